This design comes from an exercise in tuning for small area on the open sky130 flow, not from production work.
In this exercise RTL edits were held to simulation tests only and were not proved equivalent to the original.
Runs are listed by start time; runs that overlapped did not see each other's results, and the first one shown may already differ from the original design.
Some runs may be left out. An edit can pass the tests and still lose a function that they never use.
No activity file was given, so power comes from the tool's default toggle rates.

`design/flow/config.mk`:
```
export PLATFORM = sky130hd
export DESIGN_NAME = commit_checker_top
export DESIGN_NICKNAME = commit_checker_top
export VERILOG_FILES = /design/flow/design.v
export SDC_FILE = /design/flow/constraint.sdc
export NUM_CORES = 4
export LEC_CHECK = 0
export CAP_MARGIN = 20
export CORE_MARGIN = 2
export CORE_UTILIZATION = 30
export SLEW_MARGIN = 20
```
`design/flow/constraint.sdc`:
```
create_clock -name core_clock -period 8.0 [get_ports {clk}]
set_input_delay 1.6000 -clock core_clock [delete_from_list [all_inputs] [get_ports {clk}]]
set_output_delay 1.6000 -clock core_clock [all_outputs]
set_load 0.01 [all_outputs]
```
`design/flow/design.v`:
```
`timescale 1ns/1ps
package isa_pkg;
  typedef logic [31:0] xlen_t;
  typedef logic [31:0] inst_t;
  typedef logic [4:0]  reg_idx_t;
  localparam xlen_t PC_STEP = 32'd4;
  localparam logic [6:0] OPC_OP_IMM = 7'b0010011;
  localparam logic [6:0] OPC_AUIPC  = 7'b0010111;
  localparam logic [6:0] OPC_LOAD   = 7'b0000011;
  localparam logic [6:0] OPC_JAL    = 7'b1101111;
  localparam logic [6:0] OPC_JALR   = 7'b1100111;
  localparam logic [6:0] OPC_BRANCH = 7'b1100011;
  localparam logic [2:0] F3_ANDI = 3'b111;
  localparam logic [2:0] F3_LBU  = 3'b100;
  localparam logic [2:0] F3_BGE  = 3'b101;
  typedef logic [1:0] err_kind_t;
  localparam err_kind_t ERR_NONE   = 2'd0;
  localparam err_kind_t ERR_RESULT = 2'd1;
  localparam err_kind_t ERR_FLOW   = 2'd2;
endpackage
`timescale 1ns/1ps
import isa_pkg::*;
module shadow_regfile (
  input  logic        clk,
  input  logic        rst_n,
  input  logic        commit_valid_i,
  input  logic [31:0] commit_inst_i,
  input  logic        commit_we_i,
  input  logic [4:0]  commit_rd_i,
  input  logic [31:0] commit_value_i,
  output logic [31:0] rs1_val_o,
  output logic [31:0] rs2_val_o
);
  logic [31:0] regs [1:31];
  logic [4:0]  rs1_idx;
  logic [4:0]  rs2_idx;
  logic        wr_en;
  assign rs1_idx = commit_inst_i[19:15];
  assign rs2_idx = commit_inst_i[24:20];
  assign rs1_val_o = (rs1_idx == '0) ? '0 : regs[rs1_idx];
  assign rs2_val_o = (rs2_idx == '0) ? '0 : regs[rs2_idx];
  assign wr_en = commit_valid_i && commit_we_i && (commit_rd_i != '0);
  always_ff @(posedge clk or negedge rst_n) begin
    if (!rst_n) begin
      for (int i = 1; i < 32; i++) begin
        regs[i] <= '0;
      end
    end else if (wr_en) begin
      regs[commit_rd_i] <= commit_value_i;
    end
  end
endmodule
`timescale 1ns/1ps
import isa_pkg::*;
module result_checker (
  input  logic        clk,
  input  logic        rst_n,
  input  logic        commit_valid_i,
  input  logic [31:0] commit_pc_i,
  input  logic [31:0] commit_inst_i,
  input  logic        commit_we_i,
  input  logic [4:0]  commit_rd_i,
  input  logic [31:0] commit_value_i,
  input  logic [31:0] commit_mem_addr_i,
  input  logic [31:0] commit_mem_data_i,
  input  logic [31:0] rs1_val_i,
  output logic        vd_fail_o,
  output logic [1:0]  vd_kind_o,
  output logic [31:0] vd_pc_o,
  output logic [31:0] vd_inst_o
);
  logic [6:0]  opcode;
  logic [2:0]  funct3;
  logic [4:0]  rd_field;
  logic [31:0] imm_i;
  logic [31:0] imm_u;
  logic        is_andi;
  logic        is_auipc;
  logic        is_lbu;
  logic        is_jal;
  logic [31:0] load_addr;
  logic [7:0]  load_byte;
  logic [31:0] golden_value;
  logic        mismatch;
  assign opcode   = commit_inst_i[6:0];
  assign funct3   = commit_inst_i[14:12];
  assign rd_field = commit_inst_i[11:7];
  assign imm_i = {{20{commit_inst_i[31]}}, commit_inst_i[31:20]};
  assign imm_u = {commit_inst_i[31:12], 12'b0};
  assign is_andi  = (opcode == OPC_OP_IMM) && (funct3 == F3_ANDI);
  assign is_auipc = (opcode == OPC_AUIPC);
  assign is_lbu   = (opcode == OPC_LOAD) && (funct3 == F3_LBU);
  assign is_jal   = (opcode == OPC_JAL);
  assign load_addr = rs1_val_i + imm_i;
  assign load_byte = commit_mem_data_i[{load_addr[1:0], 3'b000} +: 8];
  always_comb begin
    golden_value = '0;
    if (is_andi) golden_value = rs1_val_i & imm_i;
    if (is_auipc) golden_value = commit_pc_i + imm_u;
    if (is_lbu) golden_value = {24'b0, load_byte};
    if (is_jal) golden_value = commit_pc_i + PC_STEP;
  end
  assign mismatch = (commit_we_i != (rd_field != '0))
                 || (commit_rd_i != rd_field)
                 || (commit_value_i != golden_value)
                 || (is_lbu && (commit_mem_addr_i != load_addr));
  always_ff @(posedge clk or negedge rst_n) begin
    if (!rst_n) begin
      vd_fail_o <= 1'b0;
    end else begin
      vd_fail_o <= commit_valid_i && (is_andi || is_auipc || is_lbu || is_jal) && mismatch;
    end
  end
  always_ff @(posedge clk) begin
    vd_kind_o <= ERR_RESULT;
    vd_pc_o   <= commit_pc_i;
    vd_inst_o <= commit_inst_i;
  end
endmodule
`timescale 1ns/1ps
import isa_pkg::*;
module flow_checker #(
  parameter logic [31:0] RESET_PC = 32'h200
) (
  input  logic        clk,
  input  logic        rst_n,
  input  logic        commit_valid_i,
  input  logic [31:0] commit_pc_i,
  input  logic [31:0] commit_inst_i,
  input  logic [31:0] rs1_val_i,
  input  logic [31:0] rs2_val_i,
  output logic        vd_fail_o,
  output logic [1:0]  vd_kind_o,
  output logic [31:0] vd_pc_o,
  output logic [31:0] vd_inst_o
);
  typedef enum logic [1:0] {
    FLOW_RESET,
    FLOW_TRACK,
    FLOW_FREE
  } flow_state_e;
  flow_state_e state_q;
  flow_state_e state_d;
  logic [31:0] expect_pc_q;
  logic [31:0] next_pc;
  logic [6:0]  opcode;
  logic        is_bge;
  logic        bge_taken;
  logic [31:0] imm_j;
  logic [31:0] imm_b;
  logic        pc_bad;
  assign opcode = commit_inst_i[6:0];
  assign is_bge = (opcode == OPC_BRANCH) && (commit_inst_i[14:12] == F3_BGE);
  assign imm_j = {{12{commit_inst_i[31]}}, commit_inst_i[19:12], commit_inst_i[20],
                  commit_inst_i[30:21], 1'b0};
  assign imm_b = {{20{commit_inst_i[31]}}, commit_inst_i[7], commit_inst_i[30:25],
                  commit_inst_i[11:8], 1'b0};
  assign bge_taken = $signed(rs1_val_i) >= $signed(rs2_val_i);
  always_comb begin
    case (state_q)
      FLOW_RESET: pc_bad = (commit_pc_i != RESET_PC);
      FLOW_TRACK: pc_bad = (commit_pc_i != expect_pc_q);
      default:    pc_bad = 1'b0;
    endcase
  end
  always_comb begin
    next_pc = commit_pc_i + PC_STEP;
    state_d = FLOW_TRACK;
    if (opcode == OPC_JAL) begin
      next_pc = (commit_pc_i + imm_j) & ~32'h3;
    end else if (is_bge && bge_taken) begin
      next_pc = commit_pc_i + imm_b;
    end else if (opcode == OPC_JALR) begin
      state_d = FLOW_FREE;
    end
  end
  always_ff @(posedge clk or negedge rst_n) begin
    if (!rst_n) begin
      state_q <= FLOW_RESET;
      vd_fail_o <= 1'b0;
    end else begin
      vd_fail_o <= commit_valid_i && pc_bad;
      if (commit_valid_i) state_q <= state_d;
    end
  end
  always_ff @(posedge clk) begin
    if (commit_valid_i) begin
      expect_pc_q <= next_pc;
    end
    vd_kind_o <= ERR_FLOW;
    vd_pc_o   <= commit_pc_i;
    vd_inst_o <= commit_inst_i;
  end
endmodule
`timescale 1ns/1ps
import isa_pkg::*;
module verdict_collector (
  input  logic        clk,
  input  logic        rst_n,
  input  logic        res_fail_i,
  input  logic [1:0]  res_kind_i,
  input  logic [31:0] res_pc_i,
  input  logic [31:0] res_inst_i,
  input  logic        flow_fail_i,
  input  logic [1:0]  flow_kind_i,
  input  logic [31:0] flow_pc_i,
  input  logic [31:0] flow_inst_i,
  output logic        error_o,
  output logic [1:0]  err_kind_o,
  output logic [31:0] err_pc_o,
  output logic [31:0] err_inst_o
);
  logic        new_fail;
  assign new_fail = !error_o && (res_fail_i || flow_fail_i);
  always_ff @(posedge clk or negedge rst_n) begin
    if (!rst_n) begin
      error_o    <= 1'b0;
      err_kind_o <= ERR_NONE;
      err_pc_o   <= '0;
      err_inst_o <= '0;
    end else if (new_fail) begin
      error_o <= 1'b1;
      if (res_fail_i) begin
        err_kind_o <= res_kind_i;
        err_pc_o   <= res_pc_i;
        err_inst_o <= res_inst_i;
      end else begin
        err_kind_o <= flow_kind_i;
        err_pc_o   <= flow_pc_i;
        err_inst_o <= flow_inst_i;
      end
    end
  end
endmodule
`timescale 1ns/1ps
import isa_pkg::*;
module commit_checker_top #(
  parameter logic [31:0] RESET_PC = 32'h200
) (
  input  logic        clk,
  input  logic        rst_n,
  input  logic        commit_valid_i,
  input  logic [31:0] commit_pc_i,
  input  logic [31:0] commit_inst_i,
  input  logic        commit_we_i,
  input  logic [4:0]  commit_rd_i,
  input  logic [31:0] commit_value_i,
  input  logic [31:0] commit_mem_addr_i,
  input  logic [31:0] commit_mem_data_i,
  output logic        error_o,
  output logic [1:0]  err_kind_o,
  output logic [31:0] err_pc_o,
  output logic [31:0] err_inst_o
);
  logic [31:0] rs1_val;
  logic [31:0] rs2_val;
  logic        res_fail;
  logic [1:0]  res_kind;
  logic [31:0] res_pc;
  logic [31:0] res_inst;
  logic        flow_fail;
  logic [1:0]  flow_kind;
  logic [31:0] flow_pc;
  logic [31:0] flow_inst;
  shadow_regfile shadow_regfile_inst (
    .clk            (clk),
    .rst_n          (rst_n),
    .commit_valid_i (commit_valid_i),
    .commit_inst_i  (commit_inst_i),
    .commit_we_i    (commit_we_i),
    .commit_rd_i    (commit_rd_i),
    .commit_value_i (commit_value_i),
    .rs1_val_o      (rs1_val),
    .rs2_val_o      (rs2_val)
  );
  result_checker result_checker_inst (
    .clk               (clk),
    .rst_n             (rst_n),
    .commit_valid_i    (commit_valid_i),
    .commit_pc_i       (commit_pc_i),
    .commit_inst_i     (commit_inst_i),
    .commit_we_i       (commit_we_i),
    .commit_rd_i       (commit_rd_i),
    .commit_value_i    (commit_value_i),
    .commit_mem_addr_i (commit_mem_addr_i),
    .commit_mem_data_i (commit_mem_data_i),
    .rs1_val_i         (rs1_val),
    .vd_fail_o         (res_fail),
    .vd_kind_o         (res_kind),
    .vd_pc_o           (res_pc),
    .vd_inst_o         (res_inst)
  );
  flow_checker #(
    .RESET_PC (RESET_PC)
  ) flow_checker_inst (
    .clk            (clk),
    .rst_n          (rst_n),
    .commit_valid_i (commit_valid_i),
    .commit_pc_i    (commit_pc_i),
    .commit_inst_i  (commit_inst_i),
    .rs1_val_i      (rs1_val),
    .rs2_val_i      (rs2_val),
    .vd_fail_o      (flow_fail),
    .vd_kind_o      (flow_kind),
    .vd_pc_o        (flow_pc),
    .vd_inst_o      (flow_inst)
  );
  verdict_collector verdict_collector_inst (
    .clk        (clk),
    .rst_n      (rst_n),
    .res_fail_i  (res_fail),
    .res_kind_i  (res_kind),
    .res_pc_i    (res_pc),
    .res_inst_i  (res_inst),
    .flow_fail_i (flow_fail),
    .flow_kind_i (flow_kind),
    .flow_pc_i   (flow_pc),
    .flow_inst_i (flow_inst),
    .error_o    (error_o),
    .err_kind_o (err_kind_o),
    .err_pc_o   (err_pc_o),
    .err_inst_o (err_inst_o)
  );
endmodule
```
`design/flow/run.sh`:
```
#!/bin/bash
# synth_recipe.tcl (not shown) runs the flow's synth.tcl, then flattens the netlist and writes it again
# the make line also repeats each setting of config.mk as NAME=value (left out here)
make -C /OpenROAD-flow-scripts/flow DESIGN_CONFIG=/design/flow/config.mk WORK_HOME=/design/flow/orfs CLKGATE_MAP_FILE= SYNTH_SCRIPT=/design/flow/synth_recipe.tcl finish
```
==> results_dict.tcl, run 1 <==
set metrics [dict create \
    ys_ff_latch 1159 \
    die_h_um 459 \
    min_path_cells 1 \
    drc 0 \
    busiest_layer "met2" \
    grt_use_met3 0.122 \
    clk_path_buf_depth 3 \
    start_util 0.303 \
    cts_root_buf "clkbuf_16" \
    dr.pass1.iters 11 \
    final-setup-viol-count 0 \
    min_to "verdict_collector_inst.err_pc_o[2]" \
    met1_usage 0.389 \
    multi_input_area_um2 32000 \
    synth_comb_area_leader "multiplexers" \
    cp-start-kind "input port" \
    cts_resized 0 \
    hold_viol 0 \
    yosys.area_share.simple 0.0735 \
    vias 57568 \
    peakVddDrop_uv 169 \
    synth.distinct_cells 94 \
    synth_adder_area_share 0.0251 \
    postRouteAntennaNets 0 \
    h-tree-depth 4 \
    power.total_mw 17.4 \
    async_flop_share 0.917 \
    yosysWarningCount 5 \
    synth_ff_type "dfrtp_1" \
    r2r-start "shadow_regfile_inst.regs[13][6]" \
    p_per_area_nw_per_um2 228 \
    yosys-mux-area-fraction 0.194 \
    routed_wl_mm 333 \
    synth_edf_count 32 \
    r2r-end "flow_checker_inst.expect_pc_q[30]" \
    cts_tree "done" \
    rrSetupSlack_ns 2.79 \
    grt_pass1_wl_mm 455 \
    vias_per_cell 6.70 \
    cap_violations 0 \
    worstHoldStart "flow_checker_inst.vd_pc_o[2]" \
    drive_gt1_frac 0.318 \
    endpoint_kind "flop" \
    yosysSeqAreaShare 0.465 \
    worst_ep_required_time_ns 8.68 \
    post-place-ws_ns 0.0148 \
    place.gp.congestion 1.00 \
    grt_max_degree 188 \
    synth_compound_area_frac 0.190 \
    num_io_pins 236 \
    routedWlPerCell_um 38.7 \
    final.setup.worst_slack_ns 0.594 \
    grt_util_all_layers 0.306 \
    dpl.hpwl_mm 214 \
    path_class "in -> reg" \
    avgSynthCellArea_um2 11.4 \
    nets 6086 \
    min_path_type "reg -> reg" \
    seq_area_um2 28800 \
    cts_buffers 136 \
    hold_buffers 0 \
    synth-xor-area-share 0.0213 \
    drtIter0Drc 10826 \
    path_max_fanout 10 \
    outcome "no timing/DRC/antenna violations" \
    first_global_vias 55396 \
    clock_latency_ns 0.86 \
    synth_cells 5444 \
    port_buffers 235 \
    ff2ff_path_depth 17 \
    grt_antenna_before_repair 26 \
    slew_violations 0 \
    fillers 20011 \
    rsz0062_at_grt "false" \
    num_rows 166 \
    clock.fmax_mhz 135 \
    cts.clk_slew.worst_paths_ns 0.06 \
    fin_crit_sh 0.926 \
    fin_crit_ns 7.41 \
    max_slew_margin 0.161 \
    postLayoutCoreUtil 0.371 \
    tightest_slew_ns 1.26 \
    dieWidth_um 459 \
    fin_skew_ns 0.0806 \
    clkSinkCount 1159 \
    dieArea_um2 211000 \
    grt_use_met2 0.438 \
    cts_setup_buffers 0 \
    p_leak_nw 32.6 \
    netlist_area_um2 62100 \
    worstPathArrival_ns 8.09 \
    setup_tns_ns 0 \
    core-area_um2 205000 \
    overflow 0 \
    syn2layout_area_growth_pct 22.6 \
]
[flip-flops by register name, indices dropped and copies added, names as in the netlist]
signal,cells
verdict_collector_inst.err_pc_o,32
verdict_collector_inst.err_inst_o,32
flow_checker_inst.state_q,2
verdict_collector_inst.err_kind_o,2
shadow_regfile_inst.regs,992
flow_checker_inst.expect_pc_q,32
flow_checker_inst.vd_pc_o,32
flow_checker_inst.vd_inst_o,32
flow_checker_inst.vd_fail_o,1
result_checker_inst.vd_fail_o,1
verdict_collector_inst.error_o,1
[synth_stat cells (15+ instances only)]
cell type,count,area [um2]
xor2_1,47,412
nand4_1,159,995
o32ai_1,15,131
a222oi_1,72,721
edfxtp_1,32,961
ha_1,118,1480
o31ai_1,38,285
a31oi_1,29,181
a21o_1,49,368
a21oi_1,221,1110
nor4_1,22,138
nor3_1,67,335
nor2b_1,16,100
o21ai_0,61,305
buf_1,68,255
o21bai_1,19,143
nor2_1,177,664
mux2_2,1046,11800
dfxtp_1,64,1280
dfrtp_1,1063,26600
nand3_1,126,631
nand2_1,221,830
clkbuf_1,392,1470
nand2b_1,16,100
a22o_1,254,2220
inv_1,37,139
a221oi_1,264,2310
a22oi_1,351,2640
and3_1,17,106
o211ai_1,16,120
xnor2_1,104,911
[layout by cell type (no fill, tap or decap), drive strengths merged, types with 104 or more instances in the layout]
master         Yosys  final
nand3            126    126
clkbuf           394    183
ha               118    118
nand4            159    159
nor2             177    177
a22o             254    254
xnor2            104    104
a221oi           264    264
nand2            222    222
mux2            1046   1046
dfrtp           1063   1063
a22oi            351    351
a21oi            224    224
buf               85    463
clkdlybuf4s50      0    229
[stage by stage]
| stage | cells | cell area [um2] | hold slack [ns] |
|---|---|---|---|
| 2_1_floorplan | 5444 | 62100 | 0.440 |
| 3_3_place_gp | 8342 | 71100 | 0.442 |
| 3_5_place_dp | 8344 | 71100 | 0.448 |
| 4_1_cts | 8592 | 76100 | 0.440 |
| 5_1_grt | 8595 | 76100 | 0.460 |
| 6_report | 8598 | 76100 | 0.440 |
[cells by family after synthesis]
| kind of cell | count (synthesis) |
|---|---|
| xor+xnor | 151 |
| fa+ha+maj | 122 |
| compound gates | 1529 |
| buf+inv | 516 |
| mux | 1063 |
| flops | 1159 |
| simple gates | 904 |
[how the worst max path moves through the flow]
stage                                              to  depth (start not counted)               from
finish                  result_checker_inst.vd_fail_o                         23  commit_inst_i[19]
global route            result_checker_inst.vd_fail_o                         24  commit_inst_i[19]
CTS                     result_checker_inst.vd_fail_o                         21  commit_inst_i[19]
detailed placement      result_checker_inst.vd_fail_o                         21  commit_inst_i[19]
global placement    flow_checker_inst.expect_pc_q[30]                         19  commit_inst_i[21]
floorplan           flow_checker_inst.expect_pc_q[30]                         21  commit_inst_i[21]
[critical path, cell delays in order]
cell             delay [ns]
clkdlybuf4s50_1        0.70
nand2b_1               0.62
buf_4                  0.28
nor2_4                 0.10
buf_12                 0.18
buf_4                  0.19
a22o_1                 0.27
a221oi_1               0.30
nand4_1                0.17
nor3_1                 0.31
a21oi_1                0.10
buf_4                  0.21
ha_1                   0.37
a41oi_1                0.24
nor3b_2                0.29
o32ai_2                0.17
o41ai_4                0.45
o21ai_1                0.19
xnor2_1                0.16
a311o_1                0.28
or4_4                  0.53
o311ai_4               0.23
o211ai_2               0.11
[cell type report]
type / instances / area share
Clock inverter: 65 / 0.0153
Timing Repair Buffer: 692 / 0.0894
Antenna cell: 5 / 0.000164
Sequential cell: 1159 / 0.379
Tap cell: 2688 / 0.0442
Inverter: 37 / 0.00182
Multi-Input combinational cell: 3769 / 0.420
Clock buffer: 183 / 0.0499
[report_power, final]
part	internal, mW	switching [mW]	total [mW]	leakage (nW)
Combinational	1.37	1.68	3.05	15.2
Sequential	6.64	0.789	7.43	14.9
Clock	4.05	2.84	6.89	2.40
Total	12.1	5.30	17.4	32.6
[routing by layer]
metal  part of all wire  vias up  routed length [um]
met5            0.00062        -                 207
met2               0.41     5268              135000
met1               0.38    28761              125000
li1                   -    21972                   -
met4              0.074       26               24700
met3               0.14     1541               47700
==> run 2: changes to the inputs <==
==> design/flow/design.v (replaced) <==
`timescale 1ns/1ps
package isa_pkg;
  localparam logic [31:0] PC_STEP = 32'd4;
  localparam logic [6:0] OPC_OP_IMM = 7'b0010011;
  localparam logic [6:0] OPC_AUIPC  = 7'b0010111;
  localparam logic [6:0] OPC_LOAD   = 7'b0000011;
  localparam logic [6:0] OPC_JAL    = 7'b1101111;
  localparam logic [6:0] OPC_JALR   = 7'b1100111;
  localparam logic [6:0] OPC_BRANCH = 7'b1100011;
  localparam logic [2:0] F3_ANDI = 3'b111;
  localparam logic [2:0] F3_LBU  = 3'b100;
  localparam logic [2:0] F3_BGE  = 3'b101;
  localparam logic [1:0] ERR_NONE   = 2'd0;
  localparam logic [1:0] ERR_RESULT = 2'd1;
  localparam logic [1:0] ERR_FLOW   = 2'd2;
endpackage
`timescale 1ns/1ps
import isa_pkg::*;
module shadow_regfile (
  input  logic        clk,
  input  logic        rst_n,
  input  logic        commit_valid_i,
  input  logic [31:0] commit_inst_i,
  input  logic        commit_we_i,
  input  logic [4:0]  commit_rd_i,
  input  logic [31:0] commit_value_i,
  output logic [31:0] rs1_val_o,
  output logic [31:0] rs2_val_o
);
  logic [31:1][31:0] regs;
  logic [31:1] valid_q;
  logic [31:1] wr_sel;
  logic [31:1] rd1_sel;
  logic [31:1] rd2_sel;
  always_comb begin
    for (int i = 1; i < 32; i++) begin
      wr_sel[i]  = commit_valid_i && commit_we_i && (commit_rd_i == i[4:0]);
      rd1_sel[i] = valid_q[i] && (commit_inst_i[19:15] == i[4:0]);
      rd2_sel[i] = valid_q[i] && (commit_inst_i[24:20] == i[4:0]);
    end
  end
  always_ff @(posedge clk or negedge rst_n) begin
    if (!rst_n) begin
      valid_q <= '0;
    end else begin
      valid_q <= valid_q | wr_sel;
    end
  end
  for (genvar r = 1; r < 32; r++) begin : g_word
    rf_word u_word (
      .clk  (clk),
      .we_i (wr_sel[r]),
      .d_i  (commit_value_i),
      .q_o  (regs[r])
    );
  end
  rf_read_port u_rd1 (.regs_i(regs), .sel_i(rd1_sel), .val_o(rs1_val_o));
  rf_read_port u_rd2 (.regs_i(regs), .sel_i(rd2_sel), .val_o(rs2_val_o));
endmodule
module rf_word (
  input  logic        clk,
  input  logic        we_i,
  input  logic [31:0] d_i,
  output logic [31:0] q_o
);
  always_ff @(posedge clk) begin
    if (we_i) q_o <= d_i;
  end
endmodule
module rf_read_port (
  input  logic [31:1][31:0] regs_i,
  input  logic [31:1] sel_i,
  output logic [31:0] val_o
);
  for (genvar b = 0; b < 32; b++) begin : g_bit
    logic [10:0] term_n;
    for (genvar k = 0; k < 10; k++) begin : g_aoi
      rf_aoi3 u_aoi (
        .s_i  (sel_i[3*k+3:3*k+1]),
        .d_i  ({regs_i[3*k+3][b], regs_i[3*k+2][b], regs_i[3*k+1][b]}),
        .y_no (term_n[k])
      );
    end
    rf_nand1 u_last (.s_i(sel_i[31]), .d_i(regs_i[31][b]), .y_no(term_n[10]));
    rf_nand_all u_or (.a_ni(term_n), .y_o(val_o[b]));
  end
endmodule
module rf_aoi3 (
  input  logic [2:0] s_i,
  input  logic [2:0] d_i,
  output logic       y_no
);
  assign y_no = ~|(s_i & d_i);
endmodule
module rf_nand1 (
  input  logic s_i,
  input  logic d_i,
  output logic y_no
);
  assign y_no = ~(s_i & d_i);
endmodule
module rf_nand_all (
  input  logic [10:0] a_ni,
  output logic        y_o
);
  assign y_o = ~&a_ni;
endmodule
`timescale 1ns/1ps
import isa_pkg::*;
module result_checker (
  input  logic        commit_valid_i,
  input  logic [31:0] commit_pc_i,
  input  logic [31:0] commit_inst_i,
  input  logic        commit_we_i,
  input  logic [4:0]  commit_rd_i,
  input  logic [31:0] commit_value_i,
  input  logic [31:0] commit_mem_addr_i,
  input  logic [31:0] commit_mem_data_i,
  input  logic [31:0] rs1_val_i,
  output logic        fail_o
);
  logic [6:0]  opcode;
  logic [2:0]  funct3;
  logic [4:0]  rd_field;
  logic [31:0] imm_i;
  logic        is_andi;
  logic        is_auipc;
  logic        is_lbu;
  logic        is_jal;
  logic [1:0]  lane;
  logic [7:0]  load_byte;
  logic [31:0] val_x;
  logic [31:0] val_y;
  logic [31:0] val_s;
  logic [31:0] val_c;
  logic [31:0] adr_s;
  logic [31:0] adr_c;
  logic        value_ok;
  logic        addr_ok;
  logic        mismatch;
  assign opcode   = commit_inst_i[6:0];
  assign funct3   = commit_inst_i[14:12];
  assign rd_field = commit_inst_i[11:7];
  assign imm_i = {{20{commit_inst_i[31]}}, commit_inst_i[31:20]};
  assign is_andi  = (opcode == OPC_OP_IMM) && (funct3 == F3_ANDI);
  assign is_auipc = (opcode == OPC_AUIPC);
  assign is_lbu   = (opcode == OPC_LOAD) && (funct3 == F3_LBU);
  assign is_jal   = (opcode == OPC_JAL);
  assign lane      = rs1_val_i[1:0] + commit_inst_i[21:20];
  assign load_byte = commit_mem_data_i[{lane, 3'b000} +: 8];
  always_comb begin
    if (is_andi)     val_x = rs1_val_i & imm_i;
    else if (is_lbu) val_x = {24'b0, load_byte};
    else             val_x = commit_pc_i;
  end
  assign val_y = {commit_inst_i[31:12] & {20{is_auipc}}, 9'b0, is_jal, 2'b0};
  for (genvar i = 0; i < 32; i++) begin : g_csa
    if (i < 12 && i != 2) begin : g_h
      csa_half u_val (.a_i(val_x[i]), .b_i(~commit_value_i[i]),
                      .s_o(val_s[i]), .c_o(val_c[i]));
    end else begin : g_f
      csa_full u_val (.a_i(val_x[i]), .b_i(val_y[i]), .c_i(~commit_value_i[i]),
                      .s_o(val_s[i]), .c_o(val_c[i]));
    end
    csa_full u_adr (.a_i(rs1_val_i[i]), .b_i(imm_i[i]), .c_i(~commit_mem_addr_i[i]),
                    .s_o(adr_s[i]), .c_o(adr_c[i]));
  end
  assign value_ok = &(val_s ^ {val_c[30:0], 1'b0});
  assign addr_ok  = &(adr_s ^ {adr_c[30:0], 1'b0});
  assign mismatch = (commit_we_i != (rd_field != '0))
                 || (commit_rd_i != rd_field)
                 || !value_ok
                 || (is_lbu && !addr_ok);
  assign fail_o = commit_valid_i && (is_andi || is_auipc || is_lbu || is_jal) && mismatch;
endmodule
module csa_full (
  input  logic a_i,
  input  logic b_i,
  input  logic c_i,
  output logic s_o,
  output logic c_o
);
  assign {c_o, s_o} = a_i + b_i + c_i;
endmodule
module csa_half (
  input  logic a_i,
  input  logic b_i,
  output logic s_o,
  output logic c_o
);
  assign {c_o, s_o} = a_i + b_i;
endmodule
`timescale 1ns/1ps
import isa_pkg::*;
module flow_checker #(
  parameter logic [31:0] RESET_PC = 32'h200
) (
  input  logic        clk,
  input  logic        rst_n,
  input  logic        commit_valid_i,
  input  logic [31:0] commit_pc_i,
  input  logic [31:0] commit_inst_i,
  input  logic [31:0] rs1_val_i,
  input  logic [31:0] rs2_val_i,
  output logic        fail_o
);
  logic        first_q;    
  logic        free_q;     
  logic [31:0] base_q;     
  logic [20:1] off_q;      
  logic        jal_q;      
  logic [20:1] offset;
  logic [6:0]  opcode;
  logic        is_jal;
  logic        is_bge;
  logic        bge_taken;
  logic [31:2] off_ext;
  logic        cin2;
  logic [31:2] sum_s;
  logic [31:2] sum_c;
  logic        hi_ok;
  logic        lo_ok;
  logic        pc_bad;
  assign opcode    = commit_inst_i[6:0];
  assign is_jal    = (opcode == OPC_JAL);
  assign is_bge    = (opcode == OPC_BRANCH) && (commit_inst_i[14:12] == F3_BGE);
  assign bge_taken = $signed(rs1_val_i) >= $signed(rs2_val_i);
  always_comb begin
    if (is_jal)
      offset = {commit_inst_i[31], commit_inst_i[19:12], commit_inst_i[20],
                commit_inst_i[30:21]};
    else if (is_bge && bge_taken)
      offset = {{9{commit_inst_i[31]}}, commit_inst_i[7], commit_inst_i[30:25],
                commit_inst_i[11:8]};
    else
      offset = 20'd2;    
  end
  assign off_ext = {{11{off_q[20]}}, off_q[20:2]};
  assign cin2    = base_q[1] & off_q[1];
  for (genvar i = 2; i < 32; i++) begin : g_csa
    csa_full u_pc (.a_i(base_q[i]), .b_i(off_ext[i]), .c_i(~commit_pc_i[i]),
                   .s_o(sum_s[i]), .c_o(sum_c[i]));
  end
  assign hi_ok = &(sum_s ^ {sum_c[30:2], cin2});
  assign lo_ok = jal_q ? (commit_pc_i[1:0] == 2'b00)
                       : (commit_pc_i[1:0] == {base_q[1] ^ off_q[1], base_q[0]});
  always_comb begin
    if (first_q)     pc_bad = (commit_pc_i != RESET_PC);
    else if (free_q) pc_bad = 1'b0;
    else             pc_bad = !(hi_ok && lo_ok);
  end
  assign fail_o = commit_valid_i && pc_bad;
  always_ff @(posedge clk or negedge rst_n) begin
    if (!rst_n) begin
      first_q <= 1'b1;
      free_q  <= 1'b0;
    end else if (commit_valid_i) begin
      first_q <= 1'b0;
      free_q  <= (opcode == OPC_JALR);
    end
  end
  always_ff @(posedge clk) begin
    if (commit_valid_i) begin
      base_q <= commit_pc_i;
      off_q  <= offset;
      jal_q  <= is_jal;
    end
  end
endmodule
`timescale 1ns/1ps
import isa_pkg::*;
module verdict_collector (
  input  logic        clk,
  input  logic        rst_n,
  input  logic [31:0] commit_pc_i,
  input  logic [31:0] commit_inst_i,
  input  logic        res_fail_i,
  input  logic        flow_fail_i,
  output logic        error_o,
  output logic [1:0]  err_kind_o,
  output logic [31:0] err_pc_o,
  output logic [31:0] err_inst_o
);
  logic        seen_q;
  logic        res_q;
  logic [31:0] pc_q;
  logic [31:0] inst_q;
  always_ff @(posedge clk or negedge rst_n) begin
    if (!rst_n) begin
      seen_q  <= 1'b0;
      error_o <= 1'b0;
    end else begin
      seen_q  <= seen_q || res_fail_i || flow_fail_i;
      error_o <= seen_q;
    end
  end
  always_ff @(posedge clk) begin
    if (!seen_q) begin
      res_q  <= res_fail_i;
      pc_q   <= commit_pc_i;
      inst_q <= commit_inst_i;
    end
  end
  assign err_kind_o = error_o ? (res_q ? ERR_RESULT : ERR_FLOW) : ERR_NONE;
  assign err_pc_o   = pc_q & {32{error_o}};
  assign err_inst_o = inst_q & {32{error_o}};
endmodule
`timescale 1ns/1ps
import isa_pkg::*;
module commit_checker_top #(
  parameter logic [31:0] RESET_PC = 32'h200
) (
  input  logic        clk,
  input  logic        rst_n,
  input  logic        commit_valid_i,
  input  logic [31:0] commit_pc_i,
  input  logic [31:0] commit_inst_i,
  input  logic        commit_we_i,
  input  logic [4:0]  commit_rd_i,
  input  logic [31:0] commit_value_i,
  input  logic [31:0] commit_mem_addr_i,
  input  logic [31:0] commit_mem_data_i,
  output logic        error_o,
  output logic [1:0]  err_kind_o,
  output logic [31:0] err_pc_o,
  output logic [31:0] err_inst_o
);
  logic [31:0] rs1_val;
  logic [31:0] rs2_val;
  logic        res_fail;
  logic        flow_fail;
  shadow_regfile shadow_regfile_inst (
    .clk            (clk),
    .rst_n          (rst_n),
    .commit_valid_i (commit_valid_i),
    .commit_inst_i  (commit_inst_i),
    .commit_we_i    (commit_we_i),
    .commit_rd_i    (commit_rd_i),
    .commit_value_i (commit_value_i),
    .rs1_val_o      (rs1_val),
    .rs2_val_o      (rs2_val)
  );
  result_checker result_checker_inst (
    .commit_valid_i    (commit_valid_i),
    .commit_pc_i       (commit_pc_i),
    .commit_inst_i     (commit_inst_i),
    .commit_we_i       (commit_we_i),
    .commit_rd_i       (commit_rd_i),
    .commit_value_i    (commit_value_i),
    .commit_mem_addr_i (commit_mem_addr_i),
    .commit_mem_data_i (commit_mem_data_i),
    .rs1_val_i         (rs1_val),
    .fail_o            (res_fail)
  );
  flow_checker #(
    .RESET_PC (RESET_PC)
  ) flow_checker_inst (
    .clk            (clk),
    .rst_n          (rst_n),
    .commit_valid_i (commit_valid_i),
    .commit_pc_i    (commit_pc_i),
    .commit_inst_i  (commit_inst_i),
    .rs1_val_i      (rs1_val),
    .rs2_val_i      (rs2_val),
    .fail_o         (flow_fail)
  );
  verdict_collector verdict_collector_inst (
    .clk           (clk),
    .rst_n         (rst_n),
    .commit_pc_i   (commit_pc_i),
    .commit_inst_i (commit_inst_i),
    .res_fail_i    (res_fail),
    .flow_fail_i   (flow_fail),
    .error_o       (error_o),
    .err_kind_o    (err_kind_o),
    .err_pc_o      (err_pc_o),
    .err_inst_o    (err_inst_o)
  );
endmodule
==> design/flow/flow/run.sh (new file) <==
#!/bin/bash
# The standard layout (standard.sh, unchanged synthesis, floorplan, power
# grid and routing) with two changes passed to ORFS as make variables:
#  - the input and output port buffers use the smallest buffer cell;
#  - clock tree synthesis uses clkbuf_16 clusters of up to 28 sinks and
#    inserts no dummy loads.
# The whole ORFS output goes to standard_flow.log; ORFS also keeps its
# per-step logs under orfs/logs/.
set -euo pipefail
bash standard.sh \
  "BUFFER_PORTS_ARGS=-buffer_cell sky130_fd_sc_hd__buf_1" \
  "CTS_ARGS=-sink_clustering_enable -repair_clock_nets -dont_use_dummy_load -buf_list sky130_fd_sc_hd__clkbuf_16 -sink_clustering_size 28 -sink_clustering_max_diameter 80" \
  finish > standard_flow.log 2>&1
==> design/flow/standard.sh (new file) <==
#!/bin/bash
# synth_recipe.tcl (not shown) runs the flow's synth.tcl, then flattens the netlist and writes it again
# the make line also repeats each setting of config.mk as NAME=value (left out here)
make -C /OpenROAD-flow-scripts/flow DESIGN_CONFIG=/design/flow/config.mk WORK_HOME=/design/flow/orfs CLKGATE_MAP_FILE= SYNTH_SCRIPT=/design/flow/synth_recipe.tcl "${@:-finish}"
--- a/design/flow/config.mk
+++ b/design/flow/config.mk
@@ -7,5 +7,9 @@
 export LEC_CHECK = 0
-export CAP_MARGIN = 20
+export CAP_MARGIN = 10
 export CORE_MARGIN = 2
-export CORE_UTILIZATION = 30
-export SLEW_MARGIN = 20
+export CORE_UTILIZATION = 65
+export GPL_TIMING_DRIVEN = 0
+export SETUP_SLACK_MARGIN = 0.2
+export SLEW_MARGIN = 10
+export SYNTH_HIERARCHICAL = 1
+export SYNTH_MINIMUM_KEEP_SIZE = 0
removed: design/flow/run.sh
==> run 2 against run 1 <==
Effect of this change: clock power down 59%; sequential power down 9.7%; highest routed layer unchanged; clock skew is 0.033 ns higher; critical path depth is 4 lower; first-iteration DRC count rose by 5.1%; still clean; sequential cell count down 14; via count is 35% lower; final area decreased by 27%; hold slack got worse by 0.073 ns; largest power group unchanged; core utilization increased by 36 points.
==> results_dict.tcl, run 2 <==
set metrics [dict create \
    outcome "no timing/DRC/antenna violations" \
    async_flop_share 0.0306 \
    grt_max_degree 43 \
    clkSinkCount 1145 \
    power_frac_seq 0.622 \
    p_switching_mw 2.62 \
    dieWidth_um 280 \
    slew_violations 0 \
    power_frac_comb 0.114 \
    regMostFlops "shadow_regfile_inst.g_word.u_word.q_o" \
    ff2ff_path_depth 16 \
    nets 3719 \
    routed_wl_mm 186 \
    routedWlPerCell_um 42.1 \
    cts_root_buf "clkbuf_16" \
    synth_ff_type "edfxtp_1" \
    num_rows 101 \
    min_path_cells 0 \
    highest_layer "met5" \
    dpl.hpwl_mm 123 \
    tightest_slew_ns 1.36 \
    final_cell_count_no_fill 4410 \
    drive_gt1_frac 0.102 \
    synth_cells 3018 \
    clock_latency_ns 0.69 \
    vias_per_cell 8.49 \
    worst_ep_required_time_ns 8.46 \
    p_clk_frac 0.263 \
    drc 0 \
    switching_share 0.243 \
    vias 37454 \
    place.gp.congestion 1.07 \
    final_common_cell "edfxtp_1" \
    cts_buffers 50 \
    cp-start-kind "input port" \
    netlist_area_um2 49700 \
    postRouteAntennaNets 0 \
    path_class "in -> reg" \
    min_path_type "reg -> reg" \
    worstHoldStart "verdict_collector_inst.seen_q" \
    worstPathArrival_ns 8.19 \
    yosysWarningCount 11 \
    rsz0062_at_grt "false" \
    fin_skew_ns 0.113 \
    final_cell_mix "edfxtp_1, a222oi_1, buf_1" \
    grt_util_all_layers 0.465 \
    path_max_fanout 14 \
    intPower_mw 8.16 \
    drtIter0Drc 11379 \
    r2r-start "shadow_regfile_inst.valid_q[19]" \
    syn2layout_area_growth_pct 12.1 \
    grt_antenna_before_repair 17 \
    clock.fmax_mhz 129 \
    clk_path_buf_depth 3 \
    fin_crit_ns 7.73 \
    r2r-end "verdict_collector_inst.seen_q" \
    hold_buffers 0 \
    synth.top_cells.by_area "edfxtp_1, a222oi_1, fa_1, nand4_1, dfrtp_1" \
    h-tree-depth 2 \
    wirelength_met1_mm 57.3 \
    synth_most_common_cell "edfxtp_1" \
    avgSynthCellArea_um2 16.5 \
    postLayoutCoreUtil 0.734 \
    die_h_um 280 \
    whs_ns 0.367 \
    power.total_mw 10.8 \
    p_leak_nw 18.1 \
    synth.distinct_cells 67 \
    cts_tree "done" \
    cap_violations 0 \
    fin_crit_sh 0.966 \
    largest_register_ffs 992 \
    dr.pass1.iters 13 \
    core-area_um2 75800 \
    dp_cells 4347 \
    first_global_vias 35435 \
    overflow 0 \
    netlist.area_leader.share 0.671 \
    p_per_area_nw_per_um2 194 \
    yosysSeqAreaShare 0.689 \
    hold_viol 0 \
    num_io_pins 236 \
    start_util 0.655 \
    synth_top_area_cell "edfxtp_1" \
    dieArea_um2 78600 \
    port_buffers 235 \
    max_slew_margin 0.0871 \
    synthTopCellsByCount "edfxtp_1, a222oi_1, nand4_1" \
    endpoint_kind "flop" \
    route.met3.wl_mm 33.2 \
    min_to "verdict_collector_inst.error_o" \
    ys_ff_latch 1145 \
    rrSetupSlack_ns 1.69 \
    cts.clk_slew.worst_paths_ns 0.10 \
    grt_pass1_wl_mm 255 \
    final-setup-viol-count 0 \
    synth_edf_count 1110 \
    peakVddDrop_uv 210 \
    wl_met2_mm 80.0 \
]
-- run 2: cell count changes in the layout (fill, tap and decap cells not counted), sizes merged, moves of 109 or more --
cell           delta
nor2            -134
a222oi          +568
a22o            -233
clkdlybuf4s50   -229
edfxtp         +1078
a22oi           -351
mux2           -1046
a221oi          -264
a21oi           -194
nand2           -129
clkbuf          -109
dfrtp          -1029
-- run 2: what timing repair did --
item	4_1_cts	5_1_grt
setup buffers	0	0
setup endpoints to repair	2	1
gates resized for setup	6	6
-- run 2: cell families (layout without fill, tap and decap cells) --
logic type               after synthesis  count (layout)  share of synthesized area
adder cells (fa/ha/maj)              129             129                     0.0451
AND/OR/NAND/NOR                      689             689                     0.0810
buffers and inverters                169             570                     0.0146
AO/OA/AOI/OAI                        769             769                      0.147
XOR/XNOR                             101             101                     0.0178
flip-flops                          1145            1145                      0.689
other                                  0              13                          0
multiplexers                          16              16                    0.00524
-- run 2: how the worst max path moves through the flow --
stage	startpoint	cells past startpoint	endpoint	slack (ns)
after floorplan	commit_inst_i[15]	18	verdict_collector_inst.seen_q	0.55
after global placement	commit_inst_i[17]	18	verdict_collector_inst.seen_q	-4.75
after detailed placement	commit_inst_i[16]	20	verdict_collector_inst.seen_q	-0.78
after CTS	commit_inst_i[18]	18	verdict_collector_inst.seen_q	0.23
after global routing	commit_inst_i[16]	20	verdict_collector_inst.seen_q	0.25
final	commit_inst_i[19]	19	verdict_collector_inst.seen_q	0.27
-- run 2: routing by layer --
layer | track usage | vias to the layer above
met4 | 0.286 | 18
li1 | - | 14376
met5 | 0.0194 | -
met3 | 0.162 | 908
met2 | 0.684 | 4167
met1 | 0.596 | 17985
-- run 2: metrics by stage --
step                setup slack, ns  TNS (ns)  area (um2)
detailed placement           -0.780     -1.34       54300
finish                        0.269         0       55700
CTS                           0.231         0       55600
floorplan                     0.549         0       49700
global placement              -4.75   -434.09       51800
global route                  0.251         0       55600
-- run 2: cell type report --
class,instances,area (um2)
Antenna cell,13,32.5
Tap cell,978,1220
Multi-Input combinational cell,1704,15100
Inverter,131,492
Fill cell,4651,20200
Timing Repair Buffer,351,3140
Clock buffer,50,1250
Sequential cell,1145,34200
Buffer,38,240
-- run 2: worst max-delay path, cell delays in order --
cell and delay (ns):
clkbuf_2 0.26, buf_2 0.28, and3_1 0.28, and3_2 0.48, a222oi_1 0.46, nand4_1 0.43, or3_1 0.71, ha_1 0.41
xor2_2 0.47, mux4_2 0.42, mux2i_1 0.20, o21ai_1 0.12, fa_1 0.45, xnor2_1 0.18, nor4_1 0.31, nand4_1 0.25
nor4_2 0.29, a21oi_1 0.16, or3_1 0.40
-- run 2: modules after synthesis, one instance, submodules excluded, a selection --
module	cell area (um2)	flip-flops and latches
verdict_collector	2490	67
shadow_regfile	1960	31
result_checker	1890	0
rf_word	961	32
rf_nand_all	23.8	0
csa_full	20.0	0
csa_half	12.5	0
rf_aoi3	10.0	0
rf_nand1	3.75	0
-- run 2: power groups by stage --
stage                     clock, mW  sequential, mW  combinational (mW)
after global routing           2.99            6.71                1.26
after detailed placement          0            6.84                1.15
final                          2.84            6.71                1.23
after floorplan                   0            6.82               0.578
after global placement            0            6.84                1.09
after CTS                      2.82            6.70                1.16
==> run 3: changes to the inputs <==
--- a/design/flow/design.v
+++ b/design/flow/design.v
@@ -30,12 +30,17 @@
   logic [31:1][31:0] regs;
-  logic [31:1] valid_q;
-  logic [31:1] wr_sel;
-  logic [31:1] rd1_sel;
-  logic [31:1] rd2_sel;
-  always_comb begin
-    for (int i = 1; i < 32; i++) begin
-      wr_sel[i]  = commit_valid_i && commit_we_i && (commit_rd_i == i[4:0]);
-      rd1_sel[i] = valid_q[i] && (commit_inst_i[19:15] == i[4:0]);
-      rd2_sel[i] = valid_q[i] && (commit_inst_i[24:20] == i[4:0]);
-    end
+  logic [31:1]       valid_q;
+  logic [1:0][31:1]  wr_sel;     
+  logic [1:0][31:1]  rd1_sel;
+  logic [1:0][31:1]  rd2_sel;
+  logic [1:0][31:1][15:0] regs_h;   
+  logic [3:0] wr_hi, rd1_hi, rd2_hi;    
+  logic [7:0] wr_lo, rd1_lo, rd2_lo;    
+  rf_predec u_pre_wr  (.idx_i(commit_rd_i), .en_i(commit_valid_i && commit_we_i),
+                       .hi_o(wr_hi), .lo_o(wr_lo));
+  rf_predec u_pre_rd1 (.idx_i(commit_inst_i[19:15]), .en_i(1'b1), .hi_o(rd1_hi), .lo_o(rd1_lo));
+  rf_predec u_pre_rd2 (.idx_i(commit_inst_i[24:20]), .en_i(1'b1), .hi_o(rd2_hi), .lo_o(rd2_lo));
+  for (genvar h = 0; h < 2; h++) begin : g_half
+    rf_sel u_wr  (.en_i({31{1'b1}}), .hi_i(wr_hi), .lo_i(wr_lo), .sel_o(wr_sel[h]));
+    rf_sel u_rd1 (.en_i(valid_q), .hi_i(rd1_hi), .lo_i(rd1_lo), .sel_o(rd1_sel[h]));
+    rf_sel u_rd2 (.en_i(valid_q), .hi_i(rd2_hi), .lo_i(rd2_lo), .sel_o(rd2_sel[h]));
   end
@@ -45,3 +50,3 @@
     end else begin
-      valid_q <= valid_q | wr_sel;
+      valid_q <= valid_q | wr_sel[0];
     end
@@ -51,3 +56,3 @@
       .clk  (clk),
-      .we_i (wr_sel[r]),
+      .we_i ({wr_sel[1][r], wr_sel[0][r]}),
       .d_i  (commit_value_i),
@@ -56,4 +61,30 @@
   end
-  rf_read_port u_rd1 (.regs_i(regs), .sel_i(rd1_sel), .val_o(rs1_val_o));
-  rf_read_port u_rd2 (.regs_i(regs), .sel_i(rd2_sel), .val_o(rs2_val_o));
+  for (genvar h = 0; h < 2; h++) begin : g_port
+    for (genvar r = 1; r < 32; r++) begin : g_r
+      assign regs_h[h][r] = regs[r][16*h +: 16];
+    end
+    rf_read_port u_rd1 (.regs_i(regs_h[h]), .sel_i(rd1_sel[h]), .val_o(rs1_val_o[16*h +: 16]));
+    rf_read_port u_rd2 (.regs_i(regs_h[h]), .sel_i(rd2_sel[h]), .val_o(rs2_val_o[16*h +: 16]));
+  end
+endmodule
+module rf_predec (
+  input  logic [4:0] idx_i,
+  input  logic       en_i,
+  output logic [3:0] hi_o,
+  output logic [7:0] lo_o
+);
+  always_comb begin
+    for (int i = 0; i < 4; i++) hi_o[i] = en_i && (idx_i[4:3] == i[1:0]);
+    for (int i = 0; i < 8; i++) lo_o[i] = (idx_i[2:0] == i[2:0]);
+  end
+endmodule
+module rf_sel (
+  input  logic [31:1] en_i,
+  input  logic [3:0]  hi_i,
+  input  logic [7:0]  lo_i,
+  output logic [31:1] sel_o
+);
+  always_comb begin
+    for (int i = 1; i < 32; i++) sel_o[i] = en_i[i] && hi_i[i / 8] && lo_i[i % 8];
+  end
 endmodule
@@ -61,3 +92,3 @@
   input  logic        clk,
-  input  logic        we_i,
+  input  logic [1:0]  we_i,
   input  logic [31:0] d_i,
@@ -66,3 +97,4 @@
   always_ff @(posedge clk) begin
-    if (we_i) q_o <= d_i;
+    if (we_i[0]) q_o[15:0]  <= d_i[15:0];
+    if (we_i[1]) q_o[31:16] <= d_i[31:16];
   end
@@ -70,7 +102,7 @@
 module rf_read_port (
-  input  logic [31:1][31:0] regs_i,
+  input  logic [31:1][15:0] regs_i,
   input  logic [31:1] sel_i,
-  output logic [31:0] val_o
+  output logic [15:0] val_o
 );
-  for (genvar b = 0; b < 32; b++) begin : g_bit
+  for (genvar b = 0; b < 16; b++) begin : g_bit
     logic [10:0] term_n;
@@ -130,3 +162,4 @@
   logic [1:0]  lane;
-  logic [7:0]  load_byte;
+  logic [3:0]  lane_eq;
+  logic        byte_ok;
   logic [31:0] val_x;
@@ -148,8 +181,10 @@
   assign is_jal   = (opcode == OPC_JAL);
-  assign lane      = rs1_val_i[1:0] + commit_inst_i[21:20];
-  assign load_byte = commit_mem_data_i[{lane, 3'b000} +: 8];
+  assign lane = rs1_val_i[1:0] + commit_inst_i[21:20];
+  for (genvar l = 0; l < 4; l++) begin : g_lane
+    assign lane_eq[l] = (commit_value_i[7:0] == commit_mem_data_i[8*l +: 8]);
+  end
+  assign byte_ok = (commit_value_i[31:8] == 24'b0) && lane_eq[lane];
   always_comb begin
-    if (is_andi)     val_x = rs1_val_i & imm_i;
-    else if (is_lbu) val_x = {24'b0, load_byte};
-    else             val_x = commit_pc_i;
+    if (is_andi) val_x = rs1_val_i & imm_i;
+    else         val_x = commit_pc_i;
   end
@@ -171,4 +206,3 @@
                  || (commit_rd_i != rd_field)
-                 || !value_ok
-                 || (is_lbu && !addr_ok);
+                 || (is_lbu ? !(byte_ok && addr_ok) : !value_ok);
   assign fail_o = commit_valid_i && (is_andi || is_auipc || is_lbu || is_jal) && mismatch;
@@ -204,2 +238,6 @@
   input  logic [31:0] rs2_val_i,
+  input  logic [31:0] last_pc_i,      
+  input  logic [31:0] last_inst_i,
+  input  logic        last_ge_i,
+  output logic        ge_o,           
   output logic        fail_o
@@ -207,11 +245,7 @@
   logic        first_q;    
-  logic        free_q;     
-  logic [31:0] base_q;     
-  logic [20:1] off_q;      
-  logic        jal_q;      
-  logic [20:1] offset;
-  logic [6:0]  opcode;
-  logic        is_jal;
-  logic        is_bge;
-  logic        bge_taken;
+  logic [6:0]  last_op;
+  logic        last_jal;
+  logic        last_jalr;
+  logic        last_bge;
+  logic [20:1] offset;     
   logic [31:2] off_ext;
@@ -223,13 +257,12 @@
   logic        pc_bad;
-  assign opcode    = commit_inst_i[6:0];
-  assign is_jal    = (opcode == OPC_JAL);
-  assign is_bge    = (opcode == OPC_BRANCH) && (commit_inst_i[14:12] == F3_BGE);
-  assign bge_taken = $signed(rs1_val_i) >= $signed(rs2_val_i);
+  assign ge_o = $signed(rs1_val_i) >= $signed(rs2_val_i);
+  assign last_op   = last_inst_i[6:0];
+  assign last_jal  = (last_op == OPC_JAL);
+  assign last_jalr = (last_op == OPC_JALR);
+  assign last_bge  = (last_op == OPC_BRANCH) && (last_inst_i[14:12] == F3_BGE);
   always_comb begin
-    if (is_jal)
-      offset = {commit_inst_i[31], commit_inst_i[19:12], commit_inst_i[20],
-                commit_inst_i[30:21]};
-    else if (is_bge && bge_taken)
-      offset = {{9{commit_inst_i[31]}}, commit_inst_i[7], commit_inst_i[30:25],
-                commit_inst_i[11:8]};
+    if (last_jal)
+      offset = {last_inst_i[31], last_inst_i[19:12], last_inst_i[20], last_inst_i[30:21]};
+    else if (last_bge && last_ge_i)
+      offset = {{9{last_inst_i[31]}}, last_inst_i[7], last_inst_i[30:25], last_inst_i[11:8]};
     else
@@ -237,6 +270,6 @@
   end
-  assign off_ext = {{11{off_q[20]}}, off_q[20:2]};
-  assign cin2    = base_q[1] & off_q[1];
+  assign off_ext = {{11{offset[20]}}, offset[20:2]};
+  assign cin2    = last_pc_i[1] & offset[1];
   for (genvar i = 2; i < 32; i++) begin : g_csa
-    csa_full u_pc (.a_i(base_q[i]), .b_i(off_ext[i]), .c_i(~commit_pc_i[i]),
+    csa_full u_pc (.a_i(last_pc_i[i]), .b_i(off_ext[i]), .c_i(~commit_pc_i[i]),
                    .s_o(sum_s[i]), .c_o(sum_c[i]));
@@ -244,8 +277,8 @@
   assign hi_ok = &(sum_s ^ {sum_c[30:2], cin2});
-  assign lo_ok = jal_q ? (commit_pc_i[1:0] == 2'b00)
-                       : (commit_pc_i[1:0] == {base_q[1] ^ off_q[1], base_q[0]});
+  assign lo_ok = last_jal ? (commit_pc_i[1:0] == 2'b00)
+                          : (commit_pc_i[1:0] == {last_pc_i[1] ^ offset[1], last_pc_i[0]});
   always_comb begin
-    if (first_q)     pc_bad = (commit_pc_i != RESET_PC);
-    else if (free_q) pc_bad = 1'b0;
-    else             pc_bad = !(hi_ok && lo_ok);
+    if (first_q)        pc_bad = (commit_pc_i != RESET_PC);
+    else if (last_jalr) pc_bad = 1'b0;
+    else                pc_bad = !(hi_ok && lo_ok);
   end
@@ -255,13 +288,4 @@
       first_q <= 1'b1;
-      free_q  <= 1'b0;
     end else if (commit_valid_i) begin
       first_q <= 1'b0;
-      free_q  <= (opcode == OPC_JALR);
-    end
-  end
-  always_ff @(posedge clk) begin
-    if (commit_valid_i) begin
-      base_q <= commit_pc_i;
-      off_q  <= offset;
-      jal_q  <= is_jal;
     end
@@ -274,2 +298,3 @@
   input  logic        rst_n,
+  input  logic        commit_valid_i,
   input  logic [31:0] commit_pc_i,
@@ -278,2 +303,6 @@
   input  logic        flow_fail_i,
+  input  logic        ge_i,           
+  output logic [31:0] last_pc_o,
+  output logic [31:0] last_inst_o,
+  output logic        last_ge_o,
   output logic        error_o,
@@ -283,6 +312,4 @@
 );
-  logic        seen_q;
-  logic        res_q;
-  logic [31:0] pc_q;
-  logic [31:0] inst_q;
+  logic seen_q;
+  logic res_q;
   always_ff @(posedge clk or negedge rst_n) begin
@@ -297,6 +324,7 @@
   always_ff @(posedge clk) begin
-    if (!seen_q) begin
-      res_q  <= res_fail_i;
-      pc_q   <= commit_pc_i;
-      inst_q <= commit_inst_i;
+    if (commit_valid_i && !seen_q) begin
+      res_q       <= res_fail_i;
+      last_ge_o   <= ge_i;
+      last_pc_o   <= commit_pc_i;
+      last_inst_o <= commit_inst_i;
     end
@@ -304,4 +332,4 @@
   assign err_kind_o = error_o ? (res_q ? ERR_RESULT : ERR_FLOW) : ERR_NONE;
-  assign err_pc_o   = pc_q & {32{error_o}};
-  assign err_inst_o = inst_q & {32{error_o}};
+  assign err_pc_o   = last_pc_o & {32{error_o}};
+  assign err_inst_o = last_inst_o & {32{error_o}};
 endmodule
@@ -331,2 +359,6 @@
   logic        flow_fail;
+  logic        ge;
+  logic [31:0] last_pc;
+  logic [31:0] last_inst;
+  logic        last_ge;
   shadow_regfile shadow_regfile_inst (
@@ -364,2 +396,6 @@
     .rs2_val_i      (rs2_val),
+    .last_pc_i      (last_pc),
+    .last_inst_i    (last_inst),
+    .last_ge_i      (last_ge),
+    .ge_o           (ge),
     .fail_o         (flow_fail)
@@ -367,12 +403,17 @@
   verdict_collector verdict_collector_inst (
-    .clk           (clk),
-    .rst_n         (rst_n),
-    .commit_pc_i   (commit_pc_i),
-    .commit_inst_i (commit_inst_i),
-    .res_fail_i    (res_fail),
-    .flow_fail_i   (flow_fail),
-    .error_o       (error_o),
-    .err_kind_o    (err_kind_o),
-    .err_pc_o      (err_pc_o),
-    .err_inst_o    (err_inst_o)
+    .clk            (clk),
+    .rst_n          (rst_n),
+    .commit_valid_i (commit_valid_i),
+    .commit_pc_i    (commit_pc_i),
+    .commit_inst_i  (commit_inst_i),
+    .res_fail_i     (res_fail),
+    .flow_fail_i    (flow_fail),
+    .ge_i           (ge),
+    .last_pc_o      (last_pc),
+    .last_inst_o    (last_inst),
+    .last_ge_o      (last_ge),
+    .error_o        (error_o),
+    .err_kind_o     (err_kind_o),
+    .err_pc_o       (err_pc_o),
+    .err_inst_o     (err_inst_o)
   );
==> run 3 against run 2 <==
Effect of this change: global-route usage down 1.5 points; combinational power down 44%; clock-buffer cell count down 1; area after synthesis down 2.3%; critical path depth down 5; die area down 2.3%; non-clock buffer count down 116; first-iteration DRC count down 7.7%; sequential share of layout area up 0.89 points; register-to-register slack better by 0.37 ns; via count down 1.1%; power down 8.8%; highest routed layer unchanged.
==> results_dict.tcl, run 3 <==
set metrics [dict create \
    nets 3736 \
    cp_slowest_cell "nor3b_1" \
    cpPeakStageDelay_ns 1.12 \
    path_cells "buf_1 -> nor3b_1 -> and3_1 -> a222oi_1 -> nand3_1 -> or3_1 -> fa_1 -> xnor2_1 -> nor4_1 -> nand4_1 -> nor4_1 -> o21ai_0 -> o2111a_1 -> or3_1" \
    ff2ff_path_depth 12 \
    path_class "in -> reg" \
    place.gp.congestion 1.00 \
    final_common_cell "edfxtp_1" \
    worstPathArrival_ns 8.15 \
    overflow 0 \
    fin_crit_ns 7.64 \
    cp-start-kind "input port" \
    reg_top3 "shadow_regfile_inst.g_word.u_word.q_o x992, verdict_collector_inst.last_inst_o x32, verdict_collector_inst.last_pc_o x32" \
    async_flop_share 0.0311 \
    dr.pass1.iters 14 \
    outcome "no timing/DRC/antenna violations" \
    num_io_pins 236 \
    path_max_fanout 16 \
    post-place-ws_ns 0.210 \
    final-setup-viol-count 0 \
    drtIter0Drc 10504 \
    die_h_um 277 \
    switching_share 0.226 \
    synth_cells 3074 \
    fin_area_um2 52300 \
    p_clk_frac 0.283 \
    postRouteAntennaNets 0 \
    netlist_area_um2 48500 \
    clock.fmax_mhz 131 \
    cap_violations 0 \
    dpl.hpwl_mm 115 \
    synthTopCellsByCount "edfxtp_1, a222oi_1, and3_1" \
    cts_setup_buffers 0 \
    min_path_cells 0 \
    cts_resized 0 \
    power_frac_comb 0.071 \
    drc 0 \
    routedWlPerCell_um 39.9 \
    worst-path-buf-inv 1 \
    path_depth 14 \
    min_path_type "reg -> reg" \
    grt_pass1_wl_mm 247 \
    rsz0062_at_grt "false" \
    slew_violations 0 \
    synth.distinct_cells 58 \
    largest_register_ffs 992 \
    max_slew_margin 0.0341 \
    synth_top_area_cell "edfxtp_1" \
    cts_tree "done" \
    vias_per_cell 8.39 \
    seq_area_um2 32600 \
    fillers 4952 \
    yosysSeqAreaShare 0.673 \
    endpoint_kind "flop" \
    avgSynthCellArea_um2 15.8 \
    tightest_slew_ns 1.45 \
    place_area_um2 51100 \
    h-tree-depth 2 \
    clk_path_buf_depth 3 \
    p_leak_nw 17.9 \
    port_buffers 235 \
    p_switching_mw 2.22 \
    clock_latency_ns 0.67 \
    yosysWarningCount 13 \
    dieWidth_um 277 \
    final.setup.worst_slack_ns 0.357 \
    path_delay_family "simple AND/OR/NAND/NOR gates" \
    hold_buffers 0 \
    first_global_vias 35782 \
    num_rows 100 \
    p_per_area_nw_per_um2 188 \
    synth.top_cells.by_area "edfxtp_1, a222oi_1, fa_1, and3_1, nand4_1" \
    grt_util_all_layers 0.450 \
    start_util 0.654 \
    multi_input_area_um2 15600 \
    dieArea_um2 76800 \
    fin_crit_sh 0.955 \
    cts.clk_slew.worst_paths_ns 0.11 \
    synth_most_common_cell "edfxtp_1" \
    core-area_um2 74200 \
    final_cell_mix "edfxtp_1, a222oi_1, and3_1" \
    regMostFlops "shadow_regfile_inst.g_word.u_word.q_o" \
    routed_wl_mm 176 \
    clkSinkCount 1092 \
    worst_ep_required_time_ns 8.51 \
    grt_max_degree 34 \
    synth_edf_count 1058 \
    syn2layout_area_growth_pct 7.90 \
    synth_ff_type "edfxtp_1" \
    power_frac_seq 0.647 \
    drive_gt1_frac 0.0364 \
    cts_root_buf "clkbuf_16" \
    fin_skew_ns 0.0655 \
    grt_antenna_before_repair 20 \
    peakVddDrop_uv 276 \
    ys_ff_latch 1092 \
    hold_viol 0 \
    netlist.area_leader.share 0.655 \
    cts_buffers 49 \
    intPower_mw 7.60 \
    vias 37034 \
]
-- run 3: changes by cell type after synthesis, moves of 15 or more --
cell      change
and3_1      +154
nor2_1       -34
xor2_1       +21
edfxtp_1     -52
nand2_1      +39
a21oi_1      -15
a22o_1       -17
o21ai_0      +24
o21bai_1     -28
nand3_1      -16
or2_1        +32
-- run 3: final timing paths --
check	slack (ns)	endpoint	startpoint
worst max-delay path	0.36	verdict_collector_inst.seen_q	commit_inst_i[15]
min in group asynchronous	0.79	verdict_collector_inst.seen_q	rst_n
worst max register to register	2.06	verdict_collector_inst.seen_q	shadow_regfile_inst.valid_q[19]
worst min-delay path	0.46	verdict_collector_inst.error_o	verdict_collector_inst.seen_q
max in group asynchronous	6.75	shadow_regfile_inst.valid_q[12]	rst_n
worst min register to register	0.46	verdict_collector_inst.error_o	verdict_collector_inst.seen_q
-- run 3: metal layers --
layer / part of all wire / up-vias / global-route usage
li1: - / 14351 / -
met4: 0.079 / 18 / 0.278
met1: 0.31 / 18067 / 0.579
met5: 0.00064 / - / 0
met2: 0.45 / 3879 / 0.693
met3: 0.16 / 719 / 0.116
-- run 3: power groups by stage --
stage / clock, mW / sequential, mW / combinational [mW]
finish: 2.78 / 6.35 / 0.693
detailed placement: 0 / 6.48 / 0.653
global route: 2.94 / 6.35 / 0.720
global placement: 0 / 6.47 / 0.616
CTS: 2.75 / 6.34 / 0.657
floorplan: 0 / 6.45 / 0.298
-- run 3: cell type report --
cell class              count  share of cell area
flip-flops and latches   1092               0.623
plain buffers              29             0.00292
inverters                 127             0.00911
well taps                 969              0.0232
clock buffers              49              0.0234
diodes                     10            0.000478
repair buffers            244              0.0202
multi-input cells        1895               0.297
-- run 3: through the flow --
| stage | utilization | total power, mW | TNS [ns] | cells | hold slack (ns) |
|---|---|---|---|---|---|
| 3_3_place_gp | 0.685 | 7.09 | -0.187 | 4347 | 0.380 |
| 3_5_place_dp | 0.688 | 7.13 | 0 | 4356 | 0.437 |
| 2_1_floorplan | - | 6.75 | 0 | 3143 | 0.368 |
| 4_1_cts | 0.705 | 9.75 | 0 | 4405 | 0.463 |
| 6_report | 0.705 | 9.82 | 0 | 4415 | 0.463 |
| 5_1_grt | 0.705 | 10.0 | 0 | 4405 | 0.477 |
-- run 3: cells by family after synthesis --
| group | after synthesis | share of synthesized area |
|---|---|---|
| other | 1 | 0.0000773 |
| buffers and inverters | 156 | 0.0130 |
| adder cells (fa/ha/maj) | 129 | 0.0461 |
| multiplexers | 2 | 0.000464 |
| AO/OA/AOI/OAI | 719 | 0.142 |
| AND/OR/NAND/NOR | 843 | 0.102 |
| flip-flops | 1092 | 0.673 |
| XOR/XNOR | 132 | 0.0238 |
-- run 3: per-module statistics from Yosys, one instance, submodules excluded, a selection --
module / flip-flops and latches / cells
verdict_collector: 68 / 143
csa_full: 0 / 1
shadow_regfile: 31 / 64
rf_aoi3: 0 / 1
rf_nand_all: 0 / 4
rf_predec: 0 / 12
rf_sel: 0 / 31
csa_half: 0 / 1
rf_nand1: 0 / 1
rf_word: 32 / 32
result_checker: 0 / 360
==> run 4: changes to the inputs <==
--- a/design/flow/design.v
+++ b/design/flow/design.v
@@ -166,8 +166,6 @@
   logic [31:0] val_y;
+  logic [31:0] val_kn;
   logic [31:0] val_s;
   logic [31:0] val_c;
-  logic [31:0] adr_s;
-  logic [31:0] adr_c;
-  logic        value_ok;
-  logic        addr_ok;
+  logic        sum_ok;
   logic        mismatch;
@@ -187,22 +185,20 @@
   always_comb begin
-    if (is_andi) val_x = rs1_val_i & imm_i;
-    else         val_x = commit_pc_i;
+    if (is_andi)     val_x = rs1_val_i & imm_i;
+    else if (is_lbu) val_x = rs1_val_i;
+    else             val_x = commit_pc_i;
+    if (is_auipc)    val_y = {commit_inst_i[31:12], 12'b0};
+    else if (is_jal) val_y = 32'd4;
+    else if (is_lbu) val_y = imm_i;
+    else             val_y = 32'd0;
   end
-  assign val_y = {commit_inst_i[31:12] & {20{is_auipc}}, 9'b0, is_jal, 2'b0};
+  assign val_kn = is_lbu ? ~commit_mem_addr_i : ~commit_value_i;
   for (genvar i = 0; i < 32; i++) begin : g_csa
-    if (i < 12 && i != 2) begin : g_h
-      csa_half u_val (.a_i(val_x[i]), .b_i(~commit_value_i[i]),
-                      .s_o(val_s[i]), .c_o(val_c[i]));
-    end else begin : g_f
-      csa_full u_val (.a_i(val_x[i]), .b_i(val_y[i]), .c_i(~commit_value_i[i]),
-                      .s_o(val_s[i]), .c_o(val_c[i]));
-    end
-    csa_full u_adr (.a_i(rs1_val_i[i]), .b_i(imm_i[i]), .c_i(~commit_mem_addr_i[i]),
-                    .s_o(adr_s[i]), .c_o(adr_c[i]));
+    csa_full u_sum (.a_i(val_x[i]), .b_i(val_y[i]), .c_i(val_kn[i]),
+                    .s_o(val_s[i]), .c_o(val_c[i]));
   end
-  assign value_ok = &(val_s ^ {val_c[30:0], 1'b0});
-  assign addr_ok  = &(adr_s ^ {adr_c[30:0], 1'b0});
+  assign sum_ok = &(val_s ^ {val_c[30:0], 1'b0});
   assign mismatch = (commit_we_i != (rd_field != '0))
                  || (commit_rd_i != rd_field)
-                 || (is_lbu ? !(byte_ok && addr_ok) : !value_ok);
+                 || !sum_ok
+                 || (is_lbu && !byte_ok);
   assign fail_o = commit_valid_i && (is_andi || is_auipc || is_lbu || is_jal) && mismatch;
@@ -218,10 +214,2 @@
 endmodule
-module csa_half (
-  input  logic a_i,
-  input  logic b_i,
-  output logic s_o,
-  output logic c_o
-);
-  assign {c_o, s_o} = a_i + b_i;
-endmodule
 `timescale 1ns/1ps
==> design/flow/flow/run.sh (replaced) <==
#!/bin/bash
# The standard layout (standard.sh, unchanged synthesis, floorplan, power
# grid and routing) with two changes passed to ORFS as make variables:
#  - the input and output port buffers use the smallest buffer cell;
#  - clock tree synthesis uses clkbuf_16 clusters of up to 28 sinks (at most 100 um across) and
#    inserts no dummy loads.
# The whole ORFS output goes to standard_flow.log; ORFS also keeps its
# per-step logs under orfs/logs/.
set -euo pipefail
bash standard.sh \
  "BUFFER_PORTS_ARGS=-buffer_cell sky130_fd_sc_hd__buf_1" \
  "CTS_ARGS=-sink_clustering_enable -repair_clock_nets -dont_use_dummy_load -buf_list sky130_fd_sc_hd__clkbuf_16 -sink_clustering_size 28 -sink_clustering_max_diameter 100" \
  finish > standard_flow.log 2>&1
==> run 4 against run 3 <==
Effect of this change: still clean on timing, DRC and antenna; critical path depth shrank 1; global-route usage shrank 3.1 points; maximum frequency grew 7.6%; worst setup slack gained 0.54 ns; final cell count shrank 2.6%; core utilization grew 0.33 points; clock-buffer cell count shrank 3; first-iteration DRC count shrank 6.3%; combinational power shrank 18%; sequential cell count is the same.
==> results_dict.tcl, run 4 <==
set metrics [dict create \
    outcome "no timing/DRC/antenna violations" \
    synthTopCellsByCount "edfxtp_1, a222oi_1, and3_1" \
    start_util 0.657 \
    tightest_slew_ns 1.38 \
    synth_top_area_cell "edfxtp_1" \
    routed_wl_mm 162 \
    synth_cells 2973 \
    fin_crit_sh 0.888 \
    fin_crit_ns 7.10 \
    num_io_pins 236 \
    synth_ff_type "edfxtp_1" \
    place.gp.congestion 0.987 \
    dieWidth_um 276 \
    cts_resized 0 \
    reg_top3 "shadow_regfile_inst.g_word.u_word.q_o x992, verdict_collector_inst.last_inst_o x32, verdict_collector_inst.last_pc_o x32" \
    syn2layout_area_growth_pct 7.79 \
    num_rows 99 \
    cts_root_buf "clkbuf_16" \
    cp-start-kind "input port" \
    fin_skew_ns 0.117 \
    clock_latency_ns 0.67 \
    whs_ns 0.478 \
    netlist_area_um2 48000 \
    port_buffers 235 \
    hold_viol 0 \
    core-area_um2 73100 \
    cts_setup_buffers 0 \
    dpl.hpwl_mm 106 \
    peakVddDrop_uv 255 \
    yosysWarningCount 13 \
    vias_per_cell 8.26 \
    p_per_area_nw_per_um2 185 \
    cts_buffers 46 \
    endpoint "verdict_collector_inst.last_ge_o" \
    avgSynthCellArea_um2 16.2 \
    clkSinkCount 1092 \
    rsz0062_at_grt "false" \
    cts_tree "done" \
    synth_most_common_cell "edfxtp_1" \
    grt_util_all_layers 0.419 \
    h-tree-depth 2 \
    worstPathArrival_ns 7.43 \
    cap_violations 0 \
    final_common_cell "edfxtp_1" \
    min_path_type "reg -> reg" \
    cts.clk_slew.worst_paths_ns 0.09 \
    postRouteAntennaNets 0 \
    routedWlPerCell_um 37.7 \
    first_global_vias 33903 \
    nets 3599 \
    grt_pass1_wl_mm 228 \
    netlist.area_leader.share 0.661 \
    synth.top_cells.by_area "edfxtp_1, a222oi_1, fa_1, and3_1, nand4_1" \
    fillers 4892 \
    die_h_um 276 \
    worst_ep_required_time_ns 8.33 \
    ff2ff_path_depth 10 \
    dr.pass1.iters 22 \
    synth.distinct_cells 62 \
    clk_path_buf_depth 3 \
    final-setup-viol-count 0 \
    slew_violations 0 \
    drive_gt1_frac 0.0480 \
    grt_antenna_before_repair 11 \
    drc 0 \
    endpoint_kind "flop" \
    async_flop_share 0.0311 \
    hold_buffers 0 \
    clock.fmax_mhz 141 \
    path_max_fanout 16 \
    yosysSeqAreaShare 0.679 \
    r2r-start "shadow_regfile_inst.valid_q[21]" \
    largest_register_ffs 992 \
    path_class "in -> reg" \
    final_cell_mix "edfxtp_1, a222oi_1, buf_1" \
    synth_edf_count 1058 \
    rrSetupSlack_ns 2.42 \
    r2r-end "verdict_collector_inst.last_ge_o" \
    crit_start "commit_inst_i[21]" \
    max_slew_margin 0.0698 \
    setup_tns_ns 0 \
    drtIter0Drc 9840 \
    dieArea_um2 76100 \
    grt_max_degree 34 \
    regMostFlops "shadow_regfile_inst.g_word.u_word.q_o" \
    ys_ff_latch 1092 \
    vias 35505 \
    p_leak_nw 17.5 \
    overflow 0 \
]
-- run 4: cell count changes after synthesis, moves of 21 or more --
cell     previous run  this run
mux2i_1             0        55
o21ai_0            33         3
fa_1               83        62
nand2_1           132        93
inv_1             127        64
-- run 4: kinds of logic (layout without fill, tap and decap cells) --
group           Yosys count  after routing  share of synthesized area
simple gates            808            808                      0.100
buf+inv                  97            386                    0.00977
other cells               1             79                  0.0000781
compound gates          722            722                      0.146
flops                  1092           1092                      0.679
fa+ha+maj                97             97                     0.0350
mux                      55             55                     0.0115
xor+xnor                101            101                     0.0184
-- run 4: through the flow --
step	utilization	area, um2	setup slack, ns	std cells	total power, mW
6_report	0.709	51800	0.898	4299	9.60
5_1_grt	0.708	51800	1.12	4294	9.80
4_1_cts	0.708	51700	1.49	4290	9.57
3_5_place_dp	0.692	50600	0.931	4244	7.02
3_3_place_gp	0.689	50400	0.305	4236	6.99
2_1_floorplan	-	48300	2.88	3042	6.70
-- run 4: how the worst min path moves through the flow --
stage,from,endpoint,cells past startpoint
2_1_floorplan,verdict_collector_inst.seen_q,verdict_collector_inst.error_o,0
3_3_place_gp,verdict_collector_inst.seen_q,verdict_collector_inst.error_o,0
3_5_place_dp,verdict_collector_inst.seen_q,verdict_collector_inst.error_o,0
4_1_cts,verdict_collector_inst.seen_q,verdict_collector_inst.error_o,0
5_1_grt,verdict_collector_inst.seen_q,verdict_collector_inst.error_o,0
6_report,verdict_collector_inst.seen_q,verdict_collector_inst.error_o,0
-- run 4: cell type report --
cell class,count,area [um2],area share
antenna,9,22.5,0.000435
timing repair buffer,243,1040,0.0200
tap,959,1200,0.0232
sequential,1092,32600,0.630
buffer,33,229,0.00442
clock buffer,46,1150,0.0222
multi-input combinational,1853,15300,0.295
inverter,64,240,0.00464
-- run 4: where the power goes --
group	total [mW]	internal, mW	switching [mW]
Combinational	0.570	0.166	0.404
Sequential	6.35	6.30	0.0474
Clock	2.68	1.03	1.64
Total	9.60	7.50	2.10
-- run 4: critical path, stage by stage --
cell and delay (ns):
buf_1 0.37, nor3_1 1.16, and3_1 0.98, a222oi_1 0.26, nand4_1 0.38, or3_1 0.18
inv_1 0.04, ha_1 0.42, nand4_1 0.19, nor4_1 1.06, o31ai_1 0.24, and3_1 0.25
o22ai_1 0.29
-- run 4: metal layers --
layer / vias to the layer above / global-route usage / share of wire
met4: 8 / 0.269 / 0.083
li1: 14109 / - / -
met3: 654 / 0.0856 / 0.15
met2: 3478 / 0.641 / 0.45
met1: 17256 / 0.554 / 0.32
met5: - / 0 / 0.00032
-- run 4: modules after synthesis (local to each module, per instance), excerpt --
module,flip-flops and latches,times used,cells inside
result_checker,0,1,291
rf_nand_all,0,64,4
csa_full,0,62,1
rf_predec,0,3,12
rf_sel,0,6,31
verdict_collector,68,1,143
rf_nand1,0,64,1
rf_word,32,31,32
rf_aoi3,0,640,1
shadow_regfile,31,1,64
==> run 5: changes to the inputs <==
==> design/flow/run.sh (new file) <==
#!/bin/bash
# synth_recipe.tcl (not shown) runs the flow's synth.tcl, then flattens the netlist and writes it again
# the make line also repeats each setting of config.mk as NAME=value (left out here)
make -C /OpenROAD-flow-scripts/flow DESIGN_CONFIG=/design/flow/config.mk WORK_HOME=/design/flow/orfs CLKGATE_MAP_FILE= SYNTH_SCRIPT=/design/flow/synth_recipe.tcl finish
--- a/design/flow/config.mk
+++ b/design/flow/config.mk
@@ -10,2 +10,5 @@
 export CORE_UTILIZATION = 65
+export CTS_BUF_LIST = sky130_fd_sc_hd__clkbuf_16
+export CTS_CLUSTER_DIAMETER = 100
+export CTS_CLUSTER_SIZE = 28
 export GPL_TIMING_DRIVEN = 0
removed: design/flow/flow/run.sh
removed: design/flow/standard.sh
==> run 5 against run 4 <==
Effect of this change: final area grew 3.0%; register-to-register slack improved by 0.16 ns; critical endpoint unchanged; clock-buffer cell count is the same; worst setup slack got worse by 0.35 ns; hold slack lost 0.0015 ns; final cell count is 0.86% higher; routed wire length down 0.73%; sequential power hardly changed; critical path depth unchanged; sequential cell count unchanged; clock skew decreased by 0.065 ns; combinational power rose by 8.1%; still clean on timing, DRC and antenna.
==> results_dict.tcl, run 5 <==
set metrics [dict create \
    fin_crit_sh 0.932 \
    syn2layout_area_growth_pct 11.0 \
    rrSetupSlack_ns 2.58 \
    r2r-start "shadow_regfile_inst.valid_q[19]" \
    grt_util_all_layers 0.417 \
    peakVddDrop_uv 245 \
    port_buffers 235 \
    final_cell_mix "edfxtp_1, a222oi_1, clkdlybuf4s50_1" \
    cpPeakStageDelay_ns 1.19 \
    avgSynthCellArea_um2 16.2 \
    yosysWarningCount 13 \
    synth_cells 2973 \
    synth_top_area_cell "edfxtp_1" \
    cts_setup_buffers 0 \
    min_path_type "reg -> reg" \
    clkSinkCount 1092 \
    dieWidth_um 276 \
    num_io_pins 236 \
    fin_skew_ns 0.0520 \
    cts_tree "done" \
    die_h_um 276 \
    cts_root_buf "clkbuf_16" \
    cp_slowest_cell "nor3_1" \
    final_common_cell "edfxtp_1" \
    dieArea_um2 76100 \
    synth_edf_count 1058 \
    regMostFlops "shadow_regfile_inst.g_word.u_word.q_o" \
    drc 0 \
    hold_viol 0 \
    routed_wl_mm 161 \
    place.gp.congestion 0.974 \
    whs_ns 0.476 \
    worstPathArrival_ns 7.83 \
    grt_pass1_wl_mm 227 \
    hold_buffers 0 \
    final-setup-viol-count 0 \
    cts.clk_slew.worst_paths_ns 0.10 \
    nets 3596 \
    worstHoldStart "verdict_collector_inst.seen_q" \
    drtIter0Drc 9376 \
    vias_per_cell 8.21 \
    endpoint_kind "flop" \
    p_per_area_nw_per_um2 183 \
    worst_ep_required_time_ns 8.38 \
    grt_max_degree 34 \
    path_max_fanout 16 \
    dpl.hpwl_mm 106 \
    min_path_cells 0 \
    cts_resized 0 \
    slew_violations 0 \
    synthTopCellsByCount "edfxtp_1, a222oi_1, and3_1" \
    num_rows 99 \
    dp_cells 4240 \
    place_area_um2 52000 \
    fillers 4709 \
    tightest_slew_ns 1.39 \
    clock_latency_ns 0.66 \
    ys_ff_latch 1092 \
    post-place-ws_ns 0.521 \
    async_flop_share 0.0311 \
    cp-start-kind "input port" \
    outcome "no timing/DRC/antenna violations" \
    synth.distinct_cells 62 \
    reg_top3 "shadow_regfile_inst.g_word.u_word.q_o x992, verdict_collector_inst.last_inst_o x32, verdict_collector_inst.last_pc_o x32" \
    rsz0062_at_grt "false" \
    clk_path_buf_depth 3 \
    synth_ff_type "edfxtp_1" \
    grt_antenna_before_repair 13 \
    min_to "verdict_collector_inst.error_o" \
    vias 35600 \
    critPathMostFrequentCell "a21oi_1" \
    fin_crit_ns 7.46 \
    final_cell_count_no_fill 4336 \
    ff2ff_path_depth 11 \
    clock.fmax_mhz 134 \
    p_leak_nw 18.2 \
    synth.top_cells.by_area "edfxtp_1, a222oi_1, fa_1, and3_1, nand4_1" \
    cap_violations 0 \
    largest_register_ffs 992 \
    h-tree-depth 2 \
    first_global_vias 34189 \
    netlist_area_um2 48000 \
    netlist.area_leader.share 0.661 \
    dr.pass1.iters 29 \
    postRouteAntennaNets 0 \
    cts_buffers 46 \
    core-area_um2 73100 \
    overflow 0 \
    r2r-end "verdict_collector_inst.last_ge_o" \
    drive_gt1_frac 0.0437 \
    start_util 0.657 \
    synth_most_common_cell "edfxtp_1" \
    yosysSeqAreaShare 0.679 \
    final.setup.worst_slack_ns 0.545 \
    fin_area_um2 53300 \
    path_cells "clkdlybuf4s50_1 -> nor3_1 -> and3_1 -> a222oi_1 -> nand4_1 -> or3_1 -> ha_1 -> a21oi_1 -> o21a_1 -> o21ai_0 -> a2111oi_1 -> a21oi_1 -> o22ai_1" \
    routedWlPerCell_um 37.1 \
    path_class "in -> reg" \
    max_slew_margin 0.0674 \
]
## run 5: cell type report
cell class                      count  area, um2  area share
Sequential cell                  1092      32600       0.612
Tap cell                          959       1200      0.0225
Buffer                             33        229     0.00429
Inverter                           64        240     0.00451
Multi-Input combinational cell   1853      15300       0.287
Clock buffer                       46       1150      0.0216
Antenna cell                       11       27.5    0.000516
Timing Repair Buffer              240       2370      0.0445
Clock inverter                     38        201     0.00378
## run 5: metal layers
metal	wire (um)	track usage	vias up	part of all wire
li1	-	-	14154	-
met1	50800	0.536	17249	0.32
met2	73600	0.642	3531	0.46
met3	23500	0.0941	664	0.15
met4	12800	0.276	2	0.080
met5	13	0	-	0.000081
## run 5: power by group
group	switching, mW	total [mW]	internal (mW)
registers	0.0453	6.35	6.31
clock network	1.71	2.79	1.08
logic	0.402	0.616	0.214
## run 5: worst max path at each step
stage	from	slack, ns	to
after floorplan	commit_inst_i[19]	2.88	verdict_collector_inst.seen_q
after global placement	commit_inst_i[24]	-0.09	verdict_collector_inst.last_ge_o
after detailed placement	commit_inst_i[17]	0.52	verdict_collector_inst.last_ge_o
after CTS	commit_inst_i[17]	1.12	verdict_collector_inst.last_ge_o
after global routing	commit_inst_i[21]	0.72	verdict_collector_inst.last_ge_o
final	commit_inst_i[16]	0.54	verdict_collector_inst.last_ge_o
## run 5: per-stage QoR
step                 util  TNS (ns)  total power [mW]
global route        0.730         0              9.99
CTS                 0.730         0              9.74
floorplan               -         0              6.70
finish              0.730         0              9.75
detailed placement  0.711         0              7.07
global placement    0.710   -0.0867              7.05
## run 5: worst max-delay path: cells and delay by family
kind,cells,cell delay (ns)
buffers and inverters,1,0.63
AND/OR/NAND/NOR,4,2.91
AO/OA/AOI/OAI,7,2.35
adder cells (fa/ha/maj),1,0.33
## run 5: logic make-up after synthesis
kind of cell	after synthesis	synth area share
flip-flops	1092	0.679
AND/OR/NAND/NOR	808	0.100
AO/OA/AOI/OAI	722	0.146
XOR/XNOR	101	0.0184
adder cells (fa/ha/maj)	97	0.0350
buffers and inverters	97	0.00977
multiplexers	55	0.0115
other	1	0.0000781
## run 5: modules after synthesis (local to each module, per instance), excerpt
module,flip-flops and latches,cells,cell area [um2]
verdict_collector,68,143,2520
result_checker,0,291,2230
shadow_regfile,31,64,980
rf_word,32,32,961
rf_sel,0,31,194
rf_predec,0,12,96.3
rf_nand_all,0,4,23.8
csa_full,0,1,20.0
rf_aoi3,0,1,10.0
rf_nand1,0,1,3.75

[port drivers added, routing unchanged]
The flow's constraints put no driver on any port. The routed layouts listed below were extracted and timed again, unchanged, in two steps. Step 1 assumes that a clkbuf_16 drives the clock port and a buf_2 every other input. Step 2 times the ports against the registers' clock, not the clock port: input delays grow and output delays shrink by t, the midpoint of the rising clock arrivals with the driver on. a / b / c = no drivers / after step 1 / after step 2; a / b = the first two.
run | t, ns | setup slack, ns | hold WS [ns] | worst setup path at the end | clock arrival spread, ns
run 1 | 0.909 | 0.594 / 0.627 / -0.282 | 0.440 / 0.440 / 0.440 | input to register | 0.091 / 0.091
run 2 | 0.708 | 0.269 / 0.321 / -0.386 | 0.367 / 0.367 / 0.367 | input to register | 0.113 / 0.113
run 3 | 0.690 | 0.357 / 0.395 / -0.295 | 0.463 / 0.463 / 0.463 | input to register | 0.095 / 0.095
run 4 | 0.675 | 0.898 / 0.935 / 0.260 | 0.478 / 0.478 / 0.478 | input to register | 0.118 / 0.117
run 5 | 0.706 | 0.545 / 0.592 / -0.114 | 0.476 / 0.476 / 0.476 | input to register | 0.052 / 0.052
With both steps, setup timing fails in run 1, run 2, run 3 and run 5, where it was met with ideal ports. The setup slack of run 1, which loses most, moves by +0.033 ns with the drivers and by -0.876 ns with both steps.
